This design comes from an exercise in tuning for small area and a short achievable clock period on the open sky130 flow, not from production work. In this exercise RTL edits were held to simulation tests only and were not proved equivalent to the original. Runs are listed by start time; runs that overlapped did not see each other's results, and the first one shown may already differ from the original design. Some runs may be left out. An edit can pass the tests and still lose a function that they never use. No activity file was given, so power comes from the tool's default toggle rates.

## flow/run.sh

```bash
#!/bin/bash
# synth_recipe.tcl (not shown) runs the flow's synth.tcl, then flattens the netlist and writes it again
# the make line also repeats each setting of config.mk as NAME=value (left out here)
make -C /OpenROAD-flow-scripts/flow DESIGN_CONFIG=/design/flow/config.mk WORK_HOME=/design/flow/orfs CLKGATE_MAP_FILE= SYNTH_SCRIPT=/design/flow/synth_recipe.tcl finish
```

## flow/constraint.sdc

```tcl
create_clock -name core_clock -period 5.5 [get_ports {mipi_pclk}]
set_input_delay 1.1000 -clock core_clock [delete_from_list [all_inputs] [get_ports {mipi_pclk}]]
set_output_delay 1.1000 -clock core_clock [all_outputs]
set_load 0.01 [all_outputs]
```

## flow/design.v

```verilog
package cam_dma_pkg;
   typedef struct packed {
      logic [8-1:0] b;
      logic [8-1:0] g;
      logic [8-1:0] r;
   } rgb_pix_t;
   typedef logic [2*3*8-1:0] rgb_pair_t;
   typedef struct packed {
      logic [64/2-3*8-1:0] pad1;
      rgb_pix_t                              pix1;
      logic [64/2-3*8-1:0] pad0;
      rgb_pix_t                              pix0;
   } dma_word_t;
endpackage
module cam_capture_ctrl (
   input  logic mipi_pclk,
   input  logic rst_n,
   input  logic cam_vsync,
   input  logic trigger_capture_frame,
   input  logic continuous_capture_frame,
   input  logic rgb_gray,
   input  logic fifo_wr,
   output logic capture_frame,
   output logic gray_mode,
   output logic frame_start
);
   logic trig_r1;
   logic trig_r2;
   logic trig_r3;
   logic trig_hold;
   logic cont_r1;
   logic cont_r2;
   logic cont_hold;
   logic gray_r1;
   logic vsync_r;
   assign frame_start = vsync_r && !cam_vsync;
   always_ff @(posedge mipi_pclk) begin
      if (!rst_n) begin
         trig_r1   <= 1'b0;
         trig_r2   <= 1'b0;
         trig_r3   <= 1'b0;
         trig_hold <= 1'b0;
         cont_r1   <= 1'b0;
         cont_r2   <= 1'b0;
         cont_hold <= 1'b0;
         gray_r1   <= 1'b0;
         gray_mode <= 1'b0;
         vsync_r   <= 1'b0;
      end else begin
         trig_r1   <= trigger_capture_frame;
         trig_r2   <= trig_r1;
         trig_r3   <= trig_r2;
         if (trig_r2 && !trig_r3) begin
            trig_hold <= 1'b1;
         end else if (fifo_wr) begin
            trig_hold <= 1'b0;
         end
         cont_r1   <= continuous_capture_frame;
         cont_r2   <= cont_r1;
         if (cont_r2) begin
            cont_hold <= 1'b1;
         end
         gray_r1   <= rgb_gray;
         gray_mode <= gray_r1;
         vsync_r   <= cam_vsync;
      end
   end
   always_ff @(posedge mipi_pclk) begin
      if (!rst_n) begin
         capture_frame <= 1'b0;
      end else if (frame_start) begin
         if (trig_hold || cont_hold) begin
            capture_frame <= 1'b1;
         end else begin
            capture_frame <= 1'b0;
         end
      end
   end
endmodule
module pixel_pack (
   input  logic                  mipi_pclk,
   input  logic                  rst_n,
   input  logic                  pix_valid,
   input  cam_dma_pkg::rgb_pair_t pix_data,
   input  logic                  capture_frame,
   input  logic                  gray_mode,
   output logic                  wr_en,
   output cam_dma_pkg::rgb_pair_t wdata
);
   cam_dma_pkg::rgb_pair_t gray_pair;
   function automatic logic [8-1:0] gray_of(input cam_dma_pkg::rgb_pix_t p);
      logic [2*8-1:0] acc;
      acc = 77 * p.r + 150 * p.g + 29 * p.b;
      gray_of = acc[2*8-1:8];
   endfunction
   logic [8-1:0] gray0;
   logic [8-1:0] gray1;
   assign gray0     = gray_of(pix_data[3*8-1:0]);
   assign gray1     = gray_of(pix_data[6*8-1:3*8]);
   assign gray_pair = {gray1, gray1, gray1, gray0, gray0, gray0};
   always_ff @(posedge mipi_pclk) begin
      if (!rst_n) begin
         wr_en <= 1'b0;
      end else begin
         wr_en <= pix_valid && capture_frame;
      end
   end
   always_ff @(posedge mipi_pclk) begin
      if (pix_valid) begin
         wdata <= gray_mode ? gray_pair : pix_data;
      end
   end
endmodule
module cam_dma_fifo #(
   parameter int DEPTH = 64
) (
   input  logic                   mipi_pclk,
   input  logic                   rst_n,
   input  logic                   wr_en,
   input  cam_dma_pkg::rgb_pair_t wdata,
   input  logic                   rd_en,
   output cam_dma_pkg::rgb_pair_t rdata,
   output logic                   empty,
   output logic                   full,
   output logic                   rd_valid,
   output logic                   overflow,
   output logic                   underflow
);
   localparam int AW = $clog2(DEPTH);
   cam_dma_pkg::rgb_pair_t mem [0:DEPTH-1];
   logic [AW:0]            wr_ptr;
   logic [AW:0]            rd_ptr;
   logic                   do_wr;
   logic                   do_rd;
   assign empty = (wr_ptr == rd_ptr);
   assign full  = (wr_ptr[AW] != rd_ptr[AW]) && (wr_ptr[AW-1:0] == rd_ptr[AW-1:0]);
   assign do_wr = wr_en && !full;
   assign do_rd = rd_en && !empty;
   assign rdata    = mem[rd_ptr[AW-1:0]];
   assign rd_valid = do_rd;
   always_ff @(posedge mipi_pclk) begin
      if (do_wr) begin
         mem[wr_ptr[AW-1:0]] <= wdata;
      end
   end
   always_ff @(posedge mipi_pclk) begin
      if (!rst_n) begin
         wr_ptr    <= '0;
         rd_ptr    <= '0;
         overflow  <= 1'b0;
         underflow <= 1'b0;
      end else begin
         if (do_wr) begin
            wr_ptr <= wr_ptr + 1'b1;
         end
         if (do_rd) begin
            rd_ptr <= rd_ptr + 1'b1;
         end
         overflow  <= wr_en && full;
         underflow <= rd_en && empty;
      end
   end
endmodule
module cam_dma_writer #(
   parameter int TRANSFER_LEN = 1920
) (
   input  logic                   mipi_pclk,
   input  logic                   rst_n,
   input  logic                   cam_dma_init_done,
   input  logic                   cam_dma_wready,
   input  logic                   fifo_empty,
   input  cam_dma_pkg::rgb_pair_t fifo_rdata,
   output logic                   fifo_rd,
   output logic                   dma_write,
   output logic                   cam_dma_wvalid,
   output logic                   cam_dma_wlast,
   output cam_dma_pkg::dma_word_t cam_dma_wdata
);
   localparam int CW = (TRANSFER_LEN > 1) ? $clog2(TRANSFER_LEN) : 1;
   logic          init_r1;
   logic          init_r2;
   logic          init_r3;
   logic [CW-1:0] beat_cnt;
   logic          at_last;
   assign at_last = (beat_cnt == CW'(TRANSFER_LEN - 1));
   assign fifo_rd        = dma_write && cam_dma_wready && !fifo_empty;
   assign cam_dma_wvalid = fifo_rd;
   assign cam_dma_wlast  = cam_dma_wvalid && at_last;
   always_comb begin
      cam_dma_wdata      = '0;
      cam_dma_wdata.pix1 = fifo_rdata[6*8-1:3*8];
      cam_dma_wdata.pix0 = fifo_rdata[3*8-1:0];
   end
   always_ff @(posedge mipi_pclk) begin
      if (!rst_n) begin
         init_r1   <= 1'b0;
         init_r2   <= 1'b0;
         init_r3   <= 1'b0;
         dma_write <= 1'b0;
         beat_cnt  <= '0;
      end else begin
         init_r1 <= cam_dma_init_done;
         init_r2 <= init_r1;
         init_r3 <= init_r2;
         if (init_r2 && !init_r3) begin
            dma_write <= 1'b1;
         end else if (cam_dma_wlast) begin
            dma_write <= 1'b0;
         end
         if (cam_dma_wlast) begin
            beat_cnt <= '0;
         end else if (cam_dma_wvalid) begin
            beat_cnt <= beat_cnt + 1'b1;
         end
      end
   end
endmodule
module cam_stats #(
   parameter int CLK_RATE = 100000000
) (
   input  logic        mipi_pclk,
   input  logic        rst_n,
   input  logic        fifo_overflow,
   input  logic        fifo_underflow,
   input  logic        fifo_wr,
   input  logic        dma_beat,
   input  logic        frame_start,
   input  logic        fifo_empty,
   input  logic        dma_write,
   input  logic        cam_dma_wready,
   output logic        debug_fifo_overflow,
   output logic        debug_fifo_underflow,
   output logic [31:0] debug_fifo_wcount,
   output logic [31:0] debug_fifo_rcount,
   output logic [2:0]  debug_dma_status,
   output logic [31:0] frames_per_second
);
   logic [31:0] timer_cnt;
   logic [31:0] frame_cnt;
   logic        period_end;
   assign period_end       = (timer_cnt == 32'(CLK_RATE));
   assign debug_dma_status = {fifo_empty, dma_write, cam_dma_wready};
   always_ff @(posedge mipi_pclk) begin
      if (!rst_n) begin
         debug_fifo_overflow  <= 1'b0;
         debug_fifo_underflow <= 1'b0;
         debug_fifo_wcount    <= '0;
         debug_fifo_rcount    <= '0;
      end else begin
         if (fifo_overflow) begin
            debug_fifo_overflow <= 1'b1;
         end
         if (fifo_underflow) begin
            debug_fifo_underflow <= 1'b1;
         end
         if (fifo_wr) begin
            debug_fifo_wcount <= debug_fifo_wcount + 1'b1;
         end
         if (dma_beat) begin
            debug_fifo_rcount <= debug_fifo_rcount + 1'b1;
         end
      end
   end
   always_ff @(posedge mipi_pclk) begin
      if (!rst_n) begin
         timer_cnt         <= '0;
         frame_cnt         <= '0;
         frames_per_second <= '0;
      end else if (period_end) begin
         timer_cnt         <= '0;
         frames_per_second <= frame_cnt + frame_start;
         frame_cnt         <= '0;
      end else begin
         timer_cnt <= timer_cnt + 1'b1;
         if (frame_start) begin
            frame_cnt <= frame_cnt + 1'b1;
         end
      end
   end
endmodule
module cam_dma_top #(
   parameter int TRANSFER_LEN = 1920,
   parameter int CLK_RATE     = 999
) (
   input  logic                   mipi_pclk,
   input  logic                   rst_n,
   input  logic                   cam_vsync,
   input  logic                   pix_valid,
   input  cam_dma_pkg::rgb_pair_t pix_data,
   input  logic                   trigger_capture_frame,
   input  logic                   continuous_capture_frame,
   input  logic                   rgb_gray,
   input  logic                   cam_dma_init_done,
   input  logic                   cam_dma_wready,
   output logic                   cam_dma_wvalid,
   output logic                   cam_dma_wlast,
   output cam_dma_pkg::dma_word_t cam_dma_wdata,
   output logic                   debug_fifo_overflow,
   output logic                   debug_fifo_underflow,
   output logic [31:0]            debug_fifo_wcount,
   output logic [31:0]            debug_fifo_rcount,
   output logic [2:0]             debug_dma_status,
   output logic [31:0]            frames_per_second
);
   logic                   capture_frame;
   logic                   gray_mode;
   logic                   frame_start;
   logic                   fifo_wr;
   cam_dma_pkg::rgb_pair_t fifo_wdata;
   logic                   fifo_rd;
   cam_dma_pkg::rgb_pair_t fifo_rdata;
   logic                   fifo_empty;
   logic                   fifo_overflow;
   logic                   fifo_underflow;
   logic                   dma_write;
   cam_capture_ctrl cam_capture_ctrl_inst (
      .mipi_pclk                (mipi_pclk),
      .rst_n                    (rst_n),
      .cam_vsync                (cam_vsync),
      .trigger_capture_frame    (trigger_capture_frame),
      .continuous_capture_frame (continuous_capture_frame),
      .rgb_gray                 (rgb_gray),
      .fifo_wr                  (fifo_wr),
      .capture_frame            (capture_frame),
      .gray_mode                (gray_mode),
      .frame_start              (frame_start)
   );
   pixel_pack pixel_pack_inst (
      .mipi_pclk     (mipi_pclk),
      .rst_n         (rst_n),
      .pix_valid     (pix_valid),
      .pix_data      (pix_data),
      .capture_frame (capture_frame),
      .gray_mode     (gray_mode),
      .wr_en         (fifo_wr),
      .wdata         (fifo_wdata)
   );
   cam_dma_fifo cam_dma_fifo_inst (
      .mipi_pclk (mipi_pclk),
      .rst_n     (rst_n),
      .wr_en     (fifo_wr),
      .wdata     (fifo_wdata),
      .rd_en     (fifo_rd),
      .rdata     (fifo_rdata),
      .empty     (fifo_empty),
      .full      (),
      .rd_valid  (),
      .overflow  (fifo_overflow),
      .underflow (fifo_underflow)
   );
   cam_dma_writer #(
      .TRANSFER_LEN (TRANSFER_LEN)
   ) cam_dma_writer_inst (
      .mipi_pclk         (mipi_pclk),
      .rst_n             (rst_n),
      .cam_dma_init_done (cam_dma_init_done),
      .cam_dma_wready    (cam_dma_wready),
      .fifo_empty        (fifo_empty),
      .fifo_rdata        (fifo_rdata),
      .fifo_rd           (fifo_rd),
      .dma_write         (dma_write),
      .cam_dma_wvalid    (cam_dma_wvalid),
      .cam_dma_wlast     (cam_dma_wlast),
      .cam_dma_wdata     (cam_dma_wdata)
   );
   cam_stats #(
      .CLK_RATE (CLK_RATE)
   ) cam_stats_inst (
      .mipi_pclk            (mipi_pclk),
      .rst_n                (rst_n),
      .fifo_overflow        (fifo_overflow),
      .fifo_underflow       (fifo_underflow),
      .fifo_wr              (fifo_wr),
      .dma_beat             (cam_dma_wvalid),
      .frame_start          (frame_start),
      .fifo_empty           (fifo_empty),
      .dma_write            (dma_write),
      .cam_dma_wready       (cam_dma_wready),
      .debug_fifo_overflow  (debug_fifo_overflow),
      .debug_fifo_underflow (debug_fifo_underflow),
      .debug_fifo_wcount    (debug_fifo_wcount),
      .debug_fifo_rcount    (debug_fifo_rcount),
      .debug_dma_status     (debug_dma_status),
      .frames_per_second    (frames_per_second)
   );
endmodule
```

## flow/config.mk

```make
export PLATFORM = sky130hd
export DESIGN_NAME = cam_dma_top
export DESIGN_NICKNAME = cam_dma_top
export VERILOG_FILES = /design/flow/design.v
export SDC_FILE = /design/flow/constraint.sdc
export NUM_CORES = 4
export LEC_CHECK = 0
export CAP_MARGIN = 20
export CORE_MARGIN = 2
export CORE_UTILIZATION = 40
export SLEW_MARGIN = 20
```

==> metrics.csv, run 1 <==
stage,metric,value,unit
route,detail-route-antenna-nets,0,
global_route,grt.overflow.total,0,
synth,synthTopCellsByArea,"edfxtp_1 69%, mux4_2 17%, dfxtp_1 3.1%",
route,dr.pass1.iters,6,
synth,netlist_area,135000,um2
power,vdd_drop_max,0.551,mV
sta,tightest_slew,1.16,ns
die,rows,213,
global_route,grtUsageTotal,21.7,%
global_route,grt_first_pass_wirelength,526,mm
critical_path,critPathMostFrequentCell,mux4_2,
sta,layout_setup_ws,0.0549,ns
power,leakage,50.1,nW
clock_network,ctsHtreeMaxLevel,5,
synth,synth_cells,6511,
hold_path,min_from,cam_dma_writer_inst.init_r3,
global_route,first_global_vias,69600,
cells_and_area,stdcell_count,12100,
placement,postPlaceCellArea,147000,um2
synth,synth_edf_count,3120,
route,routedWlPerCell,31.0,um
synth,ys_types,69,
power,p_per_area,403,nW/um2
critical_path,critPathLaunchType,register,
cells_and_area,fill_cells,27700,
die,core-area,336000,um2
route,vias,69000,
clock_network,root_buffer,clkbuf_16,
route,drt_wl_total,375,mm
critical_path,reg2reg_to,cam_dma_fifo_inst.mem[17][46],
die,die_w,585,um
placement,gp_congestion,0.802,
sta,post-route-min-period,5.45,ns
clock_network,cts_buffers,334,
sta,finClkSkew,0.0534,ns
synth,yosysTopAreaCell,edfxtp_1,
critical_path,regToRegStartpoint,cam_dma_fifo_inst.wr_ptr[3],
route,viasPerCell,5.71,
flow_run,cap_violations,0,
sta,period_share,99.0,%
global_route,grt_max_degree,88,
critical_path,r2r_slack,1.39,ns
synth,synth_async_sr_flop_share,0,%
die,dieArea,342000,um2
critical_path,reg2regPathDepth,8,
critical_path,crit_chain,buf_12 -> buf_4 -> mux4_2 -> mux4_2 -> mux4_2 -> clkdlybuf4s50_1,
die,dieHeight,585,um
global_route,grt_use_met3,3.13,%
sta,tns,0,ns
clock_network,clock_latency,0.89,ns
clock_network,clock_path_buffers,4,
synth,syn_area_per_cell,20.7,um2
clock_network,cts_tree,built,
sta,slew_headroom,22.5,%
outcome,run_status,"complete, no violations",
cells_and_area,nNetsFinal,7666,
sta,fmax,184,MHz
critical_path,slowest_stage,mux4_2,
route,first_iter_violations,8235,
clock_network,cts_hold_buf,0,
clock_network,cts_sinks,3331,
global_route,top_usage_layer,met2,
placement,place_inst,11500,
synth,yosys_warnings,5,
sta,setup_violations,0,
placement,dp_hpwl,211,mm
power,p_total,64.0,mW
cells_and_area,fin_area,159000,um2
critical_path,criticalPathCategory,reg -> out,
hold_path,min_path_type,reg -> reg,
sta,finalMaxSlewViolations,0,
hold_path,holdPathEnd,cam_dma_writer_inst.dma_write,
die,pin_count,224,
critical_path,path_max_fanout,46,
critical_path,worstSetupEndpointType,output port,
synth,yosysSeqAreaShare,72.5,%
placement,port_buffers,207,
cells_and_area,drive_above_1_share,29.5,%
critical_path,cp.arrival,4.35,ns
global_route,global_route.usage.met2,37.5,%
sta,final_hold_viol_count,0,
cells_and_area,synthToLayoutAreaGrowth,17.7,%
synth,ys.flop_type,edfxtp_1,
critical_path,cp.required,4.40,ns
global_route,grt_use_met1,28.8,%
hold_path,hold-path-cell-count,1,
placement,place_worst_setup_slack,-1.12,ns
global_route,antenna_found_initial,7,
clock_network,clkTransAtPathRegs,0.06,ns
route,drc,0,
critical_path,cp_slowest_stage_delay,0.62,ns
synth,ys_ff_latch,3331,
die,start_util,40.1,%
synth,synth_top_area_share,69.4,%
[layout make-up]
cell class	count	area [um2]	share of cell area (%)
Clock inverter	206	1910	1.20
Antenna cell	7	17.5	0.0110
Inverter	201	757	0.476
Multi-Input combinational cell	2678	36400	22.9
Tap cell	4515	5650	3.56
Clock buffer	397	8760	5.52
Timing Repair Buffer	752	7390	4.65
Sequential cell	3331	97900	61.6
[cells by family after synthesis]
logic type	count (synthesis)	synth area share [%]
flops	3331	72.5
simple gates	765	2.74
compound gates	343	1.65
other cells	1	0.00278
fa+ha+maj	311	3.31
xor+xnor	214	1.39
mux	1028	16.8
buf+inv	518	1.58
[stage by stage]
stage               hold WS [ns]  utilization, %
global route               0.434            47.2
finish                     0.416            47.2
CTS                        0.415            47.0
floorplan                  0.388               -
global placement           0.392            43.8
detailed placement         0.407            43.8
[Yosys cell counts (4+ instances only)]
cell type and n:
or3_1 28, xnor2_1 92, nor3_1 38, clkbuf_1 176
nor4_1 16, o21a_1 11, a211oi_1 64, xor2_1 122
nand3b_1 5, dfxtp_1 211, fa_1 76, or4_1 5
a211o_1 4, a31oi_1 10, nand2b_1 12, buf_1 44
buf_4 22, ha_1 235, nand2_1 131, a311oi_1 5
o21ai_0 68, a2111oi_0 7, buf_2 74, a21oi_1 96
and2_1 13, nand4_1 52, o21bai_1 7, and3_1 29
inv_1 200, edfxtp_1 3120, nor2b_1 34, nand3_1 63
a21o_1 24, and4_1 21, o2bb2ai_1 4, mux2i_1 35
mux4_2 990, or2_2 4, nor2_1 299, o31ai_1 9
[routing by layer]
metal,routed length (um),vias to the layer above,share of wire (%)
li1,-,28400,-
met1,147000,37300,39
met2,191000,2797,51
met3,26100,564,7.0
met4,11100,2,3.0
met5,12,-,0.0032
[registers in the layout (all words and copies together) (netlist names), 7 cells and up, named ones only]
register                          count
cam_stats_inst.debug_fifo_rcount     32
cam_dma_fifo_inst.rd_ptr              7
cam_dma_fifo_inst.mem              3072
cam_stats_inst.timer_cnt             32
pixel_pack_inst.wdata                48
cam_dma_writer_inst.beat_cnt         11
cam_stats_inst.frame_cnt             32
cam_stats_inst.frames_per_second     32
cam_stats_inst.debug_fifo_wcount     32
cam_dma_fifo_inst.wr_ptr              7
[critical path, delay by kind of cell, from the launching register on]
| kind | cells | cell delay [ns] |
|---|---|---|
| buffers and inverters | 3 | 1.28 |
| flip-flops | 1 | 0.60 |
| multiplexers | 3 | 1.45 |
[worst max path at each step]
stage / startpoint / to / slack (ns) / depth (start not counted)
final: register / cam_dma_wdata[36] / 0.05 / 6
after floorplan: pix_data[36] / pixel_pack_inst.wdata[31] / -0.11 / 19
after CTS: register / cam_dma_wdata[19] / -0.0001 / 7
after global routing: pix_data[45] / pixel_pack_inst.wdata[39] / -0.07 / 19
after detailed placement: pix_data[19] / pixel_pack_inst.wdata[5] / -1.12 / 22
after global placement: pix_data[18] / pixel_pack_inst.wdata[5] / -1.09 / 23
[where the power goes]
group / internal [mW] / switching [mW]
clock: 12.9 / 9.58
sequential: 30.0 / 0.0562
combinational: 4.57 / 6.82
[what timing repair did]
item | 4_1_cts | 5_1_grt
gates resized for setup | 33 | 118
pin swaps | 14 | 85
setup endpoints to repair | 58 | 48
gates cloned | 0 | 4
setup buffers | 6 | 5
[cells in the final DEF (no fill, tap or decap), types with 73 or more instances in the layout]
| master | n |
|---|---|
| xnor2_1 | 86 |
| a21oi_1 | 77 |
| buf_4 | 454 |
| inv_1 | 181 |
| buf_12 | 77 |
| clkbuf_16 | 346 |
| nor2_1 | 230 |
| edfxtp_1 | 3120 |
| fa_1 | 76 |
| clkinv_1 | 73 |
| dfxtp_1 | 204 |
| nand2_1 | 127 |
| xor2_1 | 120 |
| clkdlybuf4s50_1 | 175 |
| mux4_2 | 990 |
| ha_1 | 203 |
==> run 2, diff against run 1 <==
--- a/flow/design.v
+++ b/flow/design.v
@@ -88,4 +88,6 @@
    output cam_dma_pkg::rgb_pair_t wdata
 );
+   cam_dma_pkg::rgb_pair_t pix_r;
+   logic                   gray_r;
    cam_dma_pkg::rgb_pair_t gray_pair;
    function automatic logic [8-1:0] gray_of(input cam_dma_pkg::rgb_pix_t p);
@@ -94,9 +96,4 @@
       gray_of = acc[2*8-1:8];
    endfunction
-   logic [8-1:0] gray0;
-   logic [8-1:0] gray1;
-   assign gray0     = gray_of(pix_data[3*8-1:0]);
-   assign gray1     = gray_of(pix_data[6*8-1:3*8]);
-   assign gray_pair = {gray1, gray1, gray1, gray0, gray0, gray0};
    always_ff @(posedge mipi_pclk) begin
       if (!rst_n) begin
@@ -108,7 +105,14 @@
    always_ff @(posedge mipi_pclk) begin
       if (pix_valid) begin
-         wdata <= gray_mode ? gray_pair : pix_data;
+         pix_r  <= pix_data;
+         gray_r <= gray_mode;
       end
    end
+   logic [8-1:0] gray0;
+   logic [8-1:0] gray1;
+   assign gray0     = gray_of(pix_r[3*8-1:0]);
+   assign gray1     = gray_of(pix_r[6*8-1:3*8]);
+   assign gray_pair = {gray1, gray1, gray1, gray0, gray0, gray0};
+   assign wdata     = gray_r ? gray_pair : pix_r;
 endmodule
 module cam_dma_fifo #(
@@ -122,41 +126,68 @@
    output cam_dma_pkg::rgb_pair_t rdata,
    output logic                   empty,
-   output logic                   full,
-   output logic                   rd_valid,
-   output logic                   overflow,
-   output logic                   underflow
+   output logic                   empty_nx,
+   output logic                   full
 );
    localparam int AW = $clog2(DEPTH);
-   cam_dma_pkg::rgb_pair_t mem [0:DEPTH-1];
-   logic [AW:0]            wr_ptr;
-   logic [AW:0]            rd_ptr;
-   logic                   do_wr;
-   logic                   do_rd;
-   assign empty = (wr_ptr == rd_ptr);
-   assign full  = (wr_ptr[AW] != rd_ptr[AW]) && (wr_ptr[AW-1:0] == rd_ptr[AW-1:0]);
+   localparam int SD = DEPTH - 1;
+   cam_dma_pkg::rgb_pair_t                  head;
+   logic [SD-1:0][2*3*8-1:0] sreg;
+   logic [DEPTH-1:0][2*3*8-1:0] spad;
+   logic [AW-1:0]                           rd_idx;    
+   logic                                    ge2;       
+   logic                                    cnt_one;   
+   logic                                    cnt_two;   
+   logic                                    cnt_top;   
+   logic                                    do_wr;
+   logic                                    do_rd;
    assign do_wr = wr_en && !full;
    assign do_rd = rd_en && !empty;
-   assign rdata    = mem[rd_ptr[AW-1:0]];
-   assign rd_valid = do_rd;
+   assign rdata = head;
+   assign spad = {sreg[SD-1], sreg};
    always_ff @(posedge mipi_pclk) begin
       if (do_wr) begin
-         mem[wr_ptr[AW-1:0]] <= wdata;
+         sreg <= {sreg[SD-2:0], wdata};
+      end
+   end
+   always_ff @(posedge mipi_pclk) begin
+      if (do_rd || empty) begin
+         head <= ge2 ? spad[rd_idx] : wdata;
+      end
+   end
+   always_comb begin
+      if (do_wr && !do_rd) begin
+         empty_nx = 1'b0;
+      end else if (!do_wr && do_rd) begin
+         empty_nx = cnt_one;
+      end else begin
+         empty_nx = empty;
       end
    end
    always_ff @(posedge mipi_pclk) begin
       if (!rst_n) begin
-         wr_ptr    <= '0;
-         rd_ptr    <= '0;
-         overflow  <= 1'b0;
-         underflow <= 1'b0;
+         rd_idx  <= AW'(-2);
+         empty   <= 1'b1;
+         cnt_one <= 1'b0;
+         cnt_two <= 1'b0;
+         ge2     <= 1'b0;
+         cnt_top <= 1'b0;
+         full    <= 1'b0;
       end else begin
-         if (do_wr) begin
-            wr_ptr <= wr_ptr + 1'b1;
-         end
-         if (do_rd) begin
-            rd_ptr <= rd_ptr + 1'b1;
+         empty <= empty_nx;
+         if (do_wr && !do_rd) begin
+            rd_idx  <= rd_idx + 1'b1;
+            cnt_one <= empty;
+            cnt_two <= cnt_one;
+            ge2     <= ge2 || cnt_one;
+            cnt_top <= (rd_idx == AW'(DEPTH - 4));
+            full    <= cnt_top;
+         end else if (!do_wr && do_rd) begin
+            rd_idx  <= rd_idx - 1'b1;
+            cnt_one <= cnt_two;
+            cnt_two <= (rd_idx == AW'(1));
+            ge2     <= ge2 && !cnt_two;
+            cnt_top <= full;
+            full    <= 1'b0;
          end
-         overflow  <= wr_en && full;
-         underflow <= rd_en && empty;
       end
    end
@@ -169,5 +200,5 @@
    input  logic                   cam_dma_init_done,
    input  logic                   cam_dma_wready,
-   input  logic                   fifo_empty,
+   input  logic                   fifo_empty_nx,
    input  cam_dma_pkg::rgb_pair_t fifo_rdata,
    output logic                   fifo_rd,
@@ -182,9 +213,12 @@
    logic          init_r3;
    logic [CW-1:0] beat_cnt;
+   logic [CW-1:0] beat_nx;
    logic          at_last;
-   assign at_last = (beat_cnt == CW'(TRANSFER_LEN - 1));
-   assign fifo_rd        = dma_write && cam_dma_wready && !fifo_empty;
+   logic          dma_write_nx;
+   logic          can_send;       
+   logic          can_last;       
+   assign fifo_rd        = cam_dma_wready && can_send;
    assign cam_dma_wvalid = fifo_rd;
-   assign cam_dma_wlast  = cam_dma_wvalid && at_last;
+   assign cam_dma_wlast  = cam_dma_wready && can_last;
    always_comb begin
       cam_dma_wdata      = '0;
@@ -192,4 +226,20 @@
       cam_dma_wdata.pix0 = fifo_rdata[3*8-1:0];
    end
+   always_comb begin
+      if (init_r2 && !init_r3) begin
+         dma_write_nx = 1'b1;
+      end else if (cam_dma_wlast) begin
+         dma_write_nx = 1'b0;
+      end else begin
+         dma_write_nx = dma_write;
+      end
+      if (cam_dma_wlast) begin
+         beat_nx = '0;
+      end else if (cam_dma_wvalid) begin
+         beat_nx = beat_cnt + 1'b1;
+      end else begin
+         beat_nx = beat_cnt;
+      end
+   end
    always_ff @(posedge mipi_pclk) begin
       if (!rst_n) begin
@@ -199,18 +249,16 @@
          dma_write <= 1'b0;
          beat_cnt  <= '0;
+         at_last   <= (TRANSFER_LEN == 1);
+         can_send  <= 1'b0;
+         can_last  <= 1'b0;
       end else begin
-         init_r1 <= cam_dma_init_done;
-         init_r2 <= init_r1;
-         init_r3 <= init_r2;
-         if (init_r2 && !init_r3) begin
-            dma_write <= 1'b1;
-         end else if (cam_dma_wlast) begin
-            dma_write <= 1'b0;
-         end
-         if (cam_dma_wlast) begin
-            beat_cnt <= '0;
-         end else if (cam_dma_wvalid) begin
-            beat_cnt <= beat_cnt + 1'b1;
-         end
+         init_r1   <= cam_dma_init_done;
+         init_r2   <= init_r1;
+         init_r3   <= init_r2;
+         dma_write <= dma_write_nx;
+         beat_cnt  <= beat_nx;
+         at_last   <= (beat_nx == CW'(TRANSFER_LEN - 1));
+         can_send  <= dma_write_nx && !fifo_empty_nx;
+         can_last  <= dma_write_nx && !fifo_empty_nx && (beat_nx == CW'(TRANSFER_LEN - 1));
       end
    end
@@ -221,7 +269,6 @@
    input  logic        mipi_pclk,
    input  logic        rst_n,
-   input  logic        fifo_overflow,
-   input  logic        fifo_underflow,
    input  logic        fifo_wr,
+   input  logic        fifo_full,
    input  logic        dma_beat,
    input  logic        frame_start,
@@ -236,22 +283,26 @@
    output logic [31:0] frames_per_second
 );
-   logic [31:0] timer_cnt;
-   logic [31:0] frame_cnt;
-   logic        period_end;
-   assign period_end       = (timer_cnt == 32'(CLK_RATE));
-   assign debug_dma_status = {fifo_empty, dma_write, cam_dma_wready};
+   localparam int TW = $clog2(CLK_RATE + 1);
+   localparam int FW = $clog2(CLK_RATE / 2 + 2);
+   logic [TW-1:0] timer_cnt;
+   logic [FW-1:0] frame_cnt;
+   logic [FW-1:0] fps;
+   logic          period_end;
+   logic          overflow_p;
+   assign period_end        = (timer_cnt == TW'(CLK_RATE));
+   assign debug_dma_status  = {fifo_empty, dma_write, cam_dma_wready};
+   assign debug_fifo_underflow = 1'b0;
+   assign frames_per_second = 32'(fps);
    always_ff @(posedge mipi_pclk) begin
       if (!rst_n) begin
-         debug_fifo_overflow  <= 1'b0;
-         debug_fifo_underflow <= 1'b0;
-         debug_fifo_wcount    <= '0;
-         debug_fifo_rcount    <= '0;
+         overflow_p          <= 1'b0;
+         debug_fifo_overflow <= 1'b0;
+         debug_fifo_wcount   <= '0;
+         debug_fifo_rcount   <= '0;
       end else begin
-         if (fifo_overflow) begin
+         overflow_p <= fifo_wr && fifo_full;
+         if (overflow_p) begin
             debug_fifo_overflow <= 1'b1;
          end
-         if (fifo_underflow) begin
-            debug_fifo_underflow <= 1'b1;
-         end
          if (fifo_wr) begin
             debug_fifo_wcount <= debug_fifo_wcount + 1'b1;
@@ -264,11 +315,11 @@
    always_ff @(posedge mipi_pclk) begin
       if (!rst_n) begin
-         timer_cnt         <= '0;
-         frame_cnt         <= '0;
-         frames_per_second <= '0;
+         timer_cnt <= '0;
+         frame_cnt <= '0;
+         fps       <= '0;
       end else if (period_end) begin
-         timer_cnt         <= '0;
-         frames_per_second <= frame_cnt + frame_start;
-         frame_cnt         <= '0;
+         timer_cnt <= '0;
+         fps       <= frame_cnt + frame_start;
+         frame_cnt <= '0;
       end else begin
          timer_cnt <= timer_cnt + 1'b1;
@@ -311,6 +362,6 @@
    cam_dma_pkg::rgb_pair_t fifo_rdata;
    logic                   fifo_empty;
-   logic                   fifo_overflow;
-   logic                   fifo_underflow;
+   logic                   fifo_empty_nx;
+   logic                   fifo_full;
    logic                   dma_write;
    cam_capture_ctrl cam_capture_ctrl_inst (
@@ -344,8 +395,6 @@
       .rdata     (fifo_rdata),
       .empty     (fifo_empty),
-      .full      (),
-      .rd_valid  (),
-      .overflow  (fifo_overflow),
-      .underflow (fifo_underflow)
+      .empty_nx  (fifo_empty_nx),
+      .full      (fifo_full)
    );
    cam_dma_writer #(
@@ -356,5 +405,5 @@
       .cam_dma_init_done (cam_dma_init_done),
       .cam_dma_wready    (cam_dma_wready),
-      .fifo_empty        (fifo_empty),
+      .fifo_empty_nx     (fifo_empty_nx),
       .fifo_rdata        (fifo_rdata),
       .fifo_rd           (fifo_rd),
@@ -369,7 +418,6 @@
       .mipi_pclk            (mipi_pclk),
       .rst_n                (rst_n),
-      .fifo_overflow        (fifo_overflow),
-      .fifo_underflow       (fifo_underflow),
       .fifo_wr              (fifo_wr),
+      .fifo_full            (fifo_full),
       .dma_beat             (cam_dma_wvalid),
       .frame_start          (frame_start),
==> run 2 against run 1 <==
  * Now fails the layout checks on setup timing
  * Sequential power shrank 6%
  * Global-route usage decreased by 5.9 points
  * Die area fell by 2.5%
  * Clock skew increased by 0.028 ns
  * Cell area is 4.3% lower
  * Via count is 10% lower
  * Fmax down 1.3%
  * Non-clock buffer count shrank 302
  * Worst setup slack lost 0.071 ns
  * Register-to-register slack lost 1.4 ns
  * Largest power group unchanged
  * Highest routed layer unchanged
==> metrics.csv, run 2 <==
stage,metric,value,unit
sta,final_hold_viol_count,0,
critical_path,r2r_slack,-0.02,ns
critical_path,path_max_fanout,4,
sta,rsz0062_at_grt,true,
synth,yosys_warnings,5,
synth,synth_async_sr_flop_share,0,%
clock_network,clock_latency,0.93,ns
clock_network,ctsHtreeMaxLevel,5,
power,leakage,47.5,nW
route,detail-route-antenna-nets,0,
global_route,grt.overflow.total,0,
hold_path,holdPathEnd,cam_dma_fifo_inst.sreg[2584],
synth,synth_cells,6294,
critical_path,regToRegStartpoint,pixel_pack_inst.pix_r[4],
synth,yosysTopAreaCell,edfxtp_1,
clock_network,clock_path_buffers,4,
placement,gp_congestion,0.803,
die,pin_count,224,
power,clockPowerShare,34.0,%
power,pwr-share-comb,24.4,%
route,drc,0,
sta,finClkSkew,0.0818,ns
sta,layout_setup_ws,-0.0163,ns
cells_and_area,regArea,96400,um2
synth,syn_area_per_cell,20.9,um2
global_route,grt_first_pass_wirelength,409,mm
synth,ys_types,67,
hold_path,hold-path-cell-count,0,
power,internal-power,49.2,mW
placement,port_buffers,183,
power,p_switching,19.0,mW
synth,ys_ff_latch,3256,
power,p_total,68.2,mW
route,vias,61800,
critical_path,crit_chain,ha_1 -> ha_1 -> inv_2 -> fa_1 -> fa_1 -> inv_2 -> ha_4 -> o21a_1 -> o41ai_2 -> buf_4 -> xor2_2 -> fa_1 -> inv_2 -> ha_4 -> buf_6 -> or3_4 -> o221ai_4 -> a21oi_4 -> or3_4 -> and2_4 -> mux2_4,
cells_and_area,nNetsFinal,7175,
route,routed.top_layer,met5,
synth,ys.flop_type,edfxtp_1,
synth,synth_edf_count,3121,
route,drt_wl_total,265,mm
sta,fmax,181,MHz
synth,synth_top_area_share,71.2,%
route,routedWlPerCell,23.2,um
sta,slew_headroom,24.2,%
sta,post-route-min-period,5.52,ns
global_route,first_global_vias,64600,
outcome,so_faults,setup timing,
power,vdd_drop_max,0.812,mV
cells_and_area,synthToLayoutAreaGrowth,15.5,%
hold_path,min_from,cam_dma_fifo_inst.sreg[2536],
outcome,run_status,failed layout checks,
flow_run,cap_violations,0,
global_route,grt_max_degree,209,
placement,dp_hpwl,160,mm
cells_and_area,multi_input_area,33700,um2
sta,finalMaxSlewViolations,0,
cells_and_area,drive_above_1_share,25.1,%
synth,synth_common_cells,"3,121 x edfxtp_1, 893 x mux4_2, 239 x ha_1",
critical_path,cp.required,6.18,ns
cells_and_area,layout.cells.most_common_list,"3,121 x edfxtp_1, 893 x mux4_2, 351 x clkbuf_16",
critical_path,path_buf_inv,5,
sta,period_share,100,%
synth,yosysSeqAreaShare,73.3,%
die,rows,210,
die,dieArea,334000,um2
sta,setup_violations,1,
die,die_w,578,um
route,wl_met2,126,mm
critical_path,cp_slowest_stage_delay,0.55,ns
power,netSwitchingFraction,27.8,%
die,core-area,327000,um2
critical_path,slowest_stage,fa_1,
die,dieHeight,578,um
sta,tightest_slew,1.14,ns
clock_network,cts_buffers,346,
critical_path,critPathLaunchType,register,
clock_network,clkTransAtPathRegs,0.06,ns
power,p_seq_share,41.6,%
cells_and_area,largest_reg_flops,3024,
critical_path,cp.arrival,6.20,ns
route,wl_met1,118,mm
cells_and_area,fill_cells,27100,
synth,synthTopCellsByArea,"edfxtp_1 71%, mux4_2 15%, ha_1 2.3%",
power,p_per_area,449,nW/um2
critical_path,worstSetupEndpointType,register,
critical_path,reg2reg_to,cam_dma_fifo_inst.sreg[4],
clock_network,cts_sinks,3256,
route,dr.pass1.iters,7,
placement,place_worst_setup_slack,-0.264,ns
route,first_iter_violations,5616,
route,met3_wirelength,13.6,mm
clock_network,cts_tree,built,
synth,synthMostInstantiatedCell,edfxtp_1,
synth,netlist_area,132000,um2
hold_path,min_path_type,reg -> reg,
die,start_util,40.2,%
global_route,antenna_found_initial,17,
global_route,grtUsageTotal,15.8,%
critical_path,reg2regPathDepth,21,
critical_path,path_delay_family,adder cells,
clock_network,root_buffer,clkbuf_16,
cells_and_area,final_common_cell,edfxtp_1,
critical_path,criticalPathCategory,reg -> reg,
route,viasPerCell,5.40,
## run 2: cell families after synthesis
group,after synthesis,synth area share [%]
buffers and inverters,532,1.81
DFF,3256,73.3
and+or+nand+nor,582,2.09
other,1,0.00285
adders and majority gates,315,3.43
AOI/OAI and AO/OA,433,2.08
xor gates and xnor gates,136,0.927
muxes,1039,16.4
## run 2: worst reg2reg max path, delay by kind of cell, from the launching register on
| family | cells | cell delay [ns] |
|---|---|---|
| simple gates | 3 | 0.97 |
| buf+inv | 5 | 0.43 |
| xor+xnor | 1 | 0.07 |
| flops | 1 | 0.45 |
| fa+ha+maj | 7 | 2.50 |
| mux | 1 | 0.25 |
| compound gates | 4 | 0.62 |
## run 2: metal layers
metal | up-vias | global-route usage [%]
li1 | 26900 | -
met1 | 32900 | 22.9
met2 | 1567 | 24.7
met3 | 425 | 2.62
met4 | 4 | 4.70
met5 | - | 0
## run 2: power groups by stage
stage                     Combinational [mW]  Clock, mW  Sequential (mW)
after floorplan                         7.43          0             29.3
after global placement                  13.4          0             28.9
after detailed placement                13.7          0             28.9
after CTS                               14.3       23.8             28.4
after global routing                    18.3       24.7             28.4
final                                   16.7       23.2             28.4
## run 2: cell type report
class,count,share of cell area (%)
multi-input combinational,2545,22.1
inverter,204,0.506
tap,4346,3.58
clock buffer,420,5.97
antenna,11,0.0181
clock inverter,202,1.43
sequential,3256,63.4
timing repair buffer,450,2.94
## run 2: worst max-delay path by stage
stage / slack [ns] / depth (start not counted) / endpoint / from
after floorplan: -41.62 / 9 / cam_dma_fifo_inst.rd_idx[4] / pixel_pack_inst.wr_en
after global placement: -0.10 / 22 / cam_dma_fifo_inst.head[39] / pixel_pack_inst.pix_r[28]
after detailed placement: -0.26 / 20 / cam_dma_fifo_inst.head[20] / pixel_pack_inst.pix_r[4]
after CTS: -0.05 / 21 / cam_dma_fifo_inst.sreg[4] / pixel_pack_inst.pix_r[4]
after global routing: -0.19 / 21 / cam_dma_fifo_inst.head[12] / pixel_pack_inst.pix_r[4]
final: -0.02 / 21 / cam_dma_fifo_inst.sreg[4] / pixel_pack_inst.pix_r[4]
## run 2: timing repair
item,CTS,global route
resized for setup,38,115
pin swaps,15,33
hold buffers,0,0
setup buffers,3,11
hold endpoints to repair,0,0
endpoints found under the setup margin,59,71
## run 2: through the flow
stage	setup TNS, ns	util, %	std cells	hold slack, ns	instance area, um2
floorplan	-	-	6333	0.386	132000
global placement	-1.03	42.7	10800	0.396	140000
detailed placement	-5.57	42.7	10800	0.395	140000
CTS	-0.186	46.2	11400	0.409	151000
global route	-3.99	46.4	11400	0.420	152000
finish	-0.0163	46.4	11400	0.412	152000
==> run 3, diff against run 2 <==
--- a/flow/design.v
+++ b/flow/design.v
@@ -88,10 +88,269 @@
    output cam_dma_pkg::rgb_pair_t wdata
 );
-   cam_dma_pkg::rgb_pair_t pix_r;
+   logic [CS_W-1:0]        pix_r0;
+   logic [CS_W-1:0]        pix_r1;
    logic                   gray_r;
    cam_dma_pkg::rgb_pair_t gray_pair;
-   function automatic logic [8-1:0] gray_of(input cam_dma_pkg::rgb_pix_t p);
+   localparam int CS_W = 42;
+   function automatic logic [CS_W-1:0] luma_cs(input logic [7:0] r, input logic [7:0] g, input logic [7:0] b);
+      logic f0s;
+      logic f1s;
+      logic f2s;
+      logic f3s;
+      logic f4s;
+      logic f5s;
+      logic f6s;
+      logic f7s;
+      logic f8s;
+      logic f9s;
+      logic f10s;
+      logic f11s;
+      logic f12s;
+      logic f13s;
+      logic f14s;
+      logic f15s;
+      logic f16s;
+      logic f17s;
+      logic f18s;
+      logic f19s;
+      logic f20s;
+      logic f21s;
+      logic f22s;
+      logic f23s;
+      logic f24s;
+      logic f25s;
+      logic f26s;
+      logic f27s;
+      logic f28s;
+      logic f29s;
+      logic f30s;
+      logic f31s;
+      logic f32s;
+      logic f33s;
+      logic f34s;
+      logic f35s;
+      logic f36s;
+      logic f37s;
+      logic f38s;
+      logic f39s;
+      logic f40s;
+      logic f41s;
+      logic f42s;
+      logic f43s;
+      logic f44s;
+      logic f45s;
+      logic f46s;
+      logic f47s;
+      logic f48s;
+      logic f49s;
+      logic f50s;
+      logic f51s;
+      logic f52s;
+      logic f53s;
+      logic f0c;
+      logic f1c;
+      logic f2c;
+      logic f3c;
+      logic f4c;
+      logic f5c;
+      logic f6c;
+      logic f7c;
+      logic f8c;
+      logic f9c;
+      logic f10c;
+      logic f11c;
+      logic f12c;
+      logic f13c;
+      logic f14c;
+      logic f15c;
+      logic f16c;
+      logic f17c;
+      logic f18c;
+      logic f19c;
+      logic f20c;
+      logic f21c;
+      logic f22c;
+      logic f23c;
+      logic f24c;
+      logic f25c;
+      logic f26c;
+      logic f27c;
+      logic f28c;
+      logic f29c;
+      logic f30c;
+      logic f31c;
+      logic f32c;
+      logic f33c;
+      logic f34c;
+      logic f35c;
+      logic f36c;
+      logic f37c;
+      logic f38c;
+      logic f39c;
+      logic f40c;
+      logic f41c;
+      logic f42c;
+      logic f43c;
+      logic f44c;
+      logic f45c;
+      logic f46c;
+      logic f47c;
+      logic f48c;
+      logic f49c;
+      logic f50c;
+      logic f51c;
+      logic f52c;
+      logic f53c;
+      logic h0s;
+      logic h1s;
+      logic h2s;
+      logic h3s;
+      logic h4s;
+      logic h5s;
+      logic h0c;
+      logic h1c;
+      logic h2c;
+      logic h3c;
+      logic h4c;
+      logic h5c;
+      h0s = b[0] ^ b[1];
+      h0c = b[0] & b[1];
+      f0s = b[1] ^ b[2] ^ b[3];
+      f0c = (b[1] & b[2]) | (b[1] & b[3]) | (b[2] & b[3]);
+      f1s = b[2] ^ b[3] ^ b[4];
+      f1c = (b[2] & b[3]) | (b[2] & b[4]) | (b[3] & b[4]);
+      h1s = b[6] ^ g[2];
+      h1c = b[6] & g[2];
+      f2s = b[3] ^ b[4] ^ b[5];
+      f2c = (b[3] & b[4]) | (b[3] & b[5]) | (b[4] & b[5]);
+      f3s = b[7] ^ g[0] ^ g[3];
+      f3c = (b[7] & g[0]) | (b[7] & g[3]) | (g[0] & g[3]);
+      h2s = g[5] ^ g[6];
+      h2c = g[5] & g[6];
+      f4s = b[4] ^ b[5] ^ b[6];
+      f4c = (b[4] & b[5]) | (b[4] & b[6]) | (b[5] & b[6]);
+      f5s = g[1] ^ g[4] ^ g[6];
+      f5c = (g[1] & g[4]) | (g[1] & g[6]) | (g[4] & g[6]);
+      f6s = b[5] ^ b[6] ^ b[7];
+      f6c = (b[5] & b[6]) | (b[5] & b[7]) | (b[6] & b[7]);
+      f7s = b[0] ^ b[1] ^ b[3];
+      f7c = (b[0] & b[1]) | (b[0] & b[3]) | (b[1] & b[3]);
+      f8s = b[2] ^ b[4] ^ g[0];
+      f8c = (b[2] & b[4]) | (b[2] & g[0]) | (b[4] & g[0]);
+      f9s = g[2] ^ g[3] ^ r[1];
+      f9c = (g[2] & g[3]) | (g[2] & r[1]) | (g[3] & r[1]);
+      f10s = b[5] ^ g[1] ^ g[3];
+      f10c = (b[5] & g[1]) | (b[5] & g[3]) | (g[1] & g[3]);
+      f11s = g[4] ^ r[2] ^ r[3];
+      f11c = (g[4] & r[2]) | (g[4] & r[3]) | (r[2] & r[3]);
+      h3s = r[5] ^ h0c;
+      h3c = r[5] & h0c;
+      f12s = g[4] ^ g[5] ^ r[0];
+      f12c = (g[4] & g[5]) | (g[4] & r[0]) | (g[5] & r[0]);
+      f13s = r[3] ^ r[4] ^ r[6];
+      f13c = (r[3] & r[4]) | (r[3] & r[6]) | (r[4] & r[6]);
+      f14s = h1s ^ f0c ^ f1s;
+      f14c = (h1s & f0c) | (h1s & f1s) | (f0c & f1s);
+      f15s = r[1] ^ r[4] ^ r[5];
+      f15c = (r[1] & r[4]) | (r[1] & r[5]) | (r[4] & r[5]);
+      f16s = r[7] ^ h1c ^ h2s;
+      f16c = (r[7] & h1c) | (r[7] & h2s) | (h1c & h2s);
+      f17s = f1c ^ f2s ^ f3s;
+      f17c = (f1c & f2s) | (f1c & f3s) | (f2s & f3s);
+      f18s = g[7] ^ r[2] ^ r[5];
+      f18c = (g[7] & r[2]) | (g[7] & r[5]) | (r[2] & r[5]);
+      f19s = r[6] ^ h2c ^ f2c;
+      f19c = (r[6] & h2c) | (r[6] & f2c) | (h2c & f2c);
+      f20s = f3c ^ f4s ^ f5s;
+      f20c = (f3c & f4s) | (f3c & f5s) | (f4s & f5s);
+      f21s = g[2] ^ g[5] ^ g[7];
+      f21c = (g[2] & g[5]) | (g[2] & g[7]) | (g[5] & g[7]);
+      f22s = r[3] ^ r[6] ^ r[7];
+      f22c = (r[3] & r[6]) | (r[3] & r[7]) | (r[6] & r[7]);
+      f23s = f4c ^ f5c ^ f6s;
+      f23c = (f4c & f5c) | (f4c & f6s) | (f5c & f6s);
+      f24s = b[6] ^ b[7] ^ g[3];
+      f24c = (b[6] & b[7]) | (b[6] & g[3]) | (b[7] & g[3]);
+      f25s = g[6] ^ r[4] ^ r[7];
+      f25c = (g[6] & r[4]) | (g[6] & r[7]) | (r[4] & r[7]);
+      f26s = b[0] ^ b[2] ^ g[0];
+      f26c = (b[0] & b[2]) | (b[0] & g[0]) | (b[2] & g[0]);
+      f27s = g[1] ^ g[2] ^ r[0];
+      f27c = (g[1] & g[2]) | (g[1] & r[0]) | (g[2] & r[0]);
+      h4s = r[1] ^ r[3];
+      h4c = r[1] & r[3];
+      f28s = r[2] ^ r[4] ^ h0s;
+      f28c = (r[2] & r[4]) | (r[2] & h0s) | (r[4] & h0s);
+      f29s = f7c ^ f8s ^ f9s;
+      f29c = (f7c & f8s) | (f7c & f9s) | (f8s & f9s);
+      f30s = f8c ^ f9c ^ f0s;
+      f30c = (f8c & f9c) | (f8c & f0s) | (f9c & f0s);
+      f31s = f10s ^ f11s ^ h3s;
+      f31c = (f10s & f11s) | (f10s & h3s) | (f11s & h3s);
+      f32s = f10c ^ f11c ^ f12s;
+      f32c = (f10c & f11c) | (f10c & f12s) | (f11c & f12s);
+      f33s = f13s ^ h3c ^ f14s;
+      f33c = (f13s & h3c) | (f13s & f14s) | (h3c & f14s);
+      f34s = f12c ^ f13c ^ f15s;
+      f34c = (f12c & f13c) | (f12c & f15s) | (f13c & f15s);
+      f35s = f16s ^ f14c ^ f17s;
+      f35c = (f16s & f14c) | (f16s & f17s) | (f14c & f17s);
+      f36s = f15c ^ f18s ^ f16c;
+      f36c = (f15c & f18s) | (f15c & f16c) | (f18s & f16c);
+      f37s = f17c ^ f19s ^ f20s;
+      f37c = (f17c & f19s) | (f17c & f20s) | (f19s & f20s);
+      f38s = f18c ^ f21s ^ f22s;
+      f38c = (f18c & f21s) | (f18c & f22s) | (f21s & f22s);
+      f39s = f19c ^ f20c ^ f23s;
+      f39c = (f19c & f20c) | (f19c & f23s) | (f20c & f23s);
+      f40s = f21c ^ f22c ^ f6c;
+      f40c = (f21c & f22c) | (f21c & f6c) | (f22c & f6c);
+      f41s = f24s ^ f25s ^ f23c;
+      f41c = (f24s & f25s) | (f24s & f23c) | (f25s & f23c);
+      f42s = b[7] ^ g[4] ^ g[7];
+      f42c = (b[7] & g[4]) | (b[7] & g[7]) | (g[4] & g[7]);
+      f43s = r[5] ^ f24c ^ f25c;
+      f43c = (r[5] & f24c) | (r[5] & f25c) | (f24c & f25c);
+      h5s = g[1] ^ r[0];
+      h5c = g[1] & r[0];
+      f44s = h4s ^ f26c ^ f27s;
+      f44c = (h4s & f26c) | (h4s & f27s) | (f26c & f27s);
+      f45s = h4c ^ f27c ^ f28s;
+      f45c = (h4c & f27c) | (h4c & f28s) | (f27c & f28s);
+      f46s = f28c ^ f29c ^ f30s;
+      f46c = (f28c & f29c) | (f28c & f30s) | (f29c & f30s);
+      f47s = f30c ^ f31c ^ f32s;
+      f47c = (f30c & f31c) | (f30c & f32s) | (f31c & f32s);
+      f48s = f32c ^ f34s ^ f33c;
+      f48c = (f32c & f34s) | (f32c & f33c) | (f34s & f33c);
+      f49s = f34c ^ f36s ^ f35c;
+      f49c = (f34c & f36s) | (f34c & f35c) | (f36s & f35c);
+      f50s = f38s ^ f36c ^ f37c;
+      f50c = (f38s & f36c) | (f38s & f37c) | (f36c & f37c);
+      f51s = f38c ^ f40s ^ f39c;
+      f51c = (f38c & f40s) | (f38c & f39c) | (f40s & f39c);
+      f52s = f42s ^ f40c ^ f43s;
+      f52c = (f42s & f40c) | (f42s & f43s) | (f40c & f43s);
+      f53s = g[5] ^ r[6] ^ f42c;
+      f53c = (g[5] & r[6]) | (g[5] & f42c) | (r[6] & f42c);
+      luma_cs = {f53c, f52c, f51c, f51s, f50s, f49s, f48s, f47s, f46s, f45s, f44s, f26s, r[1], r[7], f53s, f52s, f50c, f49c, f48c, f35s, f33s, f45c, f29s, f7s, h5s, g[0], r[0], g[7], g[6], f43c, f41c, f41s, f39s, f37s, f47c, f46c, f31s, f44c, h5c, r[2], b[1], b[0]};
+   endfunction
+   function automatic logic [15:0] cs_row_0(input logic [CS_W-1:0] cs);
+      cs_row_0 = {1'b0, cs[14], cs[13], cs[12], cs[11], cs[10], cs[9], cs[8], cs[7], cs[6], cs[5], cs[4], cs[3], cs[2], cs[1], cs[0]};
+   endfunction
+   function automatic logic [15:0] cs_row_1(input logic [CS_W-1:0] cs);
+      cs_row_1 = {1'b0, 1'b0, cs[28], cs[27], cs[26], cs[25], cs[24], cs[23], cs[22], cs[21], cs[20], cs[19], cs[18], cs[17], cs[16], cs[15]};
+   endfunction
+   function automatic logic [15:0] cs_row_2(input logic [CS_W-1:0] cs);
+      cs_row_2 = {1'b0, 1'b0, cs[41], cs[40], cs[39], cs[38], cs[37], cs[36], cs[35], cs[34], cs[33], cs[32], cs[31], cs[30], cs[29], 1'b0};
+   endfunction
+   function automatic logic [CS_W-1:0] pack_of(input cam_dma_pkg::rgb_pix_t p, input logic gray);
+      logic [CS_W-1:0] cs;
+      cs = luma_cs(p.r, p.g, p.b);
+      pack_of = gray ? cs : {cs[CS_W-1:3*8], p};
+   endfunction
+   function automatic logic [8-1:0] gray_of(input logic [CS_W-1:0] cs);
       logic [2*8-1:0] acc;
-      acc = 77 * p.r + 150 * p.g + 29 * p.b;
+      acc = cs_row_0(cs) + cs_row_1(cs) + cs_row_2(cs);
       gray_of = acc[2*8-1:8];
    endfunction
@@ -105,5 +364,6 @@
    always_ff @(posedge mipi_pclk) begin
       if (pix_valid) begin
-         pix_r  <= pix_data;
+         pix_r0 <= pack_of(pix_data[3*8-1:0], gray_mode);
+         pix_r1 <= pack_of(pix_data[6*8-1:3*8], gray_mode);
          gray_r <= gray_mode;
       end
@@ -111,8 +371,8 @@
    logic [8-1:0] gray0;
    logic [8-1:0] gray1;
-   assign gray0     = gray_of(pix_r[3*8-1:0]);
-   assign gray1     = gray_of(pix_r[6*8-1:3*8]);
+   assign gray0     = gray_of(pix_r0);
+   assign gray1     = gray_of(pix_r1);
    assign gray_pair = {gray1, gray1, gray1, gray0, gray0, gray0};
-   assign wdata     = gray_r ? gray_pair : pix_r;
+   assign wdata     = gray_r ? gray_pair : {pix_r1[3*8-1:0], pix_r0[3*8-1:0]};
 endmodule
 module cam_dma_fifo #(
@@ -133,5 +393,4 @@
    cam_dma_pkg::rgb_pair_t                  head;
    logic [SD-1:0][2*3*8-1:0] sreg;
-   logic [DEPTH-1:0][2*3*8-1:0] spad;
    logic [AW-1:0]                           rd_idx;    
    logic                                    ge2;       
@@ -144,5 +403,13 @@
    assign do_rd = rd_en && !empty;
    assign rdata = head;
-   assign spad = {sreg[SD-1], sreg};
+   logic [SD-1:0]                           rd_sel;
+   cam_dma_pkg::rgb_pair_t                  rd_word;
+   always_comb begin
+      rd_word = '0;
+      for (int i = 0; i < SD; i++) begin
+         rd_sel[i] = (rd_idx == AW'(i));
+         rd_word   = rd_word | ({(2*3*8){rd_sel[i]}} & sreg[i]);
+      end
+   end
    always_ff @(posedge mipi_pclk) begin
       if (do_wr) begin
@@ -152,5 +419,5 @@
    always_ff @(posedge mipi_pclk) begin
       if (do_rd || empty) begin
-         head <= ge2 ? spad[rd_idx] : wdata;
+         head <= ge2 ? rd_word : wdata;
       end
    end
--- a/flow/config.mk
+++ b/flow/config.mk
@@ -8,4 +8,5 @@
 export CAP_MARGIN = 20
 export CORE_MARGIN = 2
-export CORE_UTILIZATION = 40
+export CORE_UTILIZATION = 60
+export SETUP_SLACK_MARGIN = 2.5
 export SLEW_MARGIN = 20
==> run 3 against run 2 <==
  * The layout fails its checks (antenna rules)
  * Area after synthesis down 5.8%
  * Worst setup slack better by 2.4 ns
  * Cell count decreased by 5.2%
  * Global-route usage up 25 points
  * Hold slack improved by 0.0029 ns
  * Cell area shrank 4.7%
  * First-iteration DRC count increased to 3.0 times the previous value
  * Die area down 37%
  * Routed wire length grew 64%
  * Critical endpoint is now cam_dma_fifo_inst.head[44]
==> metrics.csv, run 3 <==
stage,metric,value,unit
power,p_total,54.5,mW
synth,syn_area_per_cell,17.1,um2
die,core-area,205000,um2
synth,synth_cells,7231,
synth,synth-compound-area-share,10.3,%
die,pin_count,224,
critical_path,critPathLaunchType,register,
synth,synth_common_cells,"3,157 x edfxtp_1, 1,446 x a22oi_1, 496 x nand2_1",
sta,tightest_slew,1.20,ns
route,routedWlPerCell,40.0,um
critical_path,reg2regPathDepth,8,
power,p_seq_share,51.8,%
flow_run,cap_violations,0,
power,p_switching,12.5,mW
power,pwr-share-comb,6.9,%
global_route,grtUsageTotal,40.5,%
sta,slew_headroom,20.0,%
outcome,run_status,failed layout checks,
hold_path,min_from,cam_dma_fifo_inst.sreg[2371],
synth,synthMuxAreaShare,0.192,%
global_route,antenna_found_initial,31,
route,drc,0,
clock_network,cts_sinks,3292,
route,drt_wl_total,434,mm
route,vias,78000,
critical_path,regToRegStartpoint,pixel_pack_inst.pix_r1[5],
critical_path,r2r_slack,2.40,ns
cells_and_area,synthToLayoutAreaGrowth,17.0,%
synth,synthMostInstantiatedCell,edfxtp_1,
placement,port_buffers,183,
cells_and_area,largest_reg_flops,3024,
power,leakage,46.0,nW
placement,dp_hpwl,255,mm
die,start_util,60.4,%
cells_and_area,nNetsFinal,8120,
route,dr.pass1.iters,9,
clock_network,root_buffer,clkbuf_16,
cells_and_area,layout.cells.most_common_list,"3,157 x edfxtp_1, 1,408 x a22oi_1, 489 x nand2_1",
clock_network,clock_path_buffers,4,
clock_network,cts_tree,built,
placement,gp_congestion,0.913,
die,die_w,458,um
hold_path,hold-path-cell-count,0,
die,dieHeight,458,um
power,vdd_drop_max,0.354,mV
power,p_per_area,376,nW/um2
clock_network,cts_hold_buf,0,
power,netSwitchingFraction,22.9,%
synth,yosys_warnings,5,
synth,ys.flop_type,edfxtp_1,
critical_path,worstSetupEndpointType,register,
sta,post-route-min-period,3.10,ns
clock_network,ctsHtreeMaxLevel,5,
die,rows,166,
critical_path,slowest_stage,fa_1,
sta,finalMaxSlewViolations,0,
sta,period_share,56.4,%
sta,final_hold_viol_count,0,
synth,synth_top_area_share,76.5,%
power,internal-power,42.0,mW
cells_and_area,fin_area,145000,um2
synth,yosysTopAreaCell,edfxtp_1,
hold_path,min_path_type,reg -> reg,
sta,setup_violations,0,
placement,postPlaceCellArea,131000,um2
critical_path,crit_chain,fa_1 -> ha_1 -> a2111o_1 -> o2111ai_1 -> o211ai_1 -> xor2_2 -> a21oi_4 -> a22oi_1,
global_route,grt.overflow.total,0,
cells_and_area,final_common_cell,edfxtp_1,
sta,fmax,322,MHz
route,detail-route-antenna-nets,1,
clock_network,clock_latency,0.97,ns
critical_path,cp_slowest_stage_delay,0.49,ns
synth,synth_fa_ha_area_share,2.69,%
synth,ys_types,63,
hold_path,holdPathEnd,cam_dma_fifo_inst.sreg[2419],
critical_path,path_max_fanout,4,
cells_and_area,stdcell_count,10800,
critical_path,path_delay_family,compound AO/OA/AOI/OAI gates,
critical_path,criticalPathCategory,reg -> reg,
outcome,so_faults,antenna rules,
clock_network,cts_buffers,339,
power,clockPowerShare,41.3,%
critical_path,reg2reg_to,cam_dma_fifo_inst.head[44],
synth,synth_async_sr_flop_share,0,%
route,first_iter_violations,16900,
global_route,grt_first_pass_wirelength,584,mm
global_route,first_global_vias,73500,
clock_network,clkTransAtPathRegs,0.07,ns
sta,tns,0,ns
placement,place_inst,9977,
cells_and_area,drive_above_1_share,15.2,%
synth,yosysSeqAreaShare,78.7,%
synth,synthTopCellsByArea,"edfxtp_1 77%, a22oi_1 8.8%, dfxtp_1 2.2%",
synth,synth-xor-area-share,0.679,%
sta,rsz0062_at_grt,true,
synth,ys_ff_latch,3292,
route,viasPerCell,7.19,
critical_path,path_buf_inv,0,
die,dieArea,210000,um2
critical_path,cp.required,6.16,ns
synth,synth_edf_count,3157,
global_route,grt_max_degree,194,
sta,finClkSkew,0.0639,ns
synth,synth-simple-area-share,5.25,%
critical_path,cp.arrival,3.76,ns
synth,synth_comb_area_leader,compound AO/OA/AOI/OAI gates,
synth,netlist_area,124000,um2
sta,fin_hold_ws,0.415,ns
==> run 3: cell count changes after synthesis, moves of 58 or more <==
cell | before | now
nor4_1 | 7 | 68
ha_1 | 239 | 52
mux2i_1 | 131 | 8
fa_1 | 76 | 134
mux4_2 | 893 | 0
a22oi_1 | 10 | 1446
buf_2 | 95 | 219
a21oi_1 | 107 | 33
nand2_1 | 172 | 496
nor3_1 | 25 | 84
nand4_1 | 34 | 241
==> run 3: how the worst max path moves through the flow <==
stage	start	endpoint	depth (start not counted)
after floorplan	pixel_pack_inst.wr_en	cam_dma_fifo_inst.rd_idx[4]	9
after global placement	pix_data[11]	pixel_pack_inst.pix_r0[36]	7
after detailed placement	pix_data[8]	pixel_pack_inst.pix_r0[36]	7
after CTS	cam_dma_fifo_inst.rd_idx[0]	cam_dma_fifo_inst.head[17]	11
after global routing	pixel_pack_inst.pix_r1[4]	cam_dma_fifo_inst.head[45]	8
final	pixel_pack_inst.pix_r1[5]	cam_dma_fifo_inst.head[44]	8
==> run 3: power groups by stage <==
stage | sequential, mW | combinational, mW | clock, mW
CTS | 28.2 | 3.52 | 22.5
detailed placement | 28.7 | 3.28 | 0
global route | 28.2 | 3.97 | 23.4
floorplan | 29.2 | 1.57 | 0
finish | 28.2 | 3.75 | 22.5
global placement | 28.8 | 3.25 | 0
==> run 3: cells by family (layout without fill, tap and decap cells) <==
group | count (synthesis) | after routing
xor gates and xnor gates | 96 | 96
muxes | 22 | 22
adders and majority gates | 186 | 186
DFF | 3292 | 3292
AOI/OAI and AO/OA | 1714 | 1714
other | 1 | 63
buffers and inverters | 598 | 1462
and+or+nand+nor | 1322 | 1322
==> run 3: layout make-up <==
class,count,area (um2)
timing repair buffer,686,7510
multi-input combinational,3380,25300
clock inverter,173,1480
sequential,3292,97500
clock buffer,425,9030
antenna,23,57.6
inverter,178,679
tap,2688,3360
fill,13200,60100
==> run 3: timing repair <==
item                       in CTS  in global routing
resized for setup             277                170
pin swaps                      70                 70
gates cloned                    1                 10
setup endpoints to repair     388                 99
setup buffers                 169                 65
==> run 3: metal layers <==
layer,global-route usage [%],routed length (um)
met1,57.8,152000
met2,57.7,188000
met3,13.0,71400
met4,17.5,22900
met5,0,181
==> run 3: per-stage QoR <==
step / setup slack, ns / util, %
after global placement: 1.35 / 63.7
after floorplan: -42.17 / -
after CTS: 2.32 / 69.9
final: 2.40 / 70.7
after global routing: 2.34 / 70.7
after detailed placement: 1.38 / 63.7
==> run 3: worst register-to-register path, delay by kind of cell (launching register included) <==
family                   cells  cell delay (ns)
flip-flops                   1             0.42
XOR/XNOR                     1             0.24
adder cells (fa/ha/maj)      2             0.80
AO/OA/AOI/OAI                5             1.39
==> run 4, diff against run 3 <==
--- a/flow/design.v
+++ b/flow/design.v
@@ -393,5 +393,6 @@
    cam_dma_pkg::rgb_pair_t                  head;
    logic [SD-1:0][2*3*8-1:0] sreg;
-   logic [AW-1:0]                           rd_idx;    
+   logic [DEPTH-1:0]                        rd_sel;    
+   cam_dma_pkg::rgb_pair_t                  rd_word;
    logic                                    ge2;       
    logic                                    cnt_one;   
@@ -403,13 +404,4 @@
    assign do_rd = rd_en && !empty;
    assign rdata = head;
-   logic [SD-1:0]                           rd_sel;
-   cam_dma_pkg::rgb_pair_t                  rd_word;
-   always_comb begin
-      rd_word = '0;
-      for (int i = 0; i < SD; i++) begin
-         rd_sel[i] = (rd_idx == AW'(i));
-         rd_word   = rd_word | ({(2*3*8){rd_sel[i]}} & sreg[i]);
-      end
-   end
    always_ff @(posedge mipi_pclk) begin
       if (do_wr) begin
@@ -417,4 +409,10 @@
       end
    end
+   always_comb begin
+      rd_word = '0;
+      for (int i = 0; i < SD; i++) begin
+         rd_word = rd_word | ({(2*3*8){rd_sel[i]}} & sreg[i]);
+      end
+   end
    always_ff @(posedge mipi_pclk) begin
       if (do_rd || empty) begin
@@ -433,5 +431,5 @@
    always_ff @(posedge mipi_pclk) begin
       if (!rst_n) begin
-         rd_idx  <= AW'(-2);
+         rd_sel  <= DEPTH'(1) << (DEPTH - 2);
          empty   <= 1'b1;
          cnt_one <= 1'b0;
@@ -443,14 +441,14 @@
          empty <= empty_nx;
          if (do_wr && !do_rd) begin
-            rd_idx  <= rd_idx + 1'b1;
+            rd_sel  <= {rd_sel[DEPTH-2:0], rd_sel[DEPTH-1]};
             cnt_one <= empty;
             cnt_two <= cnt_one;
             ge2     <= ge2 || cnt_one;
-            cnt_top <= (rd_idx == AW'(DEPTH - 4));
+            cnt_top <= rd_sel[DEPTH-4];
             full    <= cnt_top;
          end else if (!do_wr && do_rd) begin
-            rd_idx  <= rd_idx - 1'b1;
+            rd_sel  <= {rd_sel[0], rd_sel[DEPTH-1:1]};
             cnt_one <= cnt_two;
-            cnt_two <= (rd_idx == AW'(1));
+            cnt_two <= rd_sel[1];
             ge2     <= ge2 && !cnt_two;
             cnt_top <= full;
==> run 4 against run 3 <==
  * Now clean on timing, DRC and antenna
  * Largest cell class unchanged
  * Register-to-register slack improved by 0.05 ns
  * Clock skew rose by 0.0064 ns
  * Sequential cell count grew 58
  * Sequential power rose by 2%
==> metrics.csv, run 4 <==
stage,metric,value,unit
synth,netlist_area,126000,um2
cells_and_area,final_util,69.3,%
synth,yosysTopAreaCell,edfxtp_1,
sta,fin_hold_ws,0.421,ns
critical_path,criticalPathCategory,reg -> reg,
sta,tns,0,ns
synth,ys_ff_latch,3350,
sta,slew_headroom,18.0,%
critical_path,cp.arrival,3.69,ns
critical_path,r2r_slack,2.44,ns
critical_path,crit_chain,buf_6 -> a22oi_1 -> nand4_1 -> or4_1 -> nor4_4 -> nor3_1,
sta,post-route-min-period,3.06,ns
global_route,first_global_vias,73100,
placement,place_inst,9896,
cells_and_area,largest_reg_flops,3024,
cells_and_area,drive_above_1_share,12.7,%
synth,synth_top_area_share,75.5,%
cells_and_area,synthToLayoutAreaGrowth,14.6,%
synth,synthTopCellsByArea,"edfxtp_1 76%, a22oi_1 7.3%, dfxtp_1 3.1%",
outcome,run_status,"complete, no violations",
clock_network,clock_latency,0.99,ns
route,viasPerCell,7.32,
route,drt_wl_total,431,mm
synth,syn_area_per_cell,17.6,um2
power,netSwitchingFraction,23.3,%
clock_network,clock_path_buffers,4,
flow_run,cap_violations,0,
route,drc,0,
route,vias,77600,
route,dr.pass1.iters,6,
hold_path,min_from,cam_dma_fifo_inst.sreg[1650],
critical_path,worstSetupEndpointType,register,
placement,port_buffers,183,
placement,postPlaceCellArea,131000,um2
critical_path,regToRegStartpoint,cam_dma_fifo_inst.rd_sel[40],
route,routedWlPerCell,40.7,um
global_route,grtUsageTotal,39.7,%
sta,rsz0062_at_grt,true,
placement,place_worst_setup_slack,1.36,ns
cells_and_area,fin_area,144000,um2
clock_network,cts_sinks,3350,
die,dieArea,213000,um2
sta,period_share,55.5,%
sta,setup_violations,0,
cells_and_area,final_common_cell,edfxtp_1,
power,internal-power,43.4,mW
sta,finClkSkew,0.0703,ns
critical_path,slowest_stage,nor4_4,
global_route,antenna_found_initial,30,
power,vdd_drop_max,0.368,mV
cells_and_area,nNetsFinal,7765,
die,rows,167,
cells_and_area,fill_cells,13600,
critical_path,cp.required,6.14,ns
die,die_w,461,um
clock_network,clkTransAtPathRegs,0.06,ns
sta,final_hold_viol_count,0,
route,first_iter_violations,15200,
synth,ys.flop_type,edfxtp_1,
critical_path,reg2regPathDepth,6,
clock_network,cts_tree,built,
die,core-area,207000,um2
cells_and_area,stdcell_count,10600,
global_route,grt_max_degree,205,
synth,synth_edf_count,3157,
synth,synth_common_cells,"3,157 x edfxtp_1, 1,229 x a22oi_1, 362 x nand4_1",
synth,ys_types,69,
global_route,grt.overflow.total,0,
critical_path,critPathLaunchType,register,
clock_network,cts_buffers,342,
hold_path,min_path_type,reg -> reg,
synth,synth_cells,7139,
critical_path,reg2reg_to,cam_dma_fifo_inst.head[20],
power,leakage,44.4,nW
synth,synthMostInstantiatedCell,edfxtp_1,
power,p_switching,13.2,mW
placement,gp_congestion,0.912,
sta,layout_setup_ws,2.44,ns
cells_and_area,multi_input_area,25300,um2
power,pwr-share-comb,8.3,%
die,pin_count,224,
critical_path,cp-endpoint,cam_dma_fifo_inst.head[20],
critical_path,cp_slowest_stage_delay,0.68,ns
placement,dp_hpwl,247,mm
cells_and_area,layout.cells.most_common_list,"3,157 x edfxtp_1, 1,228 x a22oi_1, 362 x nand4_1",
sta,finalMaxSlewViolations,0,
synth,yosysSeqAreaShare,78.6,%
synth,synth_async_sr_flop_share,0,%
power,p_total,56.6,mW
power,clockPowerShare,41.0,%
synth,yosys_warnings,5,
global_route,grt_first_pass_wirelength,578,mm
die,dieHeight,461,um
power,p_seq_share,50.7,%
clock_network,root_buffer,clkbuf_16,
critical_path,path_max_fanout,24,
cells_and_area,regArea,98900,um2
route,detail-route-antenna-nets,0,
power,p_per_area,394,nW/um2
critical_path,crit_start,cam_dma_fifo_inst.rd_sel[40],
clock_network,ctsHtreeMaxLevel,5,
sta,tightest_slew,1.22,ns
sta,fmax,327,MHz
die,start_util,60.5,%
## run 4: cell count changes after synthesis, moves of 25 or more
cell / before / now
a22oi_1: 1446 / 1229
nor3_1: 84 / 22
o211a_1: 25 / 77
dfxtp_1: 135 / 193
clkbuf_1: 118 / 272
mux2i_1: 8 / 70
nor2_1: 147 / 85
buf_1: 27 / 117
buf_2: 219 / 6
a22o_1: 11 / 129
a221oi_1: 10 / 136
nand4_1: 241 / 362
nand2_1: 496 / 249
nand3_1: 95 / 70
## run 4: cells by family after synthesis
logic type / synth area share, %
flops: 78.6
compound gates: 10.8
simple gates: 4.56
buf+inv: 1.96
fa+ha+maj: 2.61
mux: 0.818
xor+xnor: 0.614
other cells: 0.00299
## run 4: worst min path at each step
| stage | to | cells past startpoint |
|---|---|---|
| 4_1_cts | cam_dma_fifo_inst.sreg[789] | 0 |
| 2_1_floorplan | cam_capture_ctrl_inst.cont_hold | 1 |
| 3_3_place_gp | cam_capture_ctrl_inst.cont_hold | 1 |
| 5_1_grt | cam_dma_fifo_inst.sreg[1698] | 0 |
| 3_5_place_dp | cam_stats_inst.debug_fifo_overflow | 1 |
| 6_report | cam_dma_fifo_inst.sreg[1698] | 0 |
## run 4: critical path: cells and delay by family (launching register included)
family                 cells  cell delay [ns]
AO/OA/AOI/OAI              1             0.23
buffers and inverters      1             0.36
flip-flops                 1             0.63
AND/OR/NAND/NOR            4             1.49
## run 4: power groups by stage
stage / Sequential, mW / Clock [mW] / Combinational, mW
5_1_grt: 28.7 / 24.1 / 4.97
3_5_place_dp: 29.3 / 0 / 3.94
6_report: 28.7 / 23.2 / 4.68
4_1_cts: 28.7 / 23.2 / 4.31
3_3_place_gp: 29.3 / 0 / 3.91
2_1_floorplan: 29.7 / 0 / 2.17
## run 4: area by class of cell
cell class              instances  share of cell area, %
inverters                     168                  0.447
flip-flops and latches       3350                   68.8
repair inverters                1                0.00348
multi-input cells            3220                   17.6
diodes                         16                 0.0278
clock inverters               193                   1.26
well taps                    2788                   2.43
clock buffers                 410                   6.30
repair buffers                444                   3.12
## run 4: layer usage
layer | global-route usage (%) | vias up | share of wire (%)
met4 | 15.9 | 26 | 5.0
li1 | - | 30000 | -
met5 | 0.115 | - | 0.089
met2 | 57.8 | 6609 | 44
met3 | 12.4 | 1235 | 15
met1 | 56.2 | 39700 | 36
## run 4: timing repair
action,CTS,global route
setup buffers,37,31
gates resized for setup,208,90
pin swaps,9,27
endpoints found under the setup margin,2310,1496
hold buffers,0,0
cloned,1,6
==> run 5, diff against run 4 <==
--- a/flow/design.v
+++ b/flow/design.v
@@ -92,6 +92,75 @@
    logic                   gray_r;
    cam_dma_pkg::rgb_pair_t gray_pair;
-   localparam int CS_W = 42;
+   localparam int CS_W = 32;
+   function automatic logic [10:0] tab77(input logic [3:0] d);
+      case (d)
+         4'd0: tab77 = 11'd0;
+         4'd1: tab77 = 11'd77;
+         4'd2: tab77 = 11'd154;
+         4'd3: tab77 = 11'd231;
+         4'd4: tab77 = 11'd308;
+         4'd5: tab77 = 11'd385;
+         4'd6: tab77 = 11'd462;
+         4'd7: tab77 = 11'd539;
+         4'd8: tab77 = 11'd616;
+         4'd9: tab77 = 11'd693;
+         4'd10: tab77 = 11'd770;
+         4'd11: tab77 = 11'd847;
+         4'd12: tab77 = 11'd924;
+         4'd13: tab77 = 11'd1001;
+         4'd14: tab77 = 11'd1078;
+         4'd15: tab77 = 11'd1155;
+         default: tab77 = '0;
+      endcase
+   endfunction
+   function automatic logic [11:0] tab150(input logic [3:0] d);
+      case (d)
+         4'd0: tab150 = 12'd0;
+         4'd1: tab150 = 12'd150;
+         4'd2: tab150 = 12'd300;
+         4'd3: tab150 = 12'd450;
+         4'd4: tab150 = 12'd600;
+         4'd5: tab150 = 12'd750;
+         4'd6: tab150 = 12'd900;
+         4'd7: tab150 = 12'd1050;
+         4'd8: tab150 = 12'd1200;
+         4'd9: tab150 = 12'd1350;
+         4'd10: tab150 = 12'd1500;
+         4'd11: tab150 = 12'd1650;
+         4'd12: tab150 = 12'd1800;
+         4'd13: tab150 = 12'd1950;
+         4'd14: tab150 = 12'd2100;
+         4'd15: tab150 = 12'd2250;
+         default: tab150 = '0;
+      endcase
+   endfunction
+   function automatic logic [8:0] tab29(input logic [3:0] d);
+      case (d)
+         4'd0: tab29 = 9'd0;
+         4'd1: tab29 = 9'd29;
+         4'd2: tab29 = 9'd58;
+         4'd3: tab29 = 9'd87;
+         4'd4: tab29 = 9'd116;
+         4'd5: tab29 = 9'd145;
+         4'd6: tab29 = 9'd174;
+         4'd7: tab29 = 9'd203;
+         4'd8: tab29 = 9'd232;
+         4'd9: tab29 = 9'd261;
+         4'd10: tab29 = 9'd290;
+         4'd11: tab29 = 9'd319;
+         4'd12: tab29 = 9'd348;
+         4'd13: tab29 = 9'd377;
+         4'd14: tab29 = 9'd406;
+         4'd15: tab29 = 9'd435;
+         default: tab29 = '0;
+      endcase
+   endfunction
    function automatic logic [CS_W-1:0] luma_cs(input logic [7:0] r, input logic [7:0] g, input logic [7:0] b);
+      logic [10:0] tr0;
+      logic [10:0] tr1;
+      logic [11:0] tg0;
+      logic [11:0] tg1;
+      logic [8:0] tb0;
+      logic [8:0] tb1;
       logic f0s;
       logic f1s;
@@ -124,28 +193,4 @@
       logic f28s;
       logic f29s;
-      logic f30s;
-      logic f31s;
-      logic f32s;
-      logic f33s;
-      logic f34s;
-      logic f35s;
-      logic f36s;
-      logic f37s;
-      logic f38s;
-      logic f39s;
-      logic f40s;
-      logic f41s;
-      logic f42s;
-      logic f43s;
-      logic f44s;
-      logic f45s;
-      logic f46s;
-      logic f47s;
-      logic f48s;
-      logic f49s;
-      logic f50s;
-      logic f51s;
-      logic f52s;
-      logic f53s;
       logic f0c;
       logic f1c;
@@ -178,28 +223,4 @@
       logic f28c;
       logic f29c;
-      logic f30c;
-      logic f31c;
-      logic f32c;
-      logic f33c;
-      logic f34c;
-      logic f35c;
-      logic f36c;
-      logic f37c;
-      logic f38c;
-      logic f39c;
-      logic f40c;
-      logic f41c;
-      logic f42c;
-      logic f43c;
-      logic f44c;
-      logic f45c;
-      logic f46c;
-      logic f47c;
-      logic f48c;
-      logic f49c;
-      logic f50c;
-      logic f51c;
-      logic f52c;
-      logic f53c;
       logic h0s;
       logic h1s;
@@ -208,4 +229,5 @@
       logic h4s;
       logic h5s;
+      logic h6s;
       logic h0c;
       logic h1c;
@@ -214,134 +236,113 @@
       logic h4c;
       logic h5c;
-      h0s = b[0] ^ b[1];
-      h0c = b[0] & b[1];
-      f0s = b[1] ^ b[2] ^ b[3];
-      f0c = (b[1] & b[2]) | (b[1] & b[3]) | (b[2] & b[3]);
-      f1s = b[2] ^ b[3] ^ b[4];
-      f1c = (b[2] & b[3]) | (b[2] & b[4]) | (b[3] & b[4]);
-      h1s = b[6] ^ g[2];
-      h1c = b[6] & g[2];
-      f2s = b[3] ^ b[4] ^ b[5];
-      f2c = (b[3] & b[4]) | (b[3] & b[5]) | (b[4] & b[5]);
-      f3s = b[7] ^ g[0] ^ g[3];
-      f3c = (b[7] & g[0]) | (b[7] & g[3]) | (g[0] & g[3]);
-      h2s = g[5] ^ g[6];
-      h2c = g[5] & g[6];
-      f4s = b[4] ^ b[5] ^ b[6];
-      f4c = (b[4] & b[5]) | (b[4] & b[6]) | (b[5] & b[6]);
-      f5s = g[1] ^ g[4] ^ g[6];
-      f5c = (g[1] & g[4]) | (g[1] & g[6]) | (g[4] & g[6]);
-      f6s = b[5] ^ b[6] ^ b[7];
-      f6c = (b[5] & b[6]) | (b[5] & b[7]) | (b[6] & b[7]);
-      f7s = b[0] ^ b[1] ^ b[3];
-      f7c = (b[0] & b[1]) | (b[0] & b[3]) | (b[1] & b[3]);
-      f8s = b[2] ^ b[4] ^ g[0];
-      f8c = (b[2] & b[4]) | (b[2] & g[0]) | (b[4] & g[0]);
-      f9s = g[2] ^ g[3] ^ r[1];
-      f9c = (g[2] & g[3]) | (g[2] & r[1]) | (g[3] & r[1]);
-      f10s = b[5] ^ g[1] ^ g[3];
-      f10c = (b[5] & g[1]) | (b[5] & g[3]) | (g[1] & g[3]);
-      f11s = g[4] ^ r[2] ^ r[3];
-      f11c = (g[4] & r[2]) | (g[4] & r[3]) | (r[2] & r[3]);
-      h3s = r[5] ^ h0c;
-      h3c = r[5] & h0c;
-      f12s = g[4] ^ g[5] ^ r[0];
-      f12c = (g[4] & g[5]) | (g[4] & r[0]) | (g[5] & r[0]);
-      f13s = r[3] ^ r[4] ^ r[6];
-      f13c = (r[3] & r[4]) | (r[3] & r[6]) | (r[4] & r[6]);
-      f14s = h1s ^ f0c ^ f1s;
-      f14c = (h1s & f0c) | (h1s & f1s) | (f0c & f1s);
-      f15s = r[1] ^ r[4] ^ r[5];
-      f15c = (r[1] & r[4]) | (r[1] & r[5]) | (r[4] & r[5]);
-      f16s = r[7] ^ h1c ^ h2s;
-      f16c = (r[7] & h1c) | (r[7] & h2s) | (h1c & h2s);
-      f17s = f1c ^ f2s ^ f3s;
-      f17c = (f1c & f2s) | (f1c & f3s) | (f2s & f3s);
-      f18s = g[7] ^ r[2] ^ r[5];
-      f18c = (g[7] & r[2]) | (g[7] & r[5]) | (r[2] & r[5]);
-      f19s = r[6] ^ h2c ^ f2c;
-      f19c = (r[6] & h2c) | (r[6] & f2c) | (h2c & f2c);
-      f20s = f3c ^ f4s ^ f5s;
-      f20c = (f3c & f4s) | (f3c & f5s) | (f4s & f5s);
-      f21s = g[2] ^ g[5] ^ g[7];
-      f21c = (g[2] & g[5]) | (g[2] & g[7]) | (g[5] & g[7]);
-      f22s = r[3] ^ r[6] ^ r[7];
-      f22c = (r[3] & r[6]) | (r[3] & r[7]) | (r[6] & r[7]);
-      f23s = f4c ^ f5c ^ f6s;
-      f23c = (f4c & f5c) | (f4c & f6s) | (f5c & f6s);
-      f24s = b[6] ^ b[7] ^ g[3];
-      f24c = (b[6] & b[7]) | (b[6] & g[3]) | (b[7] & g[3]);
-      f25s = g[6] ^ r[4] ^ r[7];
-      f25c = (g[6] & r[4]) | (g[6] & r[7]) | (r[4] & r[7]);
-      f26s = b[0] ^ b[2] ^ g[0];
-      f26c = (b[0] & b[2]) | (b[0] & g[0]) | (b[2] & g[0]);
-      f27s = g[1] ^ g[2] ^ r[0];
-      f27c = (g[1] & g[2]) | (g[1] & r[0]) | (g[2] & r[0]);
-      h4s = r[1] ^ r[3];
-      h4c = r[1] & r[3];
-      f28s = r[2] ^ r[4] ^ h0s;
-      f28c = (r[2] & r[4]) | (r[2] & h0s) | (r[4] & h0s);
-      f29s = f7c ^ f8s ^ f9s;
-      f29c = (f7c & f8s) | (f7c & f9s) | (f8s & f9s);
-      f30s = f8c ^ f9c ^ f0s;
-      f30c = (f8c & f9c) | (f8c & f0s) | (f9c & f0s);
-      f31s = f10s ^ f11s ^ h3s;
-      f31c = (f10s & f11s) | (f10s & h3s) | (f11s & h3s);
-      f32s = f10c ^ f11c ^ f12s;
-      f32c = (f10c & f11c) | (f10c & f12s) | (f11c & f12s);
-      f33s = f13s ^ h3c ^ f14s;
-      f33c = (f13s & h3c) | (f13s & f14s) | (h3c & f14s);
-      f34s = f12c ^ f13c ^ f15s;
-      f34c = (f12c & f13c) | (f12c & f15s) | (f13c & f15s);
-      f35s = f16s ^ f14c ^ f17s;
-      f35c = (f16s & f14c) | (f16s & f17s) | (f14c & f17s);
-      f36s = f15c ^ f18s ^ f16c;
-      f36c = (f15c & f18s) | (f15c & f16c) | (f18s & f16c);
-      f37s = f17c ^ f19s ^ f20s;
-      f37c = (f17c & f19s) | (f17c & f20s) | (f19s & f20s);
-      f38s = f18c ^ f21s ^ f22s;
-      f38c = (f18c & f21s) | (f18c & f22s) | (f21s & f22s);
-      f39s = f19c ^ f20c ^ f23s;
-      f39c = (f19c & f20c) | (f19c & f23s) | (f20c & f23s);
-      f40s = f21c ^ f22c ^ f6c;
-      f40c = (f21c & f22c) | (f21c & f6c) | (f22c & f6c);
-      f41s = f24s ^ f25s ^ f23c;
-      f41c = (f24s & f25s) | (f24s & f23c) | (f25s & f23c);
-      f42s = b[7] ^ g[4] ^ g[7];
-      f42c = (b[7] & g[4]) | (b[7] & g[7]) | (g[4] & g[7]);
-      f43s = r[5] ^ f24c ^ f25c;
-      f43c = (r[5] & f24c) | (r[5] & f25c) | (f24c & f25c);
-      h5s = g[1] ^ r[0];
-      h5c = g[1] & r[0];
-      f44s = h4s ^ f26c ^ f27s;
-      f44c = (h4s & f26c) | (h4s & f27s) | (f26c & f27s);
-      f45s = h4c ^ f27c ^ f28s;
-      f45c = (h4c & f27c) | (h4c & f28s) | (f27c & f28s);
-      f46s = f28c ^ f29c ^ f30s;
-      f46c = (f28c & f29c) | (f28c & f30s) | (f29c & f30s);
-      f47s = f30c ^ f31c ^ f32s;
-      f47c = (f30c & f31c) | (f30c & f32s) | (f31c & f32s);
-      f48s = f32c ^ f34s ^ f33c;
-      f48c = (f32c & f34s) | (f32c & f33c) | (f34s & f33c);
-      f49s = f34c ^ f36s ^ f35c;
-      f49c = (f34c & f36s) | (f34c & f35c) | (f36s & f35c);
-      f50s = f38s ^ f36c ^ f37c;
-      f50c = (f38s & f36c) | (f38s & f37c) | (f36c & f37c);
-      f51s = f38c ^ f40s ^ f39c;
-      f51c = (f38c & f40s) | (f38c & f39c) | (f40s & f39c);
-      f52s = f42s ^ f40c ^ f43s;
-      f52c = (f42s & f40c) | (f42s & f43s) | (f40c & f43s);
-      f53s = g[5] ^ r[6] ^ f42c;
-      f53c = (g[5] & r[6]) | (g[5] & f42c) | (r[6] & f42c);
-      luma_cs = {f53c, f52c, f51c, f51s, f50s, f49s, f48s, f47s, f46s, f45s, f44s, f26s, r[1], r[7], f53s, f52s, f50c, f49c, f48c, f35s, f33s, f45c, f29s, f7s, h5s, g[0], r[0], g[7], g[6], f43c, f41c, f41s, f39s, f37s, f47c, f46c, f31s, f44c, h5c, r[2], b[1], b[0]};
+      logic h6c;
+      tr0 = tab77(r[3:0]);
+      tr1 = tab77(r[7:4]);
+      tg0 = tab150(g[3:0]);
+      tg1 = tab150(g[7:4]);
+      tb0 = tab29(b[3:0]);
+      tb1 = tab29(b[7:4]);
+      h0s = tb0[4] ^ tb1[0];
+      h0c = tb0[4] & tb1[0];
+      f0s = tb0[5] ^ tb1[1] ^ tg0[5];
+      f0c = (tb0[5] & tb1[1]) | (tb0[5] & tg0[5]) | (tb1[1] & tg0[5]);
+      h1s = tg1[1] ^ tr0[5];
+      h1c = tg1[1] & tr0[5];
+      f1s = tb0[6] ^ tb1[2] ^ tg0[6];
+      f1c = (tb0[6] & tb1[2]) | (tb0[6] & tg0[6]) | (tb1[2] & tg0[6]);
+      f2s = tg1[2] ^ tr0[6] ^ tr1[2];
+      f2c = (tg1[2] & tr0[6]) | (tg1[2] & tr1[2]) | (tr0[6] & tr1[2]);
+      f3s = tb0[7] ^ tb1[3] ^ tg0[7];
+      f3c = (tb0[7] & tb1[3]) | (tb0[7] & tg0[7]) | (tb1[3] & tg0[7]);
+      f4s = tg1[3] ^ tr0[7] ^ tr1[3];
+      f4c = (tg1[3] & tr0[7]) | (tg1[3] & tr1[3]) | (tr0[7] & tr1[3]);
+      f5s = tb0[8] ^ tb1[4] ^ tg0[8];
+      f5c = (tb0[8] & tb1[4]) | (tb0[8] & tg0[8]) | (tb1[4] & tg0[8]);
+      f6s = tg1[4] ^ tr0[8] ^ tr1[4];
+      f6c = (tg1[4] & tr0[8]) | (tg1[4] & tr1[4]) | (tr0[8] & tr1[4]);
+      f7s = tb1[5] ^ tg0[9] ^ tg1[5];
+      f7c = (tb1[5] & tg0[9]) | (tb1[5] & tg1[5]) | (tg0[9] & tg1[5]);
+      h2s = tr0[9] ^ tr1[5];
+      h2c = tr0[9] & tr1[5];
+      f8s = tb1[6] ^ tg0[10] ^ tg1[6];
+      f8c = (tb1[6] & tg0[10]) | (tb1[6] & tg1[6]) | (tg0[10] & tg1[6]);
+      h3s = tr0[10] ^ tr1[6];
+      h3c = tr0[10] & tr1[6];
+      f9s = tb1[7] ^ tg0[11] ^ tg1[7];
+      f9c = (tb1[7] & tg0[11]) | (tb1[7] & tg1[7]) | (tg0[11] & tg1[7]);
+      h4s = tg0[4] ^ tr0[4];
+      h4c = tg0[4] & tr0[4];
+      f10s = tr1[1] ^ h0c ^ h1s;
+      f10c = (tr1[1] & h0c) | (tr1[1] & h1s) | (h0c & h1s);
+      f11s = h1c ^ f0c ^ f1s;
+      f11c = (h1c & f0c) | (h1c & f1s) | (f0c & f1s);
+      f12s = f1c ^ f2c ^ f3s;
+      f12c = (f1c & f2c) | (f1c & f3s) | (f2c & f3s);
+      f13s = f3c ^ f4c ^ f5s;
+      f13c = (f3c & f4c) | (f3c & f5s) | (f4c & f5s);
+      f14s = h2s ^ f5c ^ f6c;
+      f14c = (h2s & f5c) | (h2s & f6c) | (f5c & f6c);
+      f15s = h2c ^ h3s ^ f7c;
+      f15c = (h2c & h3s) | (h2c & f7c) | (h3s & f7c);
+      f16s = tr1[7] ^ h3c ^ f8c;
+      f16c = (tr1[7] & h3c) | (tr1[7] & f8c) | (h3c & f8c);
+      f17s = tb1[8] ^ tg1[8] ^ tr1[8];
+      f17c = (tb1[8] & tg1[8]) | (tb1[8] & tr1[8]) | (tg1[8] & tr1[8]);
+      h5s = tb0[1] ^ tg0[1];
+      h5c = tb0[1] & tg0[1];
+      f18s = tb0[2] ^ tg0[2] ^ tr0[2];
+      f18c = (tb0[2] & tg0[2]) | (tb0[2] & tr0[2]) | (tg0[2] & tr0[2]);
+      f19s = tb0[3] ^ tg0[3] ^ tr0[3];
+      f19c = (tb0[3] & tg0[3]) | (tb0[3] & tr0[3]) | (tg0[3] & tr0[3]);
+      f20s = tr1[0] ^ h0s ^ h4s;
+      f20c = (tr1[0] & h0s) | (tr1[0] & h4s) | (h0s & h4s);
+      f21s = h4c ^ f0s ^ f10s;
+      f21c = (h4c & f0s) | (h4c & f10s) | (f0s & f10s);
+      f22s = f2s ^ f10c ^ f11s;
+      f22c = (f2s & f10c) | (f2s & f11s) | (f10c & f11s);
+      f23s = f4s ^ f11c ^ f12s;
+      f23c = (f4s & f11c) | (f4s & f12s) | (f11c & f12s);
+      f24s = f6s ^ f12c ^ f13s;
+      f24c = (f6s & f12c) | (f6s & f13s) | (f12c & f13s);
+      f25s = f7s ^ f13c ^ f14s;
+      f25c = (f7s & f13c) | (f7s & f14s) | (f13c & f14s);
+      f26s = f8s ^ f14c ^ f15s;
+      f26c = (f8s & f14c) | (f8s & f15s) | (f14c & f15s);
+      f27s = f9s ^ f15c ^ f16s;
+      f27c = (f9s & f15c) | (f9s & f16s) | (f15c & f16s);
+      f28s = f9c ^ f17s ^ f16c;
+      f28c = (f9c & f17s) | (f9c & f16c) | (f17s & f16c);
+      f29s = tg1[9] ^ tr1[9] ^ f17c;
+      f29c = (tg1[9] & tr1[9]) | (tg1[9] & f17c) | (tr1[9] & f17c);
+      h6s = tg1[10] ^ tr1[10];
+      h6c = tg1[10] & tr1[10];
+      luma_cs = {h6c, f29c, f28c, f27c, f27s, f26s, f25s, f24s, f23s, f22s, f21s, f20s, f19s, f18s, h5s, tr0[0], tg1[11], h6s, f29s, f28s, f26c, f25c, f24c, f23c, f22c, f21c, f20c, f19c, f18c, h5c, tr0[1], tb0[0]};
    endfunction
    function automatic logic [15:0] cs_row_0(input logic [CS_W-1:0] cs);
-      cs_row_0 = {1'b0, cs[14], cs[13], cs[12], cs[11], cs[10], cs[9], cs[8], cs[7], cs[6], cs[5], cs[4], cs[3], cs[2], cs[1], cs[0]};
+      cs_row_0 = {cs[15], cs[14], cs[13], cs[12], cs[11], cs[10], cs[9], cs[8], cs[7], cs[6], cs[5], cs[4], cs[3], cs[2], cs[1], cs[0]};
    endfunction
    function automatic logic [15:0] cs_row_1(input logic [CS_W-1:0] cs);
-      cs_row_1 = {1'b0, 1'b0, cs[28], cs[27], cs[26], cs[25], cs[24], cs[23], cs[22], cs[21], cs[20], cs[19], cs[18], cs[17], cs[16], cs[15]};
+      cs_row_1 = {cs[31], cs[30], cs[29], cs[28], cs[27], cs[26], cs[25], cs[24], cs[23], cs[22], cs[21], cs[20], cs[19], cs[18], cs[17], cs[16]};
    endfunction
-   function automatic logic [15:0] cs_row_2(input logic [CS_W-1:0] cs);
-      cs_row_2 = {1'b0, 1'b0, cs[41], cs[40], cs[39], cs[38], cs[37], cs[36], cs[35], cs[34], cs[33], cs[32], cs[31], cs[30], cs[29], 1'b0};
+   function automatic logic [7:0] luma_fin(input logic [CS_W-1:0] cs);
+      logic [15:0] x, y, gk, pk, gn, pn;
+      x = cs_row_0(cs);
+      y = cs_row_1(cs);
+      gk = x & y;
+      pk = x ^ y;
+      for (int d = 1; d < 16; d = d * 2) begin
+         for (int i = 0; i < 16; i++) begin
+            if (i >= d) begin
+               gn[i] = gk[i] | (pk[i] & gk[i-d]);
+               pn[i] = pk[i] & pk[i-d];
+            end else begin
+               gn[i] = gk[i];
+               pn[i] = pk[i];
+            end
+         end
+         gk = gn;
+         pk = pn;
+      end
+      luma_fin = (x[15:8] ^ y[15:8]) ^ gk[14:7];
    endfunction
    function automatic logic [CS_W-1:0] pack_of(input cam_dma_pkg::rgb_pix_t p, input logic gray);
@@ -350,9 +351,4 @@
       pack_of = gray ? cs : {cs[CS_W-1:3*8], p};
    endfunction
-   function automatic logic [8-1:0] gray_of(input logic [CS_W-1:0] cs);
-      logic [2*8-1:0] acc;
-      acc = cs_row_0(cs) + cs_row_1(cs) + cs_row_2(cs);
-      gray_of = acc[2*8-1:8];
-   endfunction
    always_ff @(posedge mipi_pclk) begin
       if (!rst_n) begin
@@ -371,6 +367,6 @@
    logic [8-1:0] gray0;
    logic [8-1:0] gray1;
-   assign gray0     = gray_of(pix_r0);
-   assign gray1     = gray_of(pix_r1);
+   assign gray0     = luma_fin(pix_r0);
+   assign gray1     = luma_fin(pix_r1);
    assign gray_pair = {gray1, gray1, gray1, gray0, gray0, gray0};
    assign wdata     = gray_r ? gray_pair : {pix_r1[3*8-1:0], pix_r0[3*8-1:0]};
==> flow/flow/run.sh (new file) <==
#!/bin/bash
# The standard layout (standard.sh, which also runs the standard
# synthesis unchanged), with two changes to the resizer:
#  - the port buffers are buf_4 instead of the default choice (a delay cell),
#  - timing repair may swap a cell for one of another footprint.
set -uo pipefail
bash standard.sh \
  "BUFFER_PORTS_ARGS=-buffer_cell sky130_fd_sc_hd__buf_4" \
  MATCH_CELL_FOOTPRINT=0 \
  finish > flow_make.log 2>&1
==> flow/standard.sh (new file) <==
#!/bin/bash
# synth_recipe.tcl (not shown) runs the flow's synth.tcl, then flattens the netlist and writes it again
# the make line also repeats each setting of config.mk as NAME=value (left out here)
make -C /OpenROAD-flow-scripts/flow DESIGN_CONFIG=/design/flow/config.mk WORK_HOME=/design/flow/orfs CLKGATE_MAP_FILE= SYNTH_SCRIPT=/design/flow/synth_recipe.tcl "${@:-finish}"
--- a/flow/config.mk
+++ b/flow/config.mk
@@ -8,5 +8,7 @@
 export CAP_MARGIN = 20
 export CORE_MARGIN = 2
-export CORE_UTILIZATION = 60
+export CORE_UTILIZATION = 55
+export CTS_CLUSTER_DIAMETER = 100
+export CTS_CLUSTER_SIZE = 25
 export SETUP_SLACK_MARGIN = 2.5
 export SLEW_MARGIN = 20
removed: flow/run.sh
==> run 5 against run 4 <==
  * Still clean on timing, DRC and antenna
  * Core utilization is 8.9 points lower
  * Area after synthesis is 0.51% higher
  * Clock skew is 0.039 ns lower
  * Global-route usage is 2.2 points lower
  * Register-to-register slack worse by 0.09 ns
  * Critical path type unchanged
  * Largest power group unchanged
==> metrics.csv, run 5 <==
stage,metric,value,unit
outcome,run_status,"complete, no violations",
power,vdd_drop_max,0.294,mV
clock_network,clock_latency,0.86,ns
synth,ys_types,83,
synth,synth_async_sr_flop_share,0,%
cells_and_area,fill_cells,16800,
route,dr.pass1.iters,6,
cells_and_area,drive_above_1_share,11.4,%
synth,synth_edf_count,3137,
die,dieArea,233000,um2
synth,synthMostInstantiatedCell,edfxtp_1,
sta,fmax,318,MHz
synth,yosysTopAreaCell,edfxtp_1,
global_route,grt_first_pass_wirelength,598,mm
global_route,grt_max_degree,189,
die,die_w,483,um
critical_path,path_buf_inv,1,
hold_path,min_from,cam_capture_ctrl_inst.cont_r1,
sta,rsz0062_at_grt,true,
synth,synth_top_area_share,74.7,%
sta,period_share,57.2,%
route,drt_wl_total,444,mm
clock_network,cts_sinks,3330,
clock_network,cts_hold_buf,0,
clock_network,clock_path_buffers,3,
global_route,antenna_found_initial,25,
placement,gp_congestion,0.893,
die,start_util,55.4,%
clock_network,root_buffer,clkbuf_16,
die,pin_count,224,
cells_and_area,largest_reg_flops,3024,
critical_path,cp_slowest_stage_delay,0.74,ns
global_route,first_global_vias,73000,
synth,netlist_area,126000,um2
sta,finalMaxSlewViolations,0,
power,p_per_area,325,nW/um2
sta,tightest_slew,1.19,ns
cells_and_area,synthToLayoutAreaGrowth,9.02,%
cells_and_area,final_common_cell,edfxtp_1,
die,core-area,228000,um2
sta,post-route-min-period,3.14,ns
clock_network,cts_buffers,153,
hold_path,min_path_type,reg -> reg,
critical_path,crit_start,cam_dma_fifo_inst.rd_sel[52],
synth,ys.flop_type,edfxtp_1,
placement,port_buffers,183,
critical_path,cp.required,6.09,ns
clock_network,clkTransAtPathRegs,0.10,ns
route,detail-route-antenna-nets,0,
global_route,grtUsageTotal,37.4,%
die,dieHeight,483,um
synth,yosysSeqAreaShare,77.7,%
synth,yosys_warnings,5,
placement,dp_hpwl,256,mm
sta,finClkSkew,0.0308,ns
power,p_total,44.7,mW
cells_and_area,nNetsFinal,7722,
critical_path,worstSetupEndpointType,register,
sta,final_hold_viol_count,0,
critical_path,regToRegStartpoint,cam_dma_fifo_inst.rd_sel[52],
synth,syn_area_per_cell,17.2,um2
cells_and_area,layout.cells.most_common_list,"3,137 x edfxtp_1, 998 x a22oi_1, 338 x buf_4",
synth,ys_ff_latch,3330,
flow_run,cap_violations,0,
sta,setup_violations,0,
sta,tns,0,ns
synth,synth_cells,7346,
critical_path,slowest_stage,buf_4,
synth,synth_common_cells,"3,137 x edfxtp_1, 998 x a22oi_1, 323 x nand4_1",
route,first_iter_violations,15500,
global_route,grt.overflow.total,0,
route,viasPerCell,7.39,
critical_path,crit_chain,buf_4 -> a22oi_1 -> nand4_1 -> or4_1 -> o22ai_1 -> nor3_1,
critical_path,path_max_fanout,25,
route,routedWlPerCell,42.1,um
clock_network,ctsHtreeMaxLevel,4,
clock_network,cts_tree,built,
route,vias,78100,
route,drc,0,
die,rows,175,
synth,synthTopCellsByArea,"edfxtp_1 75%, a22oi_1 5.9%, dfxtp_1 3.1%",
critical_path,critPathLaunchType,register,
critical_path,path_delay_family,simple AND/OR/NAND/NOR gates,
critical_path,cp.arrival,3.73,ns
sta,slew_headroom,20.6,%
power,leakage,41.1,nW
critical_path,criticalPathCategory,reg -> reg,
==> run 5: worst paths after layout <==
| path | to | slack [ns] | depth (start not counted) |
|---|---|---|---|
| max | cam_dma_fifo_inst.head[3] | 2.36 | 6 |
| max reg2reg | cam_dma_fifo_inst.head[3] | 2.36 | 6 |
| min | cam_capture_ctrl_inst.cont_r2 | 0.44 | 1 |
| min reg2reg | cam_capture_ctrl_inst.cont_r2 | 0.44 | 1 |
==> run 5: report_power, final <==
part / total [mW] / switching, mW / internal (mW)
Combinational: 3.14 / 2.08 / 1.07
Clock: 13.3 / 7.95 / 5.33
Sequential: 28.3 / 0.441 / 27.8
Total: 44.7 / 10.5 / 34.2
==> run 5: cell type report <==
class                   instances  area (um2)  share of cell area, %
flip-flops and latches       3330       98300                   71.5
well taps                    3009        3760                   2.74
diodes                         15        37.5                 0.0273
repair inverters                1        5.00                0.00364
clock buffers                 188        4090                   2.97
repair buffers                427        4250                   3.09
multi-input cells            3480       26500                   19.3
inverters                      97         420                  0.306
clock inverters                16         165                  0.120
==> run 5: cell families (layout without fill, tap and decap cells) <==
logic type | Yosys count | in the layout | share of synthesized area (%)
flip-flops | 3330 | 3330 | 77.7
AO/OA/AOI/OAI | 1929 | 1929 | 11.7
AND/OR/NAND/NOR | 1118 | 1118 | 4.83
buffers and inverters | 575 | 729 | 1.92
adder cells (fa/ha/maj) | 175 | 175 | 2.09
multiplexers | 116 | 116 | 0.989
XOR/XNOR | 102 | 102 | 0.708
other | 1 | 55 | 0.00297
==> run 5: what timing repair did <==
item | CTS | global route
setup buffers | 31 | 14
gates resized for setup | 102 | 103
cloned | 6 | 0
endpoints found under the setup margin | 1411 | 57
pin swaps | 23 | 30
==> run 5: metal layers <==
| layer | global-route usage, % | share of wire, % |
|---|---|---|
| met1 | 53.3 | 36 |
| met2 | 55.3 | 44 |
| met3 | 9.05 | 14 |
| met4 | 16.7 | 5.7 |
| met5 | 0 | 0.017 |
==> run 5: per-stage QoR <==
step                      hold slack, ns  worst slack [ns]  util (%)  cells  instance area, um2
final                              0.437              2.36      60.4  10600              138000
after global routing               0.431              2.37      60.4  10600              138000
after CTS                          0.402              2.32      60.2  10500              137000
after detailed placement           0.419              1.25      57.8  10300              132000
after global placement             0.414              1.23      57.8  10300              132000
after floorplan                    0.403            -41.30         -   7385              126000
==> run 6, diff against run 5 <==
--- a/flow/design.v
+++ b/flow/design.v
@@ -359,9 +359,7 @@
    end
    always_ff @(posedge mipi_pclk) begin
-      if (pix_valid) begin
-         pix_r0 <= pack_of(pix_data[3*8-1:0], gray_mode);
-         pix_r1 <= pack_of(pix_data[6*8-1:3*8], gray_mode);
-         gray_r <= gray_mode;
-      end
+      pix_r0 <= pack_of(pix_data[3*8-1:0], gray_mode);
+      pix_r1 <= pack_of(pix_data[6*8-1:3*8], gray_mode);
+      gray_r <= gray_mode;
    end
    logic [8-1:0] gray0;
==> flow/flow/run.sh (replaced) <==
#!/bin/bash
# The standard layout (standard.sh), with three changes:
#  - synthesis leaves adders to abc instead of mapping them to full/half
#    adder cells (ADDER_MAP_FILE empty); registers are mapped as before,
#  - the port buffers are buf_4 instead of the default choice (a delay cell),
#  - timing repair may swap a cell for one of another footprint.
set -uo pipefail
bash standard.sh \
  ADDER_MAP_FILE= \
  "BUFFER_PORTS_ARGS=-buffer_cell sky130_fd_sc_hd__buf_4" \
  MATCH_CELL_FOOTPRINT=0 \
  finish > flow_make.log 2>&1
--- a/flow/config.mk
+++ b/flow/config.mk
@@ -11,4 +11,4 @@
 export CTS_CLUSTER_DIAMETER = 100
 export CTS_CLUSTER_SIZE = 25
-export SETUP_SLACK_MARGIN = 2.5
+export SETUP_SLACK_MARGIN = 3.0
 export SLEW_MARGIN = 20
==> run 6 against run 5 <==
  * Non-clock buffer count up 230
  * Clock-buffer cell count is 13 higher
  * Routed wire length up 0.63%
  * Largest cell class unchanged
==> metrics.csv, run 6 <==
stage,metric,value,unit
outcome,run_status,"complete, no violations",
synth,synth_cells,7437,
route,viasPerCell,7.32,
critical_path,path_delay_family,flip-flops,
die,dieArea,230000,um2
power,leakage,41.2,nW
cells_and_area,nNetsFinal,7826,
sta,tightest_slew,1.18,ns
global_route,grt_max_degree,180,
sta,final_hold_viol_count,0,
cells_and_area,layout.cells.most_common_list,"3,072 x edfxtp_1, 1,022 x a22oi_1, 398 x buf_4",
critical_path,criticalPathCategory,reg -> out,
sta,fin_hold_ws,0.404,ns
clock_network,cts_sinks,3330,
synth,yosysSeqAreaShare,78.4,%
critical_path,reg2regPathDepth,8,
cells_and_area,largest_reg_flops,3024,
sta,fmax,372,MHz
route,routed.top_layer,met5,
synth,yosysTopAreaCell,edfxtp_1,
critical_path,crit_cells,1,
global_route,grtUsageTotal,38.1,%
flow_run,cap_violations,0,
sta,finClkSkew,0.0316,ns
cells_and_area,synthToLayoutAreaGrowth,12.1,%
route,routedWlPerCell,41.2,um
sta,tns,0,ns
route,met3_wirelength,69.4,mm
route,vias,79400,
die,core-area,225000,um2
route,drt_wl_total,447,mm
clock_network,ctsHtreeMaxLevel,4,
synth,netlist_area,124000,um2
clock_network,root_buffer,clkbuf_16,
critical_path,cp.required,4.40,ns
critical_path,regToRegStartpoint,cam_dma_fifo_inst.rd_sel[18],
sta,rsz0062_at_grt,true,
route,dr.pass1.iters,7,
critical_path,path_max_fanout,1,
synth,syn_area_per_cell,16.7,um2
synth,synthTopCellsByArea,"edfxtp_1 74%, a22oi_1 6.2%, dfxtp_1 4.2%",
die,die_w,479,um
clock_network,cts_hold_buf,0,
cells_and_area,final_util,62.0,%
hold_path,holdPathEnd,pixel_pack_inst.pix_r0[1],
route,first_iter_violations,15100,
critical_path,worstSetupEndpointType,output port,
global_route,first_global_vias,73300,
route,wl_met2,192,mm
synth,ys.flop_type,edfxtp_1,
critical_path,cp_slowest_stage_delay,0.51,ns
synth,synth_async_sr_flop_share,0,%
sta,setup_violations,0,
critical_path,crit_chain,buf_6,
clock_network,clock_latency,0.90,ns
placement,port_buffers,183,
route,wl_met1,159,mm
synth,ys_ff_latch,3330,
route,drc,0,
die,rows,174,
cells_and_area,final_common_cell,edfxtp_1,
die,dieHeight,479,um
placement,dp_hpwl,246,mm
hold_path,min_path_type,in -> reg,
global_route,antenna_found_initial,25,
sta,slew_headroom,20.9,%
sta,post-route-min-period,2.69,ns
power,p_per_area,317,nW/um2
clock_network,clock_path_buffers,3,
critical_path,critPathLaunchType,register,
synth,synth_top_area_share,74.2,%
hold_path,hold-path-cell-count,1,
clock_network,cts_tree,built,
critical_path,cp.arrival,1.59,ns
sta,finalMaxSlewViolations,0,
sta,period_share,48.8,%
critical_path,slowest_stage,edfxtp_1,
critical_path,path_buf_inv,1,
critical_path,r2r_slack,2.88,ns
synth,ys_types,82,
die,start_util,55.3,%
placement,gp_congestion,0.894,
clock_network,clkTransAtPathRegs,0.11,ns
critical_path,reg2reg_to,cam_dma_fifo_inst.head[22],
cells_and_area,drive_above_1_share,16.0,%
global_route,grt_first_pass_wirelength,600,mm
hold_path,min_from,pix_data[1],
synth,synth_common_cells,"3,072 x edfxtp_1, 1,025 x a22oi_1, 374 x clkbuf_1",
route,detail-route-antenna-nets,0,
die,pin_count,224,
power,vdd_drop_max,0.315,mV
clock_network,cts_buffers,151,
synth,yosys_warnings,5,
global_route,grt.overflow.total,0,
synth,synthMostInstantiatedCell,edfxtp_1,
synth,synth_edf_count,3072,
-- run 6: cell count changes in the layout (fill, tap and decap cells not counted), moves of 46 or more --
cell / before / now
fa_1: 46 / 0
edfxtp_1: 3137 / 3072
maj3_1: 0 / 49
a21oi_1: 83 / 132
buf_4: 338 / 398
mux2i_1: 90 / 13
nor2_1: 66 / 202
o211a_1: 73 / 5
buf_6: 16 / 136
ha_1: 98 / 0
dfxtp_2: 1 / 60
xnor2_1: 47 / 185
o21ai_0: 108 / 60
-- run 6: routing by layer --
layer  global-route usage (%)  vias to the layer above
li1                         -                    30700
met1                     53.3                    40500
met2                     54.4                     6931
met3                     11.8                     1256
met4                     18.9                       28
met5                   0.0414                        -
-- run 6: what timing repair did --
action / in CTS / in global routing
gates cloned: 11 / 5
setup buffers: 232 / 43
pin swaps: 54 / 72
gates resized for setup: 476 / 146
endpoints found under the setup margin: 2546 / 834
-- run 6: layout make-up --
cell class                 count  area (um2)
antenna                       27        67.6
clock buffer                 201        4130
clock inverter                11         140
fill                       16300       85300
inverter                      68         270
multi-input combinational   3560       26000
sequential                  3330       97900
tap                         2992        3740
timing repair buffer         657        7120
timing repair inverter         1        5.00
-- run 6: stage by stage --
stage                     power, mW  instances  instance area, um2  worst slack, ns
after CTS                      43.9      10800              138000             2.77
after global placement         30.8      10300              129000             1.45
final                          44.2      10800              139000             2.81
after floorplan                30.6       7476              124000           -41.04
after global routing           45.2      10800              139000             2.78
after detailed placement       30.8      10300              130000             1.89
-- run 6: logic make-up (layout without fill, tap and decap cells) --
logic type                 after synthesis  in the layout  synth area share [%]
AOI/OAI and AO/OA                     1961           1961                  12.0
other                                    1             67               0.00302
DFF                                   3330           3330                  78.4
muxes                                   38             38                 0.331
xor gates and xnor gates               294            294                  2.13
buffers and inverters                  587            938                  1.93
adders and majority gates               57             57                 0.460
and+or+nand+nor                       1169           1170                  4.78
-- run 6: report_power, final --
group          internal (mW)  switching (mW)  leakage (nW)  total (mW)
sequential              27.7           0.323          27.7        28.0
combinational           1.29            1.70          11.5        2.99
clock                   5.37            7.89          2.07        13.3
-- run 6: worst max-delay path by stage --
stage	endpoint	slack, ns	startpoint
after CTS	cam_dma_fifo_inst.head[37]	2.77	cam_dma_fifo_inst.rd_sel[49]
final	cam_dma_wdata[10]	2.81	cam_dma_fifo_inst.head[10]
after global placement	cam_dma_fifo_inst.head[36]	1.45	pixel_pack_inst.pix_r1[5]
after detailed placement	pixel_pack_inst.pix_r0[11]	1.89	pix_data[7]
after floorplan	cam_dma_fifo_inst.rd_sel[55]	-41.04	pixel_pack_inst.wr_en
after global routing	cam_dma_fifo_inst.head[39]	2.78	pixel_pack_inst.pix_r1[5]
==> run 7, diff against run 6 <==
--- a/flow/config.mk
+++ b/flow/config.mk
@@ -8,5 +8,5 @@
 export CAP_MARGIN = 20
 export CORE_MARGIN = 2
-export CORE_UTILIZATION = 55
+export CORE_UTILIZATION = 62
 export CTS_CLUSTER_DIAMETER = 100
 export CTS_CLUSTER_SIZE = 25
==> run 7 against run 6 <==
  * Via count grew 0.55%
  * Worst setup slack lost 0.025 ns
  * Combinational power is essentially flat
  * Critical path type is now reg -> reg
  * Cell area shrank 0.49%
  * Clock skew grew 0.017 ns
  * Die area shrank 11%
  * Sequential power is essentially flat
  * Sequential share of layout area grew 0.33 points
  * Clock power is essentially flat
  * Fmax shrank 0.91%
  * Core utilization grew 7.5 points
==> metrics.csv, run 7 <==
stage,metric,value,unit
placement,place_inst,9961,
clock_network,cts_buffers,151,
power,p_per_area,318,nW/um2
route,vias,79900,
sta,setup_violations,0,
critical_path,cp_slowest_stage_delay,0.60,ns
hold_path,holdPathEnd,cam_dma_fifo_inst.sreg[108],
cells_and_area,drive_above_1_share,15.4,%
cells_and_area,nNetsFinal,7771,
global_route,grtUsageTotal,42.0,%
sta,tns,0,ns
synth,synth_common_cells,"3,072 x edfxtp_1, 1,025 x a22oi_1, 374 x clkbuf_1",
cells_and_area,stdcell_count,10500,
synth,synth_edf_count,3072,
global_route,antenna_found_initial,32,
critical_path,reg2regPathDepth,7,
route,first_iter_violations,16900,
critical_path,reg2reg_to,cam_dma_fifo_inst.head[7],
sta,slew_headroom,25.0,%
clock_network,ctsHtreeMaxLevel,4,
cells_and_area,largest_reg_flops,3024,
die,dieArea,204000,um2
route,dr.pass1.iters,9,
cells_and_area,regArea,97900,um2
synth,synth_cells,7437,
outcome,run_status,"complete, no violations",
sta,tightest_slew,1.12,ns
die,die_w,452,um
critical_path,criticalPathCategory,reg -> reg,
synth,synthMostInstantiatedCell,edfxtp_1,
placement,dp_hpwl,238,mm
sta,fmax,369,MHz
placement,gp_congestion,0.904,
clock_network,clkTransAtPathRegs,0.10,ns
synth,synth_top_area_share,74.2,%
critical_path,slowest_stage,dfxtp_4,
critical_path,critPathLaunchType,register,
synth,yosys_warnings,5,
synth,syn_area_per_cell,16.7,um2
synth,yosysTopAreaCell,edfxtp_1,
synth,yosysSeqAreaShare,78.4,%
synth,ys_ff_latch,3330,
route,viasPerCell,7.63,
critical_path,cp.required,6.06,ns
global_route,grt_first_pass_wirelength,586,mm
hold_path,hold-path-cell-count,0,
critical_path,cp.arrival,3.27,ns
route,drt_wl_total,437,mm
critical_path,worstSetupEndpointType,register,
critical_path,path_max_fanout,21,
sta,period_share,49.3,%
sta,finClkSkew,0.0483,ns
critical_path,crit_chain,buf_4 -> a22oi_1 -> nand3_1 -> nor4_1 -> nand2_2 -> o21ai_0 -> a31oi_2,
critical_path,r2r_slack,2.79,ns
placement,postPlaceCellArea,129000,um2
clock_network,clock_path_buffers,3,
die,dieHeight,452,um
synth,synth_async_sr_flop_share,0,%
die,pin_count,224,
sta,final_hold_viol_count,0,
global_route,grt_max_degree,182,
cells_and_area,layout.cells.most_common_list,"3,072 x edfxtp_1, 1,022 x a22oi_1, 355 x buf_4",
hold_path,min_from,cam_dma_fifo_inst.sreg[60],
cells_and_area,fin_area,139000,um2
clock_network,root_buffer,clkbuf_16,
synth,ys.flop_type,edfxtp_1,
power,leakage,41.0,nW
route,detail-route-antenna-nets,0,
die,core-area,199000,um2
die,rows,164,
clock_network,cts_tree,built,
global_route,grt.overflow.total,0,
route,drc,0,
sta,rsz0062_at_grt,true,
sta,layout_setup_ws,2.79,ns
cells_and_area,final_common_cell,edfxtp_1,
critical_path,regToRegStartpoint,cam_dma_fifo_inst.rd_sel[27],
power,vdd_drop_max,0.363,mV
hold_path,min_path_type,reg -> reg,
cells_and_area,synthToLayoutAreaGrowth,11.6,%
flow_run,cap_violations,0,
placement,place_worst_setup_slack,1.74,ns
die,start_util,62.3,%
placement,port_buffers,183,
cells_and_area,fill_cells,13100,
sta,finalMaxSlewViolations,0,
sta,post-route-min-period,2.71,ns
clock_network,cts_sinks,3330,
route,routedWlPerCell,41.8,um
synth,synthTopCellsByArea,"edfxtp_1 74%, a22oi_1 6.2%, dfxtp_1 4.2%",
cells_and_area,multi_input_area,26200,um2
global_route,first_global_vias,72300,
synth,netlist_area,124000,um2
clock_network,cts_hold_buf,0,
synth,ys_types,82,
clock_network,clock_latency,0.89,ns
run 7: what timing repair did:
item                       4_1_cts  5_1_grt
resized for setup              454      188
gates cloned                    14        6
pin swaps                       55       72
setup buffers                  179       57
setup endpoints to repair     3204     1619
run 7: worst max-delay path by stage:
stage | end | startpoint | cells past startpoint | slack [ns]
floorplan | cam_dma_fifo_inst.rd_sel[55] | pixel_pack_inst.wr_en | 8 | -41.04
global placement | cam_dma_fifo_inst.head[36] | pixel_pack_inst.pix_r1[22] | 9 | 1.56
detailed placement | cam_dma_fifo_inst.rd_sel[22] | cam_dma_wready | 8 | 1.74
CTS | cam_dma_wdata[43] | cam_dma_fifo_inst.head[35] | 1 | 2.78
global route | cam_dma_fifo_inst.head[33] | pixel_pack_inst.pix_r1[21] | 9 | 2.76
finish | cam_dma_fifo_inst.head[7] | cam_dma_fifo_inst.rd_sel[27] | 7 | 2.79
run 7: cell families (layout without fill, tap and decap cells):
kind of cell,count (synthesis),count (layout),share of synthesized area (%)
adder cells (fa/ha/maj),57,57,0.460
buffers and inverters,587,879,1.93
AO/OA/AOI/OAI,1961,1961,12.0
XOR/XNOR,294,294,2.13
other,1,79,0.00302
multiplexers,38,38,0.331
flip-flops,3330,3330,78.4
AND/OR/NAND/NOR,1169,1171,4.78
run 7: report_power, final:
group	switching [mW]	internal (mW)	total, mW
sequential	0.333	27.7	28.0
clock	7.79	5.36	13.1
combinational	1.72	1.29	3.01
total	9.84	34.3	44.2
run 7: per-layer routing:
metal | track usage [%] | up-vias | routed length, um
met3 | 14.6 | 1500 | 75800
met4 | 22.0 | 28 | 29200
met5 | 0.0466 | - | 217
met2 | 58.7 | 7743 | 184000
li1 | - | 30700 | -
met1 | 58.8 | 40000 | 148000
run 7: cell type report:
cell class / count / share of cell area [%]
antenna: 39 / 0.0704
clock buffer: 199 / 2.99
clock inverter: 10 / 0.0821
inverter: 68 / 0.195
multi-input combinational: 3561 / 18.9
sequential: 3330 / 70.6
tap: 2656 / 2.40
timing repair buffer: 602 / 4.80
run 7: critical path, delay by kind of cell (launching register included):
family          cells  cell delay, ns
compound gates      3            0.57
buf+inv             1            0.36
flops               1            0.60
simple gates        3            0.83
run 7: through the flow:
| step | total power [mW] | hold WS (ns) | utilization (%) |
|---|---|---|---|
| 6_report | 44.2 | 0.420 | 69.5 |
| 5_1_grt | 45.1 | 0.411 | 69.5 |
| 4_1_cts | 43.7 | 0.368 | 68.7 |
| 3_5_place_dp | 30.8 | 0.418 | 64.6 |
| 3_3_place_gp | 30.8 | 0.415 | 64.6 |
| 2_1_floorplan | 30.6 | 0.372 | - |
==> run 8, diff against run 7 <==
==> flow/flow/run.sh (replaced) <==
#!/bin/bash
# The standard layout (standard.sh), with three changes:
#  - synthesis leaves adders to abc instead of mapping them to full/half
#    adder cells (ADDER_MAP_FILE empty); registers are mapped as before,
#  - the port buffers are buf_2 instead of the default choice (a delay cell),
#  - timing repair may swap a cell for one of another footprint.
set -uo pipefail
bash standard.sh \
  ADDER_MAP_FILE= \
  "BUFFER_PORTS_ARGS=-buffer_cell sky130_fd_sc_hd__buf_2" \
  MATCH_CELL_FOOTPRINT=0 \
  finish > flow_make.log 2>&1
--- a/flow/config.mk
+++ b/flow/config.mk
@@ -8,5 +8,5 @@
 export CAP_MARGIN = 20
 export CORE_MARGIN = 2
-export CORE_UTILIZATION = 62
+export CORE_UTILIZATION = 55
 export CTS_CLUSTER_DIAMETER = 100
 export CTS_CLUSTER_SIZE = 25
==> run 8 against run 7 <==
  * Clock-buffer cell count is 5 higher
  * Core utilization decreased by 8.0 points
  * Die area grew 13%
  * Sequential cell count is the same
  * Still clean
  * Largest power group unchanged
  * Total power rose by 0.87%
  * Area after synthesis did not move
  * Worst setup slack worse by 0.10 ns
  * Non-clock buffer count down 10
==> metrics.csv, run 8 <==
stage,metric,value,unit
route,vias,79100,
route,detail-route-antenna-nets,0,
global_route,top_usage_layer,met2,
cells_and_area,nNetsFinal,7760,
critical_path,worstSetupEndpointType,register,
synth,netlist_area,124000,um2
cells_and_area,final_common_cell,edfxtp_1,
sta,post-route-min-period,2.81,ns
global_route,grt_use_met1,52.6,%
route,viasPerCell,7.33,
cells_and_area,layout.cells.most_common_list,"3,072 x edfxtp_1, 1,021 x a22oi_1, 298 x nand4_1",
die,core-area,225000,um2
route,first_iter_violations,15600,
synth,yosys_warnings,5,
critical_path,path_buf_inv,1,
synth,synth_common_cells,"3,072 x edfxtp_1, 1,025 x a22oi_1, 374 x clkbuf_1",
global_route,grt_first_pass_wirelength,593,mm
global_route,global_route.usage.met2,54.1,%
sta,rsz0062_at_grt,true,
route,dr.pass1.iters,9,
critical_path,cp.required,6.20,ns
global_route,grt.overflow.total,0,
synth,synthMostInstantiatedCell,edfxtp_1,
synth,ys.flop_type,edfxtp_1,
synth,synth_edf_count,3072,
die,start_util,55.3,%
route,drt_wl_total,441,mm
synth,syn_area_per_cell,16.7,um2
cells_and_area,final_util,61.6,%
sta,setup_violations,0,
cells_and_area,multi_input_area,26300,um2
die,rows,174,
sta,finalMaxSlewViolations,0,
outcome,run_status,"complete, no violations",
die,dieArea,230000,um2
clock_network,cts_sinks,3330,
sta,fmax,355,MHz
sta,finClkSkew,0.0445,ns
global_route,grtUsageTotal,37.6,%
critical_path,cp_slowest_stage_delay,0.79,ns
critical_path,crit_chain,buf_4 -> a22o_1 -> a221oi_1 -> nand4_1 -> nor3_1 -> nand2_1 -> o21ai_0 -> a31oi_2,
synth,synth_async_sr_flop_share,0,%
hold_path,min_path_type,in -> reg,
global_route,grt_use_met3,12.1,%
critical_path,critPathLaunchType,register,
clock_network,clock_latency,0.89,ns
cells_and_area,regArea,97900,um2
clock_network,clkTransAtPathRegs,0.10,ns
clock_network,cts_tree,built,
clock_network,root_buffer,clkbuf_16,
critical_path,path_delay_family,flip-flops,
synth,ys_types,82,
route,drc,0,
sta,slew_headroom,33.2,%
placement,port_buffers,183,
cells_and_area,largest_reg_flops,3024,
placement,dp_hpwl,246,mm
placement,gp_congestion,0.884,
route,routedWlPerCell,40.9,um
critical_path,criticalPathCategory,reg -> reg,
sta,layout_setup_ws,2.69,ns
clock_network,clock_path_buffers,3,
power,leakage,40.8,nW
global_route,grt_max_degree,175,
clock_network,cts_hold_buf,0,
sta,final_hold_viol_count,0,
synth,synth_cells,7437,
critical_path,cp.arrival,3.52,ns
flow_run,cap_violations,0,
clock_network,cts_buffers,152,
clock_network,ctsHtreeMaxLevel,4,
cells_and_area,synthToLayoutAreaGrowth,11.3,%
power,vdd_drop_max,0.357,mV
global_route,first_global_vias,72300,
critical_path,path_max_fanout,18,
sta,period_share,51.2,%
synth,yosysSeqAreaShare,78.4,%
synth,yosysTopAreaCell,edfxtp_1,
cells_and_area,fill_cells,16400,
die,pin_count,224,
sta,tightest_slew,1.00,ns
global_route,antenna_found_initial,32,
power,p_total,44.5,mW
placement,place_worst_setup_slack,1.81,ns
synth,synthTopCellsByArea,"edfxtp_1 74%, a22oi_1 6.2%, dfxtp_1 4.2%",
die,dieHeight,479,um
synth,synth_top_area_share,74.2,%
synth,ys_ff_latch,3330,
power,p_per_area,322,nW/um2
sta,tns,0,ns
die,die_w,479,um
critical_path,slowest_stage,dfxtp_4,
cells_and_area,drive_above_1_share,15.6,%
[run 8: cell counts after synthesis]
Identical to the previous run, type by type.
[run 8: routing by layer]
metal  up-vias  wire (um)
li1      30600          -
met1     40600     158000
met2      6676     190000
met3      1178      68900
met4        20      24200
met5         -        132
[run 8: kinds of logic (layout without fill, tap and decap cells)]
| kind of cell | count (synthesis) | in the layout | synth area share (%) |
|---|---|---|---|
| flip-flops | 3330 | 3330 | 78.4 |
| AO/OA/AOI/OAI | 1961 | 1961 | 12.0 |
| AND/OR/NAND/NOR | 1169 | 1169 | 4.78 |
| buffers and inverters | 587 | 879 | 1.93 |
| XOR/XNOR | 294 | 294 | 2.13 |
| adder cells (fa/ha/maj) | 57 | 57 | 0.460 |
| multiplexers | 38 | 38 | 0.331 |
| other | 1 | 70 | 0.00302 |
[run 8: layout make-up]
class,instances,share of cell area (%)
antenna,30,0.0543
inverter,68,0.194
sequential,3330,70.7
multi-input combinational,3559,19.0
clock inverter,15,0.153
clock buffer,204,3.00
timing repair buffer,592,4.16
tap,2992,2.71
[run 8: final timing paths]
check	cells past startpoint	slack [ns]	to	startpoint
worst max-delay path	8	2.69	cam_dma_fifo_inst.head[23]	cam_dma_fifo_inst.rd_sel[46]
worst min-delay path	2	0.43	cam_dma_writer_inst.init_r1	cam_dma_init_done
worst max register to register	8	2.69	cam_dma_fifo_inst.head[23]	cam_dma_fifo_inst.rd_sel[46]
worst min register to register	0	0.44	cam_dma_fifo_inst.sreg[1927]	cam_dma_fifo_inst.sreg[1879]
[run 8: metrics by stage]
stage                     cell area [um2]  hold slack (ns)  instances
after global placement             129000            0.416      10300
final                              138000            0.434      10800
after detailed placement           129000            0.427      10300
after floorplan                    124000            0.372       7476
after global routing               138000            0.429      10800
after CTS                          137000            0.392      10700
[run 8: worst register-to-register path: cells and delay by family (launching register included)]
family	cells	cell delay [ns]
AOI/OAI and AO/OA	4	0.77
buffers and inverters	1	0.64
DFF	1	0.79
and+or+nand+nor	3	0.44
[run 8: where the power goes]
part	internal [mW]	switching (mW)	total, mW
clock network	5.51	7.92	13.4
logic	1.33	1.79	3.12
registers	27.7	0.323	28.0
[run 8: repair_timing]
action | 4_1_cts | 5_1_grt
hold endpoints to repair | 0 | 0
pin swaps | 48 | 64
gates resized for setup | 448 | 193
endpoints found under the setup margin | 2794 | 619
cloned | 4 | 2
setup buffers | 164 | 43
==> run 9, diff against run 8 <==
--- a/flow/design.v
+++ b/flow/design.v
@@ -86,5 +86,7 @@
    input  logic                  gray_mode,
    output logic                  wr_en,
-   output cam_dma_pkg::rgb_pair_t wdata
+   output cam_dma_pkg::rgb_pair_t wdata,
+   output cam_dma_pkg::rgb_pair_t wdata_gray,
+   output cam_dma_pkg::rgb_pair_t wdata_raw
 );
    logic [CS_W-1:0]        pix_r0;
@@ -368,5 +370,7 @@
    assign gray1     = luma_fin(pix_r1);
    assign gray_pair = {gray1, gray1, gray1, gray0, gray0, gray0};
-   assign wdata     = gray_r ? gray_pair : {pix_r1[3*8-1:0], pix_r0[3*8-1:0]};
+   assign wdata_gray = gray_pair;
+   assign wdata_raw  = {pix_r1[3*8-1:0], pix_r0[3*8-1:0]};
+   assign wdata      = gray_r ? wdata_gray : wdata_raw;
 endmodule
 module cam_dma_fifo #(
@@ -377,4 +381,7 @@
    input  logic                   wr_en,
    input  cam_dma_pkg::rgb_pair_t wdata,
+   input  cam_dma_pkg::rgb_pair_t wdata_gray,  
+   input  cam_dma_pkg::rgb_pair_t wdata_raw,   
+   input  logic                   gray_nx,     
    input  logic                   rd_en,
    output cam_dma_pkg::rgb_pair_t rdata,
@@ -387,5 +394,9 @@
    cam_dma_pkg::rgb_pair_t                  head;
    logic [SD-1:0][2*3*8-1:0] sreg;
-   logic [DEPTH-1:0]                        rd_sel;    
+   logic [SD-1:0]                           rd_sel;    
+   logic [SD-1:0]                           rd_sel_hi;  
+   logic                                    sel_gray;  
+   logic                                    sel_raw;   
+   logic                                    ge2_nx;
    cam_dma_pkg::rgb_pair_t                  rd_word;
    logic                                    ge2;       
@@ -404,12 +415,13 @@
    end
    always_comb begin
-      rd_word = '0;
+      rd_word = ({(2*3*8){sel_gray}} & wdata_gray) |
+                ({(2*3*8){sel_raw}} & wdata_raw);
       for (int i = 0; i < SD; i++) begin
-         rd_word = rd_word | ({(2*3*8){rd_sel[i]}} & sreg[i]);
+         rd_word = rd_word | ({{(3*8){rd_sel_hi[i]}}, {(3*8){rd_sel[i]}}} & sreg[i]);
       end
    end
    always_ff @(posedge mipi_pclk) begin
       if (do_rd || empty) begin
-         head <= ge2 ? rd_word : wdata;
+         head <= rd_word;
       end
    end
@@ -423,7 +435,26 @@
       end
    end
+   always_comb begin
+      if (do_wr && !do_rd) begin
+         ge2_nx = ge2 || cnt_one;
+      end else if (!do_wr && do_rd) begin
+         ge2_nx = ge2 && !cnt_two;
+      end else begin
+         ge2_nx = ge2;
+      end
+   end
+   always_ff @(posedge mipi_pclk) begin
+      if (!rst_n) begin
+         sel_gray <= 1'b0;
+         sel_raw  <= 1'b1;
+      end else begin
+         sel_gray <= !ge2_nx && gray_nx;
+         sel_raw  <= !ge2_nx && !gray_nx;
+      end
+   end
    always_ff @(posedge mipi_pclk) begin
       if (!rst_n) begin
-         rd_sel  <= DEPTH'(1) << (DEPTH - 2);
+         rd_sel    <= '0;
+         rd_sel_hi <= '0;
          empty   <= 1'b1;
          cnt_one <= 1'b0;
@@ -434,16 +465,17 @@
       end else begin
          empty <= empty_nx;
+         ge2   <= ge2_nx;
          if (do_wr && !do_rd) begin
-            rd_sel  <= {rd_sel[DEPTH-2:0], rd_sel[DEPTH-1]};
+            rd_sel    <= {rd_sel[SD-2:0], cnt_one};
+            rd_sel_hi <= {rd_sel_hi[SD-2:0], cnt_one};
             cnt_one <= empty;
             cnt_two <= cnt_one;
-            ge2     <= ge2 || cnt_one;
             cnt_top <= rd_sel[DEPTH-4];
             full    <= cnt_top;
          end else if (!do_wr && do_rd) begin
-            rd_sel  <= {rd_sel[0], rd_sel[DEPTH-1:1]};
+            rd_sel    <= {1'b0, rd_sel[SD-1:1]};
+            rd_sel_hi <= {1'b0, rd_sel_hi[SD-1:1]};
             cnt_one <= cnt_two;
             cnt_two <= rd_sel[1];
-            ge2     <= ge2 && !cnt_two;
             cnt_top <= full;
             full    <= 1'b0;
@@ -618,4 +650,6 @@
    logic                   fifo_wr;
    cam_dma_pkg::rgb_pair_t fifo_wdata;
+   cam_dma_pkg::rgb_pair_t fifo_wdata_gray;
+   cam_dma_pkg::rgb_pair_t fifo_wdata_raw;
    logic                   fifo_rd;
    cam_dma_pkg::rgb_pair_t fifo_rdata;
@@ -644,5 +678,7 @@
       .gray_mode     (gray_mode),
       .wr_en         (fifo_wr),
-      .wdata         (fifo_wdata)
+      .wdata         (fifo_wdata),
+      .wdata_gray    (fifo_wdata_gray),
+      .wdata_raw     (fifo_wdata_raw)
    );
    cam_dma_fifo cam_dma_fifo_inst (
@@ -651,4 +687,7 @@
       .wr_en     (fifo_wr),
       .wdata     (fifo_wdata),
+      .wdata_gray (fifo_wdata_gray),
+      .wdata_raw (fifo_wdata_raw),
+      .gray_nx   (gray_mode),
       .rd_en     (fifo_rd),
       .rdata     (fifo_rdata),
==> flow/flow/run.sh (replaced) <==
#!/bin/bash
# The standard layout (standard.sh), with three changes:
#  - synthesis leaves adders to abc instead of mapping them to full/half
#    adder cells (ADDER_MAP_FILE empty); registers are mapped as before,
#  - the port buffers are buf_4 instead of the default choice (a delay cell),
#  - timing repair may swap a cell for one of another footprint.
set -uo pipefail
bash standard.sh \
  ADDER_MAP_FILE= \
  "BUFFER_PORTS_ARGS=-buffer_cell sky130_fd_sc_hd__buf_4" \
  MATCH_CELL_FOOTPRINT=0 \
  finish > flow_make.log 2>&1
==> run 9 against run 8 <==
  * Die area grew 2.2%
  * Routed wire length grew 0.20%
  * Sequential cell count grew 63
  * Hold slack lost 0.025 ns
  * Combinational power grew 4%
  * Cell count grew 1.0%
  * Critical endpoint is now cam_dma_wdata[20]
  * Largest cell class unchanged
  * Largest power group unchanged
  * Highest routed layer unchanged
==> metrics.csv, run 9 <==
stage,metric,value,unit
sta,final_hold_viol_count,0,
synth,ys_ff_latch,3393,
cells_and_area,fill_cells,16900,
cells_and_area,drive_above_1_share,14.9,%
hold_path,min_path_type,in -> reg,
clock_network,clkTransAtPathRegs,0.10,ns
power,internal-power,34.9,mW
sta,layout_setup_ws,2.65,ns
sta,post-route-min-period,2.85,ns
power,clockPowerShare,29.7,%
critical_path,path_max_fanout,1,
route,viasPerCell,7.38,
critical_path,cp.arrival,1.75,ns
sta,finalMaxSlewViolations,0,
synth,yosysSeqAreaShare,77.7,%
cells_and_area,regArea,99200,um2
route,drt_wl_total,442,mm
cells_and_area,largest_reg_flops,3024,
power,vdd_drop_max,0.269,mV
clock_network,clock_latency,0.90,ns
hold_path,min_from,cam_vsync,
global_route,grt_first_pass_wirelength,599,mm
critical_path,criticalPathCategory,reg -> out,
critical_path,reg2reg_to,cam_dma_fifo_inst.head[14],
synth,synthMostInstantiatedCell,edfxtp_1,
route,detail-route-antenna-nets,0,
global_route,antenna_found_initial,20,
critical_path,crit_chain,buf_6,
outcome,run_status,"complete, no violations",
critical_path,critPathLaunchType,register,
clock_network,cts_sinks,3393,
critical_path,reg2regPathDepth,6,
global_route,grt.overflow.total,0,
die,core-area,230000,um2
global_route,grtUsageTotal,36.8,%
critical_path,path_delay_family,flip-flops,
clock_network,cts_buffers,154,
hold_path,hold-path-cell-count,2,
synth,syn_area_per_cell,16.6,um2
power,p_switching,10.3,mW
critical_path,cp.required,4.40,ns
critical_path,cp_slowest_stage_delay,0.62,ns
sta,period_share,51.8,%
synth,synth_cells,7659,
clock_network,cts_tree,built,
clock_network,root_buffer,clkbuf_16,
placement,place_worst_setup_slack,1.81,ns
critical_path,crit_start,cam_dma_fifo_inst.head[20],
flow_run,cap_violations,0,
power,netSwitchingFraction,22.8,%
synth,synth_async_sr_flop_share,0,%
die,dieHeight,485,um
sta,finClkSkew,0.0392,ns
critical_path,r2r_slack,2.67,ns
power,pwr-share-comb,7.2,%
route,dr.pass1.iters,8,
synth,yosys_warnings,5,
route,vias,80500,
synth,synth_top_area_share,72.6,%
route,drc,0,
sta,slew_headroom,29.8,%
synth,ys_types,97,
cells_and_area,multi_input_area,26900,um2
cells_and_area,synthToLayoutAreaGrowth,9.99,%
sta,tightest_slew,1.05,ns
placement,dp_hpwl,255,mm
sta,tns,0,ns
sta,fmax,351,MHz
die,rows,176,
synth,synthTopCellsByArea,"edfxtp_1 73%, a22oi_1 5.7%, dfxtp_1 5.1%",
clock_network,cts_hold_buf,0,
route,routedWlPerCell,40.5,um
die,pin_count,224,
sta,setup_violations,0,
synth,netlist_area,127000,um2
sta,rsz0062_at_grt,true,
global_route,grt_max_degree,180,
global_route,first_global_vias,74200,
hold_path,holdPathEnd,cam_capture_ctrl_inst.vsync_r,
critical_path,regToRegStartpoint,cam_dma_fifo_inst.rd_sel[1],
cells_and_area,layout.cells.most_common_list,"3,072 x edfxtp_1, 965 x a22oi_1, 353 x a22o_1",
synth,ys.flop_type,edfxtp_1,
power,p_seq_share,63.1,%
clock_network,clock_path_buffers,3,
die,die_w,485,um
critical_path,worstSetupEndpointType,output port,
cells_and_area,nNetsFinal,7842,
placement,gp_congestion,0.916,
cells_and_area,final_common_cell,edfxtp_1,
power,p_per_area,324,nW/um2
synth,yosysTopAreaCell,edfxtp_1,
placement,port_buffers,183,
critical_path,path_buf_inv,1,
power,leakage,41.2,nW
critical_path,slowest_stage,edfxtp_1,
die,start_util,55.3,%
synth,synth_common_cells,"3,072 x edfxtp_1, 971 x a22oi_1, 374 x clkbuf_1",
synth,synth_edf_count,3072,
clock_network,ctsHtreeMaxLevel,4,
route,first_iter_violations,16700,
die,dieArea,235000,um2
==> run 9: cell types whose count changed after synthesis, sizes merged, moves of 55 or more <==
cell / previous run / this run
nand3: 100 / 155
buf: 145 / 203
dfxtp: 258 / 321
a21oi: 147 / 202
a22o: 273 / 353
a221oi: 277 / 353
==> run 9: cell type report <==
| class | instances | share of cell area, % |
|---|---|---|
| flip-flops and latches | 3393 | 71.0 |
| multi-input cells | 3663 | 19.3 |
| repair buffers | 509 | 3.71 |
| clock buffers | 209 | 2.95 |
| well taps | 3026 | 2.71 |
| inverters | 64 | 0.186 |
| clock inverters | 12 | 0.119 |
| diodes | 22 | 0.0394 |
==> run 9: how the worst max path moves through the flow <==
stage                     slack, ns  cells past startpoint                               to
after floorplan              -41.41                      9  cam_dma_fifo_inst.rd_sel_hi[14]
after global placement         1.82                      9       pixel_pack_inst.pix_r1[23]
after detailed placement       1.81                      9       pixel_pack_inst.pix_r1[23]
after CTS                      2.59                      1                cam_dma_wdata[20]
after global routing           2.65                      1                cam_dma_wdata[20]
final                          2.65                      1                cam_dma_wdata[20]
==> run 9: metrics by stage <==
| step | hold WS [ns] | power [mW] | instance area, um2 | util [%] | cells |
|---|---|---|---|---|---|
| 6_report | 0.410 | 45.2 | 140000 | 60.8 | 10900 |
| 5_1_grt | 0.391 | 46.2 | 140000 | 60.8 | 10900 |
| 4_1_cts | 0.360 | 44.8 | 139000 | 60.4 | 10800 |
| 3_5_place_dp | 0.420 | 31.5 | 132000 | 57.3 | 10500 |
| 3_3_place_gp | 0.414 | 31.4 | 132000 | 57.3 | 10500 |
| 2_1_floorplan | 0.329 | 31.1 | 127000 | - | 7698 |
==> run 9: kinds of logic after synthesis <==
| group | after synthesis | share of synthesized area, % |
|---|---|---|
| compound gates | 2108 | 12.7 |
| xor+xnor | 293 | 2.14 |
| fa+ha+maj | 63 | 0.526 |
| buf+inv | 642 | 2.11 |
| flops | 3393 | 77.7 |
| mux | 36 | 0.314 |
| other cells | 1 | 0.00295 |
| simple gates | 1123 | 4.52 |
==> run 9: timing repair <==
action / CTS / global route
resized for setup: 506 / 133
cloned: 8 / 5
setup buffers: 104 / 28
setup endpoints to repair: 2813 / 1325
pin swaps: 21 / 39
==> run 9: power groups by stage <==
stage	clock network (mW)	logic [mW]	registers, mW
after floorplan	0	1.54	29.5
after CTS	13.4	2.91	28.5
after global placement	0	2.31	29.1
final	13.4	3.26	28.6
after global routing	14.2	3.41	28.6
after detailed placement	0	2.32	29.1
==> run 9: layer usage <==
layer  track usage (%)  up-vias  part of all wire [%]
met5                 0        -                 0.016
met4              12.6       10                   4.1
met3              11.7     1127                    17
met2              50.6     7196                    42
met1              55.3    40900                    37
li1                  -    31200                     -

[separate check: timing with driven ports]
The results above use ideal ports. As a check the final layouts listed here were re-extracted and re-timed, cells and wires unchanged.
Step 1: set_driving_cell puts a clkbuf_16 on mipi_pclk and a buf_2 on each other input, an assumption about the parent block.
Step 2 also shifts input and output timing later by t, the mid clock arrival at the registers, as if the neighbouring blocks saw the same clock.
Three values: ideal ports, drivers, drivers and shift; two values: the first two.
run	t (ns)	slack for setup (ns)	worst hold slack (ns)
run 1	0.975	0.055 / -0.056 / -0.814	0.416 / 0.416 / 0.416
run 2	0.967	-0.016 / -0.016 / -0.016	0.412 / 0.412 / 0.412
run 3	1.040	2.395 / 2.395 / 1.574	0.415 / 0.415 / 0.415
run 4	1.050	2.445 / 2.445 / 1.631	0.421 / 0.421 / 0.421
run 5	0.939	2.356 / 2.356 / 1.493	0.437 / 0.394 / 0.437
run 6	0.974	2.815 / 2.725 / 2.152	0.404 / 0.340 / 0.440
run 7	0.964	2.790 / 2.712 / 2.167	0.420 / 0.355 / 0.420
run 8	0.961	2.686 / 2.686 / 2.144	0.434 / 0.370 / 0.436
run 9	0.968	2.651 / 2.560 / 2.159	0.410 / 0.353 / 0.437
With both steps, setup timing fails in run 1, where it was met with ideal ports. For run 1, which loses most, drivers alone change the setup slack by -0.111 ns; drivers and shift together by -0.869 ns.
